This is an optimization exercise on Yosys and OpenROAD, whose aim is small area, a short achievable clock period and few clock cycles, not a production implementation.
The RTL was checked by simulation tests, not by an equivalence proof against the original design.
The runs stand in the order in which they began. Some may have run side by side, so a run need not build on the results above it, and the first need not be the original design.
Some runs may be left out. An edit can pass the tests and still lose a function that they never use.

===== run.sh =====
#!/bin/bash
# synth_recipe.tcl (not shown) runs the flow's synth.tcl, then flattens the netlist and writes it again
# the make line also repeats each setting of config.mk as NAME=value (left out here)
make -C /OpenROAD-flow-scripts/flow DESIGN_CONFIG=/design/flow/config.mk WORK_HOME=/design/flow/orfs CLKGATE_MAP_FILE= SYNTH_SCRIPT=/design/flow/synth_recipe.tcl finish

===== config.mk =====
export PLATFORM = sky130hd
export DESIGN_NAME = mips_param_core
export DESIGN_NICKNAME = mips_param_core
export VERILOG_FILES = /design/flow/design.v
export SDC_FILE = /design/flow/constraint.sdc
export NUM_CORES = 4
export LEC_CHECK = 0
export CAP_MARGIN = 20
export CORE_MARGIN = 2
export CORE_UTILIZATION = 40
export SLEW_MARGIN = 20

===== constraint.sdc =====
create_clock -name core_clock -period 32.0 [get_ports {clk}]
set_input_delay 6.4000 -clock core_clock [delete_from_list [all_inputs] [get_ports {clk}]]
set_output_delay 6.4000 -clock core_clock [all_outputs]
set_load 0.01 [all_outputs]

===== design.v =====
module mips_param_core #(
  parameter int DW   = 16,
  parameter int NREG = 8,
  parameter int NOUT = 4
) (
  input  logic               clk,
  input  logic               rst_n,
  input  logic               in_valid,
  output logic               in_ready,
  input  logic [31:0]        instruction,
  input  logic [NOUT*5-1:0]  output_reg,
  output logic               out_valid,
  output logic               instruction_fail,
  output logic [NOUT*DW-1:0] out_data
);
  localparam int AW = $clog2(NREG);
  localparam logic [5:0] NR = 6'(NREG);
  typedef enum logic {IDLE, BUSY} state_t;
  state_t state, state_nx;
  logic [DW-1:0] rf [NREG];
  logic [DW-1:0] rv [32];
  logic [5:0] op, fn;
  logic [4:0] rs, rt, rd, sh, wi, g_rd;
  logic [DW-1:0] a, b, imm, slt, alu, wv, ga, gb;
  logic [NOUT*5-1:0] oi, g_oi;
  logic [NOUT*DW-1:0] od;
  logic r_type, addi, known, is_gcd, bad, take, gdone, done, ofail, wen;
  assign {op, rs, rt, rd, sh, fn} = instruction;
  for (genvar i = 0; i < 32; i++) begin : g_rv
    if (i < NREG) begin : g_in
      assign rv[i] = rf[i];
    end else begin : g_oor
      assign rv[i] = '0;
    end
  end
  assign a = rv[rs];
  assign b = rv[rt];
  assign imm = DW'($signed(instruction[15:0]));
  assign slt = {{(DW-1){1'b0}}, ($signed(a) < $signed(b))};
  assign r_type = op == 6'b000000;
  assign addi = op == 6'b001000;
  assign known = fn == 6'b100000 || fn == 6'b100010 || fn == 6'b100100 || fn == 6'b100101 ||
                 fn == 6'b100111 || fn == 6'b101010 || fn == 6'b000000 || fn == 6'b000010 ||
                 fn == 6'b111000;
  assign is_gcd = r_type && fn == 6'b111000;
  assign alu = fn == 6'b100000 ? a + b :
               fn == 6'b100010 ? a - b :
               fn == 6'b100100 ? a & b :
               fn == 6'b100101 ? a | b :
               fn == 6'b100111 ? ~(a | b) :
               fn == 6'b101010 ? slt :
               fn == 6'b000000 ? b << sh :
               fn == 6'b000010 ? b >> sh : '0;
  assign bad = !(addi || (r_type && known)) || {1'b0, rs} >= NR || {1'b0, rt} >= NR ||
               (r_type && {1'b0, rd} >= NR) || (is_gcd && (a == '0 || b == '0));
  assign in_ready = state == IDLE;
  assign take = in_valid && state == IDLE;
  assign gdone = state == BUSY && gb == '0;
  assign done = (take && (bad || !is_gcd)) || gdone;
  assign ofail = state == IDLE && bad;
  assign wen = done && !ofail;
  assign wi = state == BUSY ? g_rd : addi ? rt : rd;
  assign wv = state == BUSY ? ga : addi ? a + imm : alu;
  assign oi = state == BUSY ? g_oi : output_reg;
  assign state_nx = (take && is_gcd && !bad) ? BUSY : gdone ? IDLE : state;
  for (genvar k = 0; k < NOUT; k++) begin : g_o
    logic [4:0] x;
    assign x = oi[5*k +: 5];
    assign od[DW*k +: DW] = ofail ? '0 : (wen && x == wi && x != 5'd0) ? wv : rv[x];
  end
  always_ff @(posedge clk or negedge rst_n) begin
    if (!rst_n) begin
      state <= IDLE;
      ga <= '0;
      gb <= '0;
      g_rd <= '0;
      g_oi <= '0;
      out_valid <= 1'b0;
      instruction_fail <= 1'b0;
      out_data <= '0;
      for (int j = 0; j < NREG; j++) rf[j] <= '0;
    end else begin
      state <= state_nx;
      out_valid <= done;
      if (done) begin
        instruction_fail <= ofail;
        out_data <= od;
      end
      if (wen && wi != 5'd0) rf[wi[AW-1:0]] <= wv;
      if (take && is_gcd && !bad) begin
        ga <= a;
        gb <= b;
        g_rd <= rd;
        g_oi <= output_reg;
      end else if (state == BUSY && !gdone) begin
        ga <= gb;
        gb <= ga % gb;
      end
    end
  end
endmodule

==> results.ini, run 1 <==
[worst_setup_path]
path_max_fanout=17
cp_top_family=compound AO/OA/AOI/OAI gates
required_ns=32.51
critPathArrivalTime_ns=30.57
cpMostUsedCell=ha_1
end_kind=register
slowest_stage=or4_1
max_stage_delay_ns=0.72
critPathKind=register to register
r2r_slack_ns=1.94
start_kind=register
worst-path-buf-inv=8

[timing]
fin_skew_ns=0.04380
maxSlewViolCount=0
max_freq_mhz=33.27
finalCriticalPeriod_ns=30.06
setup_slack_ns=1.941
max_slew_margin_pct=10.38
hold_viol=0
worstMarginPinSlew_ns=1.339
report.final.setup_viol=0
min_period_over_period_pct=93.93

[hold_path]
hp-class=register to register

[route]
wire_per_inst_um=30.00
viasPerCell=6.942
drc_errors=0
drt_pre_antenna_iters=7
drt_iter0_drc=5208
finalWirelength_um=141000
dr_total_vias=32630
final_antenna_net_count=0

[floorplan]
initial_utilization_pct=40.22
die_y_um=271.4
rows=98
pin_count=122
dieWidth_um=271.4
core_area_mm2=0.07112
die_area_mm2=0.07366

[status]
outcome=finished clean

[global_routing]
grt_pass1_wl_um=204400
antenna_found_initial=8
grt_max_degree=156
track_usage_pct=36.65
grt_overflow_total=0
grt_pass1_vias=30470

[cts]
numCtsBuffers=31
cts_tree=built
htreeDepth=1
clock_path_buffers=3
worst_skew_pair.late_latency_ns=0.64
root_buffer=clkbuf_16
path_clk_slew_ns=0.07
clock-sinks=252
cts_hold_buf=0

[synth]
syn_area_per_cell_um2=7.791
syn-num-nets=3930
yosysWarnings=3
synth-async-reset-ratio_pct=100.0
synth_top_area_share_pct=22.05
synth_cell_types=94
yosysTopAreaCell=dfrtp_1
syn_inst=3671
synth_area_leaders=dfrtp_1 22%, ha_1 8.7%, nand2_1 5.4%
synth-main-ff-cell=dfrtp_1
syn-cell-area_mm2=0.02860
synth_edf_count=0
ys_seq_area_share_pct=22.05
synth_seq_cells=252

[run]
cap_violations=0

[layout]
finalNetCount=3979
final_util_pct=45.67
drive_above_1_share_pct=10.84
syn2layout_area_growth_pct=13.55

[placement]
dpl.hpwl_um=99610
port_buffers=121
gp_congestion=1.071
post-place-ws_ns=0.1179

==> registers in the layout (all words and copies together) (netlist names) <==
name and flops:
rf 128, out_valid 1, out_data 64, state 1, g_rd 5, ga 16
g_oi 20, gb 16, instruction_fail 1
==> worst min-delay path, delay by kind of cell, from the launching register on <==
kind	cells	cell delay (ns)
flip-flops	1	0.34
AND/OR/NAND/NOR	2	0.10
==> synthesized netlist by cell type, types with 25 or more instances <==
library cell	instances
o21ai_0	244
ha_1	200
nor4_1	28
o22ai_1	27
nand2b_1	49
or2_2	30
mux2_2	80
and3_1	27
o221ai_1	25
nand2_1	408
xnor2_1	76
and2_1	30
nand4_1	54
nor2b_1	34
o211ai_1	45
a22o_1	64
mux2i_1	85
o31ai_1	28
a21oi_1	222
xor2_1	58
o21a_1	34
a22oi_1	168
a21o_1	44
dfrtp_1	252
nor3_1	106
or3_1	38
a211oi_1	37
a221o_1	28
clkbuf_1	188
a31oi_1	44
nand3_1	78
buf_2	29
a221oi_1	96
inv_1	123
nor2_1	287
==> metal layers <==
layer  share of wire [%]  track usage [%]  up-vias  routed length [um]
li1                    -                -    14080                   -
met1                  37            45.43    15500               52620
met2                  43            55.93     2391               60370
met3                  12            9.943      652               16890
met4                 7.9            24.00        8               11090
met5               0.038                0        -                  54
==> kinds of logic (layout without fill, tap and decap cells) <==
kind of cell / after synthesis / after routing / share of synthesized area, %
and+or+nand+nor: 1241 / 1241 / 20.80
other: 0 / 6 / 0
adders and majority gates: 204 / 204 / 9.029
AOI/OAI and AO/OA: 1295 / 1296 / 31.59
muxes: 183 / 183 / 7.542
xor gates and xnor gates: 134 / 134 / 4.103
buffers and inverters: 362 / 435 / 4.891
DFF: 252 / 252 / 22.05
==> final cells by class <==
| class | instances | area [um^2] |
|---|---|---|
| inverters | 126 | 473.0 |
| diodes | 6 | 15.01 |
| fillers | 7099 | 38640 |
| well taps | 950 | 1189 |
| repair buffers | 251 | 2197 |
| multi-input cells | 3058 | 21170 |
| flip-flops and latches | 252 | 6307 |
| clock buffers | 40 | 889.6 |
| clock inverters | 18 | 234.0 |
==> timing repair <==
action | 4_1_cts | 5_1_grt
resized for setup | 1 | 26
setup buffers | 0 | 4
endpoints found under the setup margin | 1 | 16
pin swaps | 0 | 2
cloned | 0 | 1
==> through the flow <==
step	cell area [um^2]	setup TNS [ns]	hold WS (ns)	std cells
after CTS	32260	0	0.4727	4688
final	32480	0	0.4687	4701
after global placement	31130	0	0.4547	4630
after global routing	32460	-0.08811	0.4902	4695
after floorplan	28600	0	0.4716	3671
after detailed placement	31140	0	0.4594	4630
==> path summary, 6_finish.rpt <==
check | cells past startpoint | endpoint | startpoint
max | 117 | gb[9] | gb[13]
min | 2 | out_data[50] | out_data[50]
max reg2reg | 117 | gb[9] | gb[13]
min reg2reg | 2 | out_data[50] | out_data[50]
max in group asynchronous | 2 | state | rst_n
min in group asynchronous | 1 | out_data[45] | rst_n
==> cells in the final DEF, fill, tap and decap left out, types with 31 or more instances in the layout <==
master / synthesis / final
ha_1: 200 / 200
or3_1: 38 / 37
nor3_1: 106 / 98
mux2_2: 80 / 80
o21a_1: 34 / 33
a221oi_1: 96 / 96
clkdlybuf4s50_1: 0 / 117
a22oi_1: 168 / 168
a22o_1: 64 / 64
xor2_1: 58 / 58
xnor2_1: 76 / 76
a31oi_1: 44 / 42
nand3_1: 78 / 76
nand2b_1: 49 / 49
inv_1: 123 / 123
nand4_1: 54 / 54
nor2_1: 287 / 281
o211ai_1: 45 / 45
a21oi_1: 222 / 216
clkbuf_16: 0 / 31
mux2i_1: 85 / 83
nand2_1: 408 / 408
buf_4: 1 / 128
nor2b_1: 34 / 34
a211oi_1: 37 / 36
dfrtp_1: 252 / 251
a21o_1: 44 / 43
o21ai_0: 244 / 238
Testbench counts, summed over its fixed seeds: cycles 5,986.
Power of run 1 is not shown: the default activity estimate is doubtful for this run.
==> run 2, diff against run 1 <==
==> design.v (replaced) <==
module mips_param_core #(
  parameter int DW   = 16,
  parameter int NREG = 8,
  parameter int NOUT = 4
) (
  input  logic               clk,
  input  logic               rst_n,
  input  logic               in_valid,
  output logic               in_ready,
  input  logic [31:0]        instruction,
  input  logic [NOUT*5-1:0]  output_reg,
  output logic               out_valid,
  output logic               instruction_fail,
  output logic [NOUT*DW-1:0] out_data
);
  localparam int AW = $clog2(NREG);
  localparam int CW = $clog2(DW);
  function automatic logic [CW-1:0] ctz(input logic [DW-1:0] x);
    ctz = '0;
    for (int i = DW - 1; i >= 0; i--) if (x[i]) ctz = CW'(i);
  endfunction
  logic [DW-1:0]      rf [1:NREG-1];
  logic [DW-1:0]      rv [NREG];
  logic               s0_valid, s0_fa, s0_fr;
  logic [AW-1:0]      s0_rs, s0_rt;
  logic [15:0]        s0_lo;
  logic [NOUT*AW-1:0] s0_oi, o_idx;
  logic               busy;
  logic [DW-1:0]      gu, gv;
  logic [CW-1:0]      gk;
  logic [AW-1:0]      g_rd;
  assign rv[0] = '0;
  for (genvar i = 1; i < NREG; i++) begin : g_rv
    assign rv[i] = rf[i];
  end
  logic acc;
  logic [5:0] i_op;
  logic [4:0] i_rs, i_rt, i_rd;
  logic       i_rok;
  logic [NOUT*AW-1:0] i_oi;
  assign i_op = instruction[31:26];
  assign i_rs = instruction[25:21];
  assign i_rt = instruction[20:16];
  assign i_rd = instruction[15:11];
  assign i_rok = i_rs[4:AW] == '0 && i_rt[4:AW] == '0;
  for (genvar k = 0; k < NOUT; k++) begin : g_oi
    assign i_oi[AW*k +: AW] = output_reg[5*k+AW +: 5-AW] == '0 ? output_reg[5*k +: AW] : '0;
  end
  assign in_ready = !(s0_valid && busy);
  assign acc = in_valid && in_ready;
  logic          ex;          
  logic [5:0]    fn;
  logic [4:0]    sh;
  logic [AW-1:0] rd, wa;
  logic [DW-1:0] a, b, imm, op2, sum, alu, wv;
  logic          known, is_gcd, bad, sub, slt, we, done, fin;
  assign ex = s0_valid && !busy;
  assign fn = s0_lo[5:0];
  assign sh = s0_lo[10:6];
  assign rd = s0_lo[11 +: AW];
  assign imm = s0_lo;
  assign a = rv[s0_rs];
  assign b = rv[s0_rt];
  assign known = fn == 6'b100000 || fn == 6'b100010 || fn == 6'b100100 || fn == 6'b100101 ||
                 fn == 6'b100111 || fn == 6'b101010 || fn == 6'b000000 || fn == 6'b000010 ||
                 fn == 6'b111000;
  assign is_gcd = s0_fr && fn == 6'b111000;
  assign bad = !(s0_fa || (s0_fr && known)) || (is_gcd && (a == '0 || b == '0));
  assign sub = !s0_fa && (fn == 6'b100010 || fn == 6'b101010);
  assign op2 = s0_fa ? imm : sub ? ~b : b;
  assign sum = a + op2 + DW'(sub);
  assign slt = (a[DW-1] != b[DW-1]) ? a[DW-1] : sum[DW-1];
  always_comb begin
    case (fn)
      6'b100100: alu = a & b;
      6'b100101: alu = a | b;
      6'b100111: alu = ~(a | b);
      6'b101010: alu = DW'(slt);
      6'b000000: alu = sh[4] ? '0 : b << sh[3:0];
      6'b000010: alu = sh[4] ? '0 : b >> sh[3:0];
      default:   alu = sum;
    endcase
    if (s0_fa) alu = sum;
  end
  logic [CW-1:0] ca, cb, k0, kin, ct;
  logic [DW-1:0] u0, uin, vin, t, gmin, dut, dtu, vn, pk;
  logic          lt, gdone;
  assign ca = ctz(a);
  assign cb = ctz(b);
  assign k0 = ca < cb ? ca : cb;
  assign u0 = a >> (ca - k0);
  assign uin = busy ? gu : u0;
  assign vin = busy ? gv : b;
  assign kin = busy ? gk : k0;
  assign ct = ctz(vin) - kin;
  assign t = vin >> ct;
  assign {lt, dut} = {1'b0, uin} - {1'b0, t};
  assign dtu = t - uin;
  assign gmin = lt ? uin : t;
  assign vn = lt ? dtu : dut;
  assign pk = DW'(1) << kin;
  assign gdone = uin == t || uin == pk || t == pk;
  assign fin = busy ? gdone : ex && !(is_gcd && !bad && !gdone);
  assign we = busy ? gdone : ex && !bad;
  assign wa = busy ? g_rd : s0_fa ? s0_rt : rd;
  assign wv = (busy || is_gcd) ? gmin : alu;
  always_ff @(posedge clk or negedge rst_n) begin
    if (!rst_n) begin
      s0_valid <= 1'b0;
      busy <= 1'b0;
      out_valid <= 1'b0;
      for (int j = 1; j < NREG; j++) rf[j] <= '0;
    end else begin
      s0_valid <= acc || (s0_valid && busy);
      busy <= busy ? !gdone : ex && is_gcd && !bad && !gdone;
      out_valid <= fin;
      if (we && wa != '0) rf[wa] <= wv;
    end
  end
  always_ff @(posedge clk) begin
    if (acc) begin
      s0_rs <= i_rs[AW-1:0];
      s0_rt <= i_rt[AW-1:0];
      s0_lo <= instruction[15:0];
      s0_fa <= i_op == 6'b001000 && i_rok;
      s0_fr <= i_op == 6'b000000 && i_rok && i_rd[4:AW] == '0;
      s0_oi <= i_oi;
    end
    if (ex) begin
      o_idx <= bad ? '0 : s0_oi;
      instruction_fail <= bad;
      g_rd <= rd;
    end
    if (fin) instruction_fail <= !busy && bad;
    gu <= gmin;
    gv <= vn;
    if (!busy) gk <= k0;
  end
  for (genvar k = 0; k < NOUT; k++) begin : g_o
    assign out_data[DW*k +: DW] = rv[o_idx[AW*k +: AW]];
  end
endmodule
==> results.ini, run 2 <==
[floorplan]
initial_utilization_pct=40.42  ; +0.20 points
core_area_mm2=0.05255  ; -26%
rows=84  ; -14%
die_y_um=234.4  ; -14%
dieWidth_um=234.4  ; -14%
pin_count=122  ; unchanged
die_area_mm2=0.05496  ; -25%

[layout]
regMostFlops=rf
n_antenna_cell=0  ; -6
final_common_cell=nand2_1
drive_above_1_share_pct=12.36  ; +1.5 points
stdcell_area_mm2=0.02373  ; -27%
largest_reg_flops=112  ; -13%
finalNetCount=2559  ; -36%
syn2layout_area_growth_pct=11.74
final_cell_mix=208 x nand2_1, 177 x o21ai_0, 174 x a21oi_1
final_util_pct=45.16  ; -0.51 points

[cts]
worst_skew_pair.late_latency_ns=0.58  ; -0.06 ns
cts_resized=0  ; -1
clock-sinks=203  ; -19%
path_clk_slew_ns=0.06  ; about the same
cts_setup_buffers=0  ; unchanged
root_buffer=clkbuf_16
clock_path_buffers=3  ; unchanged
numCtsBuffers=25  ; -19%
htreeDepth=1  ; unchanged
cts_tree=built
cts_hold_buf=0  ; unchanged

[global_routing]
grt_pass1_wl_um=130300  ; -36%
grt_max_degree=75  ; -52%
antenna_found_initial=3  ; -5
track_usage_pct=31.58  ; -5.1 points
grt_overflow_total=0  ; unchanged
grt_pass1_vias=19560  ; -36%

[timing]
max_freq_mhz=84.26  ; +150%
finalCriticalPeriod_ns=11.87  ; -18.19 ns
min_period_over_period_pct=37.09  ; -57 points
maxSlewViolCount=0  ; unchanged
fin_skew_ns=0.02465  ; -0.01915 ns
worstMarginPinSlew_ns=1.187  ; -0.1519 ns
max_slew_margin_pct=20.84  ; +10 points
hold_viol=0  ; unchanged
fin_setup_tns_ns=0  ; unchanged
report.final.setup_viol=0  ; unchanged
rsz0062_at_grt=false

[status]
outcome=finished clean

[worst_setup_path]
required_ns=32.49  ; -0.02 ns
start_kind=register
critPathKind=register to register
end_kind=register
critPathArrivalTime_ns=12.36  ; -18.21 ns
slowest_stage=a211oi_1
max_stage_delay_ns=0.73  ; about the same
path_max_fanout=47  ; +30

[synth]
synth-async-reset-ratio_pct=56.65  ; -43 points
yosysMostFrequentCell=nand2_1
syn-cell-area_mm2=0.02124  ; -26%
synth_top_area_share_pct=13.55  ; -8.5 points
yosysTopAreaCell=dfrtp_1
syn_area_per_cell_um2=8.737  ; +12%
synth_seq_cells=203  ; -19%
synth_edf_count=52  ; +52
synth_cell_types=89  ; -5.3%
ys_seq_area_share_pct=24.29  ; +2.2 points
yosysWarnings=3  ; unchanged
syn-num-nets=2549  ; -35%
synth_common_cells=208 x nand2_1, 177 x o21ai_0, 175 x a21oi_1, 147 x nor2_1, 138 x clkbuf_1
synth-main-ff-cell=dfrtp_1
synth_area_leaders=dfrtp_1 14%, mux4_2 7.8%, edfxtp_1 7.4%
syn_inst=2431  ; -34%

[hold_path]
hp-class=register to register

[route]
finalWirelength_um=88450  ; -37%
final_antenna_net_count=0  ; unchanged
viasPerCell=6.704  ; -3.4%
drc_errors=0  ; unchanged
dr_total_vias=21110  ; -35%
drt_iter0_drc=2663  ; -49%
drt_pre_antenna_iters=10  ; +3
wire_per_inst_um=28.10  ; -6.3%

[placement]
postPlaceCellArea_mm2=0.02291  ; -26%
gp_congestion=1.036  ; -3.3%
port_buffers=121  ; unchanged
dpl.hpwl_um=66000  ; -34%

[run]
cap_violations=0  ; unchanged

-- run 2: path summary, 6_finish.rpt --
kind	from	to	slack, ns	cells after the start
worst min-delay path	s0_oi[9]	o_idx[9]	0.52	1
worst max-delay path	s0_rt[0]	gv[14]	20.13	42
worst max register to register	s0_rt[0]	gv[14]	20.13	42
worst min register to register	s0_oi[9]	o_idx[9]	0.52	1
max in group asynchronous	rst_n	rf[2][9]	24.79	2
min in group asynchronous	rst_n	rf[3][5]	5.82	1
-- run 2: kinds of logic after synthesis --
logic type               after synthesis  share of synthesized area [%]
AND/OR/NAND/NOR                      589                          13.12
multiplexers                         422                          25.53
flip-flops                           203                          24.29
XOR/XNOR                              48                          1.979
AO/OA/AOI/OAI                        769                          24.47
adder cells (fa/ha/maj)               66                          4.065
buffers and inverters                334                          6.539
-- run 2: worst max-delay path: cells and delay by family, from the launching register on --
kind                       cells  cell delay [ns]
xor gates and xnor gates       1             0.14
adders and majority gates      3             1.23
AOI/OAI and AO/OA             21             5.45
and+or+nand+nor                8             1.95
DFF                            1             0.32
buffers and inverters          8             2.46
muxes                          1             0.16
-- run 2: metrics by stage --
step | std cells | setup slack, ns | hold WS (ns)
6_report | 3148 | 20.13 | 0.5156
5_1_grt | 3148 | 19.34 | 0.5311
4_1_cts | 3148 | 20.23 | 0.5166
3_5_place_dp | 3102 | 20.25 | 0.5034
3_3_place_gp | 3102 | 20.74 | 0.5026
2_1_floorplan | 2431 | 22.31 | 0.4453
-- run 2: routing by layer --
metal  GRT usage [%]  vias to the layer above  share of wire (%)
met2           50.72                     1279                 45
li1                -                     9208                  -
met4           11.20                        2                4.1
met1           43.15                    10430                 41
met5               0                        -              0.015
met3           4.833                      183                9.3
-- run 2: area by class of cell --
type                       instances  area, um^2
fill                            5141       28820
sequential                       203        5161
multi-input combinational       1894       14730
timing repair buffer             180        1652
inverter                         137       514.2
clock buffer                      34       680.7
clock inverter                    12       131.4
tap                              688       860.8
Testbench counts for the RTL of run 2, summed over its fixed seeds: cycles 4,895.
Power of run 2 is not shown: default switching activity piles up to over one toggle a cycle in this logic, so the estimate is an artifact.
==> run 3, diff against run 2 <==
--- a/design.v
+++ b/design.v
@@ -21,2 +21,13 @@
   endfunction
+  function automatic logic onehot(input logic [DW-1:0] x);
+    logic [DW-1:0] an, tw;
+    an = x;
+    tw = '0;
+    for (int w = 1; w < DW; w = 2 * w)
+      for (int i = 0; i + w < DW; i += 2 * w) begin
+        tw[i] = tw[i] | tw[i + w] | (an[i] & an[i + w]);
+        an[i] = an[i] | an[i + w];
+      end
+    onehot = an[0] & !tw[0];
+  endfunction
   logic [DW-1:0]      rf [1:NREG-1];
@@ -25,4 +36,6 @@
   logic [AW-1:0]      s0_rs, s0_rt;
+  logic [DW-1:0]      s0_a, s0_b;
   logic [15:0]        s0_lo;
-  logic [NOUT*AW-1:0] s0_oi, o_idx;
+  logic [NOUT*AW-1:0] s0_oi;
+  logic [NREG-1:1]    o_sel [NOUT];    
   logic               busy;
@@ -48,4 +61,4 @@
   end
-  assign in_ready = !(s0_valid && busy);
-  assign acc = in_valid && in_ready;
+  logic rdy, s0_vn, busy_n;
+  assign acc = in_valid && rdy;
   logic          ex;          
@@ -61,4 +74,4 @@
   assign imm = s0_lo;
-  assign a = rv[s0_rs];
-  assign b = rv[s0_rt];
+  assign a = s0_a;
+  assign b = s0_b;
   assign known = fn == 6'b100000 || fn == 6'b100010 || fn == 6'b100100 || fn == 6'b100101 ||
@@ -85,3 +98,3 @@
   logic [CW-1:0] ca, cb, k0, kin, ct;
-  logic [DW-1:0] u0, uin, vin, t, gmin, dut, dtu, vn, pk;
+  logic [DW-1:0] u0, uin, vin, t, gmin, dut, dtu, vn, pk, gres;
   logic          lt, gdone;
@@ -101,7 +114,10 @@
   assign pk = DW'(1) << kin;
-  assign gdone = uin == t || uin == pk || t == pk;
+  assign gdone = busy ? (gv == '0 || onehot(gu) || onehot(gv)) : (onehot(a) || onehot(b));
+  assign gres = (busy && gv == '0) ? gu : pk;
   assign fin = busy ? gdone : ex && !(is_gcd && !bad && !gdone);
+  assign s0_vn = rdy ? in_valid : s0_valid;
+  assign busy_n = busy ? !gdone : ex && is_gcd && !bad && !gdone;
   assign we = busy ? gdone : ex && !bad;
   assign wa = busy ? g_rd : s0_fa ? s0_rt : rd;
-  assign wv = (busy || is_gcd) ? gmin : alu;
+  assign wv = (busy || is_gcd) ? gres : alu;
   always_ff @(posedge clk or negedge rst_n) begin
@@ -110,2 +126,4 @@
       busy <= 1'b0;
+      rdy <= 1'b1;
+      in_ready <= 1'b1;
       out_valid <= 1'b0;
@@ -113,4 +131,6 @@
     end else begin
-      s0_valid <= acc || (s0_valid && busy);
-      busy <= busy ? !gdone : ex && is_gcd && !bad && !gdone;
+      s0_valid <= s0_vn;
+      busy <= busy_n;
+      rdy <= !(s0_vn && busy_n);
+      in_ready <= !(s0_vn && busy_n);
       out_valid <= fin;
@@ -119,4 +139,12 @@
   end
+  logic [AW-1:0] ra, rb;
+  logic [DW-1:0] na, nb;
+  assign ra = rdy ? i_rs[AW-1:0] : s0_rs;
+  assign rb = rdy ? i_rt[AW-1:0] : s0_rt;
+  assign na = (we && wa == ra && ra != '0) ? wv : rdy ? rv[i_rs[AW-1:0]] : s0_a;
+  assign nb = (we && wa == rb && rb != '0) ? wv : rdy ? rv[i_rt[AW-1:0]] : s0_b;
   always_ff @(posedge clk) begin
-    if (acc) begin
+    s0_a <= na;
+    s0_b <= nb;
+    if (rdy) begin
       s0_rs <= i_rs[AW-1:0];
@@ -129,3 +157,5 @@
     if (ex) begin
-      o_idx <= bad ? '0 : s0_oi;
+      for (int k = 0; k < NOUT; k++)
+        for (int j = 1; j < NREG; j++)
+          o_sel[k][j] <= !bad && s0_oi[AW*k +: AW] == AW'(j);
       instruction_fail <= bad;
@@ -139,3 +169,6 @@
   for (genvar k = 0; k < NOUT; k++) begin : g_o
-    assign out_data[DW*k +: DW] = rv[o_idx[AW*k +: AW]];
+    always_comb begin
+      out_data[DW*k +: DW] = '0;
+      for (int j = 1; j < NREG; j++) out_data[DW*k +: DW] |= o_sel[k][j] ? rf[j] : '0;
+    end
   end
==> flow/run.sh (new file) <==
#!/bin/bash
# Standard ORFS layout, with the standard synthesis unchanged. Only the
# optimisation effort differs: repair_timing is asked to leave
# SETUP_SLACK_MARGIN ns of setup slack at the design's own clock period and
# constraints, and the port buffers are buf_4 rather than the smallest buffer.
set -euo pipefail
bash standard.sh synth > synth.log 2>&1
bash standard.sh SETUP_SLACK_MARGIN=23.5 "BUFFER_PORTS_ARGS=-buffer_cell sky130_fd_sc_hd__buf_4" finish > layout.log 2>&1
==> standard.sh (new file) <==
#!/bin/bash
# synth_recipe.tcl (not shown) runs the flow's synth.tcl, then flattens the netlist and writes it again
# the make line also repeats each setting of config.mk as NAME=value (left out here)
make -C /OpenROAD-flow-scripts/flow DESIGN_CONFIG=/design/flow/config.mk WORK_HOME=/design/flow/orfs CLKGATE_MAP_FILE= SYNTH_SCRIPT=/design/flow/synth_recipe.tcl "${@:-finish}"
--- a/config.mk
+++ b/config.mk
@@ -7,2 +7,3 @@
 export LEC_CHECK = 0
+export ABC_AREA = 1
 export CAP_MARGIN = 20
removed: run.sh
==> results.ini, run 3 <==
[layout]
syn2layout_area_growth_pct=17.35
n_antenna_cell=0  ; unchanged
largest_reg_flops=112  ; unchanged
final_cell_mix=1133 x nand2_1, 331 x inv_1, 206 x o21ai_0
finalNetCount=3436  ; +34%
regMostFlops=rf
fin_cells=4033  ; +28%
final_common_cell=nand2_1
reg.largest.list=rf: 112 flops, o_sel: 28 flops
fill_cells=5381  ; +4.7%
drive_above_1_share_pct=12.20  ; -0.16 points

[floorplan]
die_area_mm2=0.05448  ; -0.88%
initial_utilization_pct=40.22  ; -0.20 points
dieWidth_um=233.4  ; -0.44%
pin_count=122  ; unchanged
core_area_mm2=0.05234  ; -0.40%
rows=84  ; unchanged
die_y_um=233.4  ; -0.44%

[timing]
max_slew_margin_pct=23.19  ; +2.3 points
min_period_over_period_pct=26.80  ; -10 points
finalCriticalPeriod_ns=8.576  ; -3.292 ns
worstMarginPinSlew_ns=1.137  ; -0.05010 ns
rsz0062_at_grt=true
report.final.setup_viol=0  ; unchanged
hold_viol=0  ; unchanged
max_freq_mhz=116.6  ; +38%
maxSlewViolCount=0  ; unchanged
fin_skew_ns=0.02030  ; -0.004348 ns
hold_ws_ns=0.5168  ; +0.001196 ns
fin_setup_tns_ns=0  ; unchanged

[worst_setup_path]
critPathArrivalTime_ns=2.18  ; -10.18 ns
path_max_fanout=6  ; -87%
max_stage_delay_ns=0.46  ; -0.27 ns
critPathKind=register to output pin
end_kind=output pin
cpMostUsedCell=buf_4
start_kind=register
crit_chain=clkinvlp_4 -> buf_12 -> buf_4 -> o21ai_0 -> a221oi_1 -> nand4_1 -> buf_4
slowest_stage=edfxtp_1
required_ns=25.60  ; -6.89 ns

[synth]
synth-main-ff-cell=dfrtp_1
synth_cell_types=65  ; -27%
syn-cell-area_mm2=0.02105  ; -0.89%
synth_top_area_share_pct=20.24  ; +6.7 points
synth_edf_count=94  ; +81%
synth_area_leaders=nand2_1 20%, dfrtp_1 14%, edfxtp_1 13%
syn_area_per_cell_um2=6.578  ; -25%
yosysWarnings=4  ; +1
yosysMostFrequentCell=nand2_1
ys_seq_area_share_pct=31.20  ; +6.9 points
syn-num-nets=3315  ; +30%
synth_common_cells=1135 x nand2_1, 336 x inv_1, 214 x o21ai_0, 193 x nor2_1, 120 x clkbuf_1
syn_inst=3200  ; +32%
synth_seq_cells=252  ; +24%
yosysTopAreaCell=nand2_1
synth-async-reset-ratio_pct=46.03  ; -11 points

[cts]
cts_tree=built
path_clk_slew_ns=0.06  ; about the same
worst_skew_pair.late_latency_ns=0.58  ; about the same
clock_path_buffers=3  ; unchanged
numCtsBuffers=34  ; +36%
root_buffer=clkbuf_16
htreeDepth=2  ; +1
clock-sinks=252  ; +24%

[placement]
gp_congestion=1.014  ; -2.2%
dpl.hpwl_um=71370  ; +8.1%
place_inst=3894  ; +26%
port_buffers=121  ; unchanged

[route]
drt_pre_antenna_iters=6  ; -4
dr_total_vias=24520  ; +16%
drt_iter0_drc=3188  ; +20%
drc_errors=0  ; unchanged
viasPerCell=6.080  ; -9.3%
final_antenna_net_count=0  ; unchanged
wire_per_inst_um=24.41  ; -13%
finalWirelength_um=98440  ; +11%

[global_routing]
grt_pass1_vias=22970  ; +17%
grt_overflow_total=0  ; unchanged
grt_util_met3_pct=5.811  ; +0.98 points
grt_pass1_wl_um=144200  ; +11%
top_usage_layer=met2
met2_usage_pct=57.10  ; +6.4 points
track_usage_pct=35.25  ; +3.7 points
use_met1_pct=45.19  ; +2.0 points
grt_max_degree=68  ; -9.3%
antenna_found_initial=1  ; -2

[run]
cap_violations=0  ; unchanged

[hold_path]
hp-class=register to register

[status]
outcome=finished clean

## run 3: cell types whose count changed in the layout (fill, tap and decap cells not counted), sizes merged, moves of 54 or more
cell,change
clkdlybuf4s50,-120
mux2,-218
o22ai,+64
inv,+221
nor2,+54
mux2i,-125
buf,+165
o21ai,+78
mux4,-74
a21oi,-69
nand4,+70
nand2,+947
## run 3: kinds of logic after synthesis
group | count (synthesis) | synth area share [%]
simple gates | 1622 | 31.93
compound gates | 716 | 21.95
buf+inv | 513 | 9.498
flops | 252 | 31.20
fa+ha+maj | 60 | 3.780
xor+xnor | 32 | 1.403
mux | 5 | 0.2378
## run 3: path summary, 6_finish.rpt
path | startpoint | end | slack (ns) | cells after the start
max | o_sel[1][1] | out_data[25] | 23.42 | 7
min | rf[1][3] | rf[1][3] | 0.52 | 2
max reg2reg | s0_b[4] | gv[11] | 24.18 | 28
min reg2reg | rf[1][3] | rf[1][3] | 0.52 | 2
max in group asynchronous | rst_n | out_valid | 24.74 | 2
min in group asynchronous | rst_n | rf[1][12] | 5.87 | 1
## run 3: layout make-up
cell class | count | area, um^2 | share of cell area (%)
repair buffers | 227 | 2022 | 8.185
clock inverters | 11 | 181.4 | 0.7344
repair inverters | 1 | 7.507 | 0.03039
flip-flops and latches | 252 | 6568 | 26.59
multi-input cells | 2435 | 12660 | 51.23
clock buffers | 49 | 989.7 | 4.006
inverters | 370 | 1418 | 5.739
well taps | 688 | 860.8 | 3.485
## run 3: what timing repair did
action	in CTS	in global routing
setup buffers	57	19
pin swaps	3	15
gates resized for setup	14	34
hold buffers	0	0
gates cloned	1	2
endpoints found under the setup margin	80	66
## run 3: per-layer routing
metal	wire (um)	vias up
met5	0	-
met4	5898	0
met3	9481	365
met2	44250	1559
met1	38800	11470
li1	-	11120
## run 3: per-stage QoR
stage / instance area, um^2 / worst slack, ns / utilization (%)
6_report: 24700 / 23.42 / 47.20
5_1_grt: 24700 / 23.39 / 47.20
4_1_cts: 24320 / 23.46 / 46.46
3_5_place_dp: 22440 / 22.69 / 42.87
3_3_place_gp: 22440 / 22.78 / 42.87
2_1_floorplan: 21050 / 23.57 / -
## run 3: worst max-delay path, delay by kind of cell, from the launching register on
family / cells / cell delay [ns]
AOI/OAI and AO/OA: 2 / 0.42
buffers and inverters: 4 / 0.57
and+or+nand+nor: 1 / 0.15
DFF: 1 / 0.46
Testbench counts for the RTL of run 3, summed over its fixed seeds: cycles 5,036.
Power of run 3 is left out for the same reason.
==> run 4, diff against run 3 <==
--- a/design.v
+++ b/design.v
@@ -21,2 +21,27 @@
   endfunction
+  function automatic void csub(input logic [DW-1:0] x, input logic [DW-1:0] y,
+                               output logic [DW-1:0] s0, output logic [DW-1:0] s1,
+                               output logic co);
+    logic [DW-1:0] p, g, gg, pp;
+    p = x ^ ~y;
+    g = x & ~y;
+    gg = g;
+    pp = p;
+    for (int l = 0; (1 << l) < DW; l++)
+      for (int i = 0; i < DW; i++)
+        if ((i >> l) & 1) begin
+          gg[i] = gg[i] | (pp[i] & gg[((i >> l) << l) - 1]);
+          pp[i] = pp[i] & pp[((i >> l) << l) - 1];
+        end
+    s0[0] = p[0];
+    s1[0] = ~p[0];
+    for (int i = 1; i < DW; i++) begin
+      s0[i] = p[i] ^ gg[i-1];
+      s1[i] = p[i] ^ (gg[i-1] | pp[i-1]);
+    end
+    co = gg[DW-1] | pp[DW-1];
+  endfunction
+  function automatic logic [DW-1:0] rev(input logic [DW-1:0] x);
+    for (int i = 0; i < DW; i++) rev[i] = x[DW-1-i];
+  endfunction
   function automatic logic onehot(input logic [DW-1:0] x);
@@ -36,3 +61,2 @@
   logic [AW-1:0]      s0_rs, s0_rt;
-  logic [DW-1:0]      s0_a, s0_b;
   logic [15:0]        s0_lo;
@@ -74,4 +98,4 @@
   assign imm = s0_lo;
-  assign a = s0_a;
-  assign b = s0_b;
+  assign a = rv[s0_rs];
+  assign b = rv[s0_rt];
   assign known = fn == 6'b100000 || fn == 6'b100010 || fn == 6'b100100 || fn == 6'b100101 ||
@@ -91,4 +115,4 @@
       6'b101010: alu = DW'(slt);
-      6'b000000: alu = sh[4] ? '0 : b << sh[3:0];
-      6'b000010: alu = sh[4] ? '0 : b >> sh[3:0];
+      6'b000000: alu = sh[4] ? '0 : rev(sa_o);
+      6'b000010: alu = sh[4] ? '0 : t;
       default:   alu = sum;
@@ -97,16 +121,23 @@
   end
-  logic [CW-1:0] ca, cb, k0, kin, ct;
-  logic [DW-1:0] u0, uin, vin, t, gmin, dut, dtu, vn, pk, gres;
-  logic          lt, gdone;
+  logic [CW-1:0] ca, cv, k0, kin, ct;
+  logic [DW-1:0] u0, uin, vin, t, gmin, dut, dtu, vn, pk, gres, sa_i, sa_o;
+  logic          lt, gdone, gm;
+  assign gm = busy || is_gcd;
+  assign vin = busy ? gv : b;
   assign ca = ctz(a);
-  assign cb = ctz(b);
-  assign k0 = ca < cb ? ca : cb;
-  assign u0 = a >> (ca - k0);
+  assign cv = ctz(vin);
+  assign k0 = ca < cv ? ca : cv;
+  assign sa_i = is_gcd ? a : rev(b);
+  assign sa_o = sa_i >> (is_gcd ? ca - k0 : sh[CW-1:0]);
+  assign u0 = sa_o;
   assign uin = busy ? gu : u0;
-  assign vin = busy ? gv : b;
   assign kin = busy ? gk : k0;
-  assign ct = ctz(vin) - kin;
+  assign ct = gm ? cv - kin : sh[CW-1:0];
   assign t = vin >> ct;
-  assign {lt, dut} = {1'b0, uin} - {1'b0, t};
-  assign dtu = t - uin;
+  logic [DW-1:0] cs0, cs1;
+  logic          cco;
+  always_comb csub(uin, t, cs0, cs1, cco);
+  assign dut = cs1;
+  assign dtu = ~cs0;
+  assign lt = !cco;
   assign gmin = lt ? uin : t;
@@ -139,11 +170,3 @@
   end
-  logic [AW-1:0] ra, rb;
-  logic [DW-1:0] na, nb;
-  assign ra = rdy ? i_rs[AW-1:0] : s0_rs;
-  assign rb = rdy ? i_rt[AW-1:0] : s0_rt;
-  assign na = (we && wa == ra && ra != '0) ? wv : rdy ? rv[i_rs[AW-1:0]] : s0_a;
-  assign nb = (we && wa == rb && rb != '0) ? wv : rdy ? rv[i_rt[AW-1:0]] : s0_b;
   always_ff @(posedge clk) begin
-    s0_a <= na;
-    s0_b <= nb;
     if (rdy) begin
==> flow/run.sh (replaced) <==
#!/bin/bash
# Standard ORFS layout, with the standard synthesis unchanged. Only the
# optimisation effort differs: repair_timing is asked to leave
# SETUP_SLACK_MARGIN ns of setup slack at the design's own clock period and
# constraints, and the port buffers are buf_2 rather than the smallest buffer.
set -euo pipefail
bash standard.sh synth > synth.log 2>&1
bash standard.sh SETUP_SLACK_MARGIN=23.5 "BUFFER_PORTS_ARGS=-buffer_cell sky130_fd_sc_hd__buf_2" finish > layout.log 2>&1
==> results.ini, run 4 <==
[synth]
synth_cell_types=66  ; +1.5%
synth_comb_area_leader=simple AND/OR/NAND/NOR gates
ys_seq_area_share_pct=30.25  ; -0.95 points
synth_fa_ha_area_share_pct=3.660  ; -0.12 points
synth_seq_cells=220  ; -13%
synth_top_area_share_pct=17.87  ; -2.4 points
syn-cell-area_mm2=0.01873  ; -11%
yosysWarnings=4  ; unchanged
yosysTopAreaCell=nand2_1
syn-num-nets=2917  ; -12%
yosysMostFrequentCell=nand2_1
synth-async-reset-ratio_pct=52.73  ; +6.7 points
yosys.area_share.simple_pct=32.76  ; +0.83 points
syn_inst=2812  ; -12%
synthMuxAreaShare_pct=0.4274  ; +0.19 points
synth_common_cells=892 x nand2_1, 284 x inv_1, 227 x o21ai_0, 200 x nor2_1, 127 x nand3_1
synth_edf_count=68  ; -28%
synth-main-ff-cell=dfrtp_1
synth_area_leaders=nand2_1 18%, dfrtp_1 15%, edfxtp_1 11%
synth_compound_area_share_pct=21.15  ; -0.80 points
synthXorXnorAreaFrac_pct=1.964  ; +0.56 points
syn_area_per_cell_um2=6.662  ; +1.3%

[global_routing]
grt_max_degree=66  ; -2.9%
grt_pass1_vias=20770  ; -9.6%
antenna_found_initial=1  ; unchanged
grt_pass1_wl_um=136200  ; -5.6%
grt_overflow_total=0  ; unchanged
track_usage_pct=37.78  ; +2.5 points

[floorplan]
die_area_mm2=0.04858  ; -11%
initial_utilization_pct=40.41  ; +0.19 points
rows=79  ; -6.0%
pin_count=122  ; unchanged
dieWidth_um=220.4  ; -5.6%
core_area_mm2=0.04636  ; -11%
die_y_um=220.4  ; -5.6%

[cts]
numCtsBuffers=29  ; -15%
cts_tree=built
clock-sinks=220  ; -13%
worst_skew_pair.late_latency_ns=0.61  ; +0.03 ns
path_clk_slew_ns=0.06  ; about the same
htreeDepth=1  ; -1
clock_path_buffers=3  ; unchanged
root_buffer=clkbuf_16

[worst_setup_path]
path_max_fanout=5  ; -1
start_kind=register
critPathKind=register to output pin
required_ns=25.60  ; about the same
critPathArrivalTime_ns=2.13  ; -0.05 ns
end_kind=output pin

[layout]
seq_area_mm2=0.005667  ; -14%
reg.largest.list=rf: 112 flops, o_sel: 28 flops
multi_input_area_mm2=0.01190  ; -5.9%
n_antenna_cell=0  ; unchanged
regMostFlops=rf
final_util_pct=50.01  ; +2.8 points
drive_above_1_share_pct=20.36  ; +8.2 points
largest_reg_flops=112  ; unchanged
fill_cells=4712  ; -12%
finalNetCount=3157  ; -8.1%
syn2layout_area_growth_pct=23.76
final_cell_mix=889 x nand2_1, 264 x inv_1, 204 x o21ai_0
final_common_cell=nand2_1

[timing]
hold_viol=0  ; unchanged
worstMarginPinSlew_ns=1.219  ; +0.08172 ns
finalCriticalPeriod_ns=8.533  ; -0.04290 ns
min_period_over_period_pct=26.67  ; -0.13 points
maxSlewViolCount=0  ; unchanged
fin_setup_tns_ns=0  ; unchanged
max_slew_margin_pct=18.64  ; -4.5 points
rsz0062_at_grt=true
report.final.setup_viol=0  ; unchanged
max_freq_mhz=117.2  ; +0.50%
fin_skew_ns=0.02061  ; +0.0003037 ns

[hold_path]
hp-class=register to register

[route]
drt_pre_antenna_iters=7  ; +1
final_antenna_net_count=0  ; unchanged
finalWirelength_um=94390  ; -4.1%
drc_errors=0  ; unchanged
dr_total_vias=22650  ; -7.6%
viasPerCell=6.152  ; +1.2%
drt_iter0_drc=3355  ; +5.2%
wire_per_inst_um=25.63  ; +5.0%

[placement]
port_buffers=121  ; unchanged
dpl.hpwl_um=66640  ; -6.6%
gp_congestion=1.080  ; +6.5%

[status]
outcome=finished clean

[run]
cap_violations=0  ; unchanged

==> run 4: changes by cell type after synthesis, moves of 14 or more <==
cell / before / now
nand2_1: 1135 / 892
nand3_1: 86 / 127
edfxtp_1: 94 / 68
a22oi_1: 17 / 1
o21ai_2: 10 / 24
nor3_1: 48 / 28
inv_1: 336 / 284
clkbuf_1: 120 / 99
a22o_1: 25 / 8
a21oi_1: 106 / 69
==> run 4: metrics by stage <==
stage	cells	area [um^2]	hold WS (ns)	setup WS (ns)
finish	3682	23180	0.4671	23.47
global route	3682	23180	0.4860	23.39
CTS	3595	21930	0.4714	23.38
detailed placement	3436	19690	0.4590	21.54
global placement	3436	19690	0.4634	21.45
floorplan	2812	18730	0.4264	24.35
==> run 4: per-layer routing <==
| metal | global-route usage, % | part of all wire, % |
|---|---|---|
| met1 | 47.84 | 38 |
| met2 | 58.50 | 43 |
| met3 | 8.137 | 10 |
| met4 | 23.85 | 8.2 |
| met5 | 0 | 0.011 |
==> run 4: final cells by class <==
cell class,count,area share [%]
Clock buffer,43,3.708
Clock inverter,11,0.4317
Inverter,318,5.521
Multi-Input combinational cell,2145,51.34
Sequential cell,220,24.44
Tap cell,607,3.276
Timing Repair Buffer,335,11.19
Timing Repair inverter,3,0.08635
==> run 4: cell families (layout without fill, tap and decap cells) <==
family,after synthesis,count (layout)
buf+inv,451,710
compound gates,620,620
mux,8,8
simple gates,1421,1425
fa+ha+maj,50,50
xor+xnor,42,42
flops,220,220
==> run 4: worst paths after layout <==
path,start,endpoint,slack [ns],depth (start not counted)
max,o_sel[1][3],out_data[26],23.47,7
min,s0_lo[13],g_rd[2],0.47,0
max reg2reg,s0_rs[0],gv[9],23.98,52
min reg2reg,s0_lo[13],g_rd[2],0.47,0
max in group asynchronous,rst_n,rf[6][13],24.70,2
min in group asynchronous,rst_n,rf[7][2],5.88,1
==> run 4: critical path, cell delays in order, from the launching register on <==
cell        delay (ns)
edfxtp_1          0.38
buf_6             0.16
clkinvlp_4        0.12
buf_8             0.15
o22ai_1           0.08
a221oi_1          0.22
nand4_1           0.22
buf_2             0.20
==> run 4: timing repair <==
action	4_1_cts	5_1_grt
resized for setup	61	132
pin swaps	9	52
hold buffers	0	0
endpoints found under the setup margin	105	82
setup buffers	102	80
gates cloned	3	5
Testbench counts for the RTL of run 4, summed over its fixed seeds: cycles 5,036.
Power of run 4 is not shown: the default activity estimate is doubtful for this run.
==> run 5, diff against run 4 <==
--- a/design.v
+++ b/design.v
@@ -145,4 +145,4 @@
   assign pk = DW'(1) << kin;
-  assign gdone = busy ? (gv == '0 || onehot(gu) || onehot(gv)) : (onehot(a) || onehot(b));
-  assign gres = (busy && gv == '0) ? gu : pk;
+  assign gdone = busy ? (gv == '0 || onehot(gu) || onehot(gv)) : (s0_rs == s0_rt || onehot(a) || onehot(b));
+  assign gres = busy ? (gv == '0 ? gu : pk) : (s0_rs == s0_rt ? a : pk);
   assign fin = busy ? gdone : ex && !(is_gcd && !bad && !gdone);
--- a/config.mk
+++ b/config.mk
@@ -10,3 +10,6 @@
 export CORE_MARGIN = 2
-export CORE_UTILIZATION = 40
+export CORE_UTILIZATION = 70
+export CTS_BUF_LIST = sky130_fd_sc_hd__clkbuf_16
+export CTS_CLUSTER_DIAMETER = 200
+export CTS_CLUSTER_SIZE = 60
 export SLEW_MARGIN = 20
==> results.ini, run 5 <==
[timing]
worst_endpoint=out_data[24]
endpoint_type=output port

[cts]
clock-sinks=220  ; unchanged
numCtsBuffers=7  ; -76%
clock_path_buffers=3  ; unchanged
htreeDepth=1  ; unchanged
cts_hold_buf=0  ; unchanged
root_buffer=clkbuf_16

[placement]
dpl.hpwl_um=57600  ; -14%
gp_congestion=1.223  ; +13%
post-place-ws_ns=22.12  ; +0.5806 ns
port_buffers=121  ; unchanged

[floorplan]
pin_count=122  ; unchanged
initial_utilization_pct=70.69  ; +30 points
dieWidth_um=168.3  ; -24%
die_y_um=168.3  ; -24%
rows=60  ; -24%

[synth]
syn-cell-area_mm2=0.01889  ; +0.85%
yosysTopAreaCell=nand2_1
synth_seq_cells=220  ; unchanged
syn_area_per_cell_um2=6.484  ; -2.7%
yosysMostFrequentCell=nand2_1
synth_top_area_share_pct=20.50  ; +2.6 points
synth_common_cells=1032 x nand2_1, 301 x inv_1, 213 x nor2_1, 209 x o21ai_0, 115 x dfrtp_1
synth-async-reset-ratio_pct=52.73  ; unchanged
syn_inst=2914  ; +3.6%
ys_seq_area_share_pct=29.99  ; -0.25 points
syn-num-nets=3019  ; +3.5%
synth-main-ff-cell=dfrtp_1
yosysWarnings=4  ; unchanged
synth_edf_count=68  ; unchanged
synth_area_leaders=nand2_1 21%, dfrtp_1 15%, edfxtp_1 11%
synth_cell_types=63  ; -4.5%

[status]
failed_stage=global routing
error=[ERROR GRT-0232] Routing congestion too high. Check the congestion heatmap in the GUI.
outcome=stopped before the end

[global_routing]
track_usage_pct=77.90
grt_max_degree=77
grt_overflow_total=125

==> run 5: worst max-delay path by stage <==
stage                 from           end  slack [ns]  cells after the start
2_1_floorplan     s0_rs[2]         gv[9]       24.27                     47
3_3_place_gp      s0_rs[2]         gu[2]       22.47                     47
3_5_place_dp      s0_rs[1]         gu[2]       22.12                     44
4_1_cts        o_sel[1][3]  out_data[19]       23.51                      5
==> run 5: cells by family after synthesis <==
logic type / count (synthesis) / synth area share (%)
flops: 220 / 29.99
mux: 10 / 0.5298
compound gates: 575 / 19.63
simple gates: 1558 / 34.59
fa+ha+maj: 50 / 3.629
xor+xnor: 46 / 2.132
buf+inv: 455 / 9.497
==> run 5: through the flow <==
step                      cell area (um^2)  instances
after detailed placement             19560       3269
after floorplan                      18890       2914
after global placement               19560       3269
after CTS                            20630       3359
==> run 5: timing repair <==
action                     in CTS
setup endpoints to repair      93
setup buffers                  81
gates resized for setup        37
cloned                          0
==> run 5: metal layers <==
metal / overflow / track usage (%)
met1: 4 / 80.53
met2: 68 / 94.19
met5: 2 / 36.00
met3: 3 / 62.74
met4: 48 / 70.54
Testbench counts for the RTL of run 5, summed over its fixed seeds: cycles 4,967.
==> run 6, diff against run 5 <==
--- a/design.v
+++ b/design.v
@@ -62,4 +62,3 @@
   logic [15:0]        s0_lo;
-  logic [NOUT*AW-1:0] s0_oi;
-  logic [NREG-1:1]    o_sel [NOUT];    
+  logic [NOUT*AW-1:0] s0_oi, gq_oi;
   logic               busy;
@@ -85,3 +84,4 @@
   end
-  logic rdy, s0_vn, busy_n;
+  logic rdy, hold, s0_vn, busy_n;
+  assign rdy = !hold;
   assign acc = in_valid && rdy;
@@ -92,3 +92,3 @@
   logic [DW-1:0] a, b, imm, op2, sum, alu, wv;
-  logic          known, is_gcd, bad, sub, slt, we, done, fin;
+  logic          known, is_gcd, bad, sub, slt, we, fin;
   assign ex = s0_valid && !busy;
@@ -109,2 +109,9 @@
   assign slt = (a[DW-1] != b[DW-1]) ? a[DW-1] : sum[DW-1];
+  logic [CW-1:0] ca, cb, k0;
+  logic [DW-1:0] sa_i, sa_o;
+  assign ca = ctz(a);
+  assign cb = ctz(b);
+  assign k0 = ca < cb ? ca : cb;
+  assign sa_i = is_gcd ? a : fn == 6'b000000 ? rev(b) : b;
+  assign sa_o = sa_i >> (is_gcd ? ca - k0 : sh[CW-1:0]);
   always_comb begin
@@ -116,3 +123,3 @@
       6'b000000: alu = sh[4] ? '0 : rev(sa_o);
-      6'b000010: alu = sh[4] ? '0 : t;
+      6'b000010: alu = sh[4] ? '0 : sa_o;
       default:   alu = sum;
@@ -121,20 +128,8 @@
   end
-  logic [CW-1:0] ca, cv, k0, kin, ct;
-  logic [DW-1:0] u0, uin, vin, t, gmin, dut, dtu, vn, pk, gres, sa_i, sa_o;
-  logic          lt, gdone, gm;
-  assign gm = busy || is_gcd;
-  assign vin = busy ? gv : b;
-  assign ca = ctz(a);
-  assign cv = ctz(vin);
-  assign k0 = ca < cv ? ca : cv;
-  assign sa_i = is_gcd ? a : rev(b);
-  assign sa_o = sa_i >> (is_gcd ? ca - k0 : sh[CW-1:0]);
-  assign u0 = sa_o;
-  assign uin = busy ? gu : u0;
-  assign kin = busy ? gk : k0;
-  assign ct = gm ? cv - kin : sh[CW-1:0];
-  assign t = vin >> ct;
+  logic [DW-1:0] t, gmin, dut, dtu, vn, gres;
+  logic          lt, gdone;
+  assign t = gv >> (ctz(gv) - gk);
   logic [DW-1:0] cs0, cs1;
   logic          cco;
-  always_comb csub(uin, t, cs0, cs1, cco);
+  always_comb csub(gu, t, cs0, cs1, cco);
   assign dut = cs1;
@@ -142,10 +137,9 @@
   assign lt = !cco;
-  assign gmin = lt ? uin : t;
+  assign gmin = lt ? gu : t;
   assign vn = lt ? dtu : dut;
-  assign pk = DW'(1) << kin;
   assign gdone = busy ? (gv == '0 || onehot(gu) || onehot(gv)) : (s0_rs == s0_rt || onehot(a) || onehot(b));
-  assign gres = busy ? (gv == '0 ? gu : pk) : (s0_rs == s0_rt ? a : pk);
-  assign fin = busy ? gdone : ex && !(is_gcd && !bad && !gdone);
+  assign gres = busy ? (gv == '0 ? gu : DW'(1) << gk) : (s0_rs == s0_rt ? a : DW'(1) << k0);
   assign s0_vn = rdy ? in_valid : s0_valid;
   assign busy_n = busy ? !gdone : ex && is_gcd && !bad && !gdone;
+  assign fin = busy ? gdone : ex && !(is_gcd && !bad && !gdone);
   assign we = busy ? gdone : ex && !bad;
@@ -153,2 +147,17 @@
   assign wv = (busy || is_gcd) ? gres : alu;
+  logic [NOUT*AW-1:0] oi;
+  logic [NOUT*DW-1:0] od;
+  assign oi = busy ? gq_oi : s0_oi;
+  for (genvar k = 0; k < NOUT; k++) begin : g_od
+    logic [AW-1:0] x;
+    assign x = oi[AW*k +: AW];
+    always_comb begin
+      od[DW*k +: DW] = '0;
+      if (we && wa == x && x != '0)
+        od[DW*k +: DW] = wv;
+      else
+        for (int j = 1; j < NREG; j++) od[DW*k +: DW] |= x == AW'(j) ? rf[j] : '0;
+      if (!busy && bad) od[DW*k +: DW] = '0;
+    end
+  end
   always_ff @(posedge clk or negedge rst_n) begin
@@ -157,3 +166,3 @@
       busy <= 1'b0;
-      rdy <= 1'b1;
+      hold <= 1'b0;
       in_ready <= 1'b1;
@@ -164,3 +173,3 @@
       busy <= busy_n;
-      rdy <= !(s0_vn && busy_n);
+      hold <= s0_vn && busy_n;
       in_ready <= !(s0_vn && busy_n);
@@ -179,19 +188,11 @@
     end
-    if (ex) begin
-      for (int k = 0; k < NOUT; k++)
-        for (int j = 1; j < NREG; j++)
-          o_sel[k][j] <= !bad && s0_oi[AW*k +: AW] == AW'(j);
-      instruction_fail <= bad;
+    out_data <= od;
+    instruction_fail <= !busy && bad;
+    if (!busy) begin
       g_rd <= rd;
+      gq_oi <= s0_oi;
+      gk <= k0;
     end
-    if (fin) instruction_fail <= !busy && bad;
-    gu <= gmin;
-    gv <= vn;
-    if (!busy) gk <= k0;
-  end
-  for (genvar k = 0; k < NOUT; k++) begin : g_o
-    always_comb begin
-      out_data[DW*k +: DW] = '0;
-      for (int j = 1; j < NREG; j++) out_data[DW*k +: DW] |= o_sel[k][j] ? rf[j] : '0;
-    end
+    gu <= busy ? gmin : sa_o;
+    gv <= busy ? vn : b;
   end
--- a/flow/run.sh
+++ b/flow/run.sh
@@ -7,2 +7,2 @@
 bash standard.sh synth > synth.log 2>&1
-bash standard.sh SETUP_SLACK_MARGIN=23.5 "BUFFER_PORTS_ARGS=-buffer_cell sky130_fd_sc_hd__buf_2" finish > layout.log 2>&1
+bash standard.sh SETUP_SLACK_MARGIN=24.5 "BUFFER_PORTS_ARGS=-buffer_cell sky130_fd_sc_hd__buf_2" finish > layout.log 2>&1
--- a/config.mk
+++ b/config.mk
@@ -10,6 +10,3 @@
 export CORE_MARGIN = 2
-export CORE_UTILIZATION = 70
-export CTS_BUF_LIST = sky130_fd_sc_hd__clkbuf_16
-export CTS_CLUSTER_DIAMETER = 200
-export CTS_CLUSTER_SIZE = 60
+export CORE_UTILIZATION = 55
 export SLEW_MARGIN = 20
==> results.ini, run 6 <==
[global_routing]
antenna_found_initial=2
grt_pass1_vias=23760
top_usage_layer=met2
met2_usage_pct=76.66
grt_max_degree=73
grt_pass1_wl_um=150900
track_usage_pct=52.53
grt_util_met3_pct=23.45
use_met1_pct=59.28
grt_overflow_total=0

[worst_setup_path]
required_ns=25.60
rr_startpoint=s0_rt[1]
crit_start=in_ready
r2r_slack_ns=24.72
path_max_fanout=1
crit_chain=buf_6
rr_worst_depth=39
r2r-end=rf[3][3]
slowest_stage=dfstp_2
critPathKind=register to output pin
crit_cells=1
end_kind=output pin
worst-path-buf-inv=1
critPathArrivalTime_ns=1.22
cp_top_family=flip-flops
crit_end=in_ready
max_stage_delay_ns=0.53
start_kind=register

[synth]
synth_edf_count=59  ; -13%
yosysMostFrequentCell=nand2_1
synth_cell_types=66  ; +4.8%
synth_compound_area_share_pct=23.99  ; +4.4 points
synthXorXnorAreaFrac_pct=1.684  ; -0.45 points
synth-async-reset-ratio_pct=43.49  ; -9.2 points
synth_fa_ha_area_share_pct=3.417  ; -0.21 points
syn-cell-area_mm2=0.02080  ; +10%
synthMuxAreaShare_pct=0.7700  ; +0.24 points
synth_comb_area_leader=simple AND/OR/NAND/NOR gates
synth_common_cells=830 x nand2_1, 375 x inv_1, 227 x o22ai_1, 191 x nor2_1, 181 x o21ai_0
synth_seq_cells=269  ; +22%
synth-main-ff-cell=dfrtp_1
yosysWarnings=3  ; -1
yosys.area_share.simple_pct=28.21  ; -6.4 points
yosysTopAreaCell=nand2_1
synth_area_leaders=nand2_1 15%, dfrtp_1 14%, dfxtp_1 9.0%
syn-num-nets=3167  ; +4.9%
ys_seq_area_share_pct=31.55  ; +1.6 points
synth_top_area_share_pct=14.98  ; -5.5 points
syn_inst=3060  ; +5.0%
syn_area_per_cell_um2=6.797  ; +4.8%

[timing]
rsz0062_at_grt=true
finalCriticalPeriod_ns=7.618
max_freq_mhz=131.3
worstMarginPinSlew_ns=1.168
fin_skew_ns=0.02670
min_period_over_period_pct=23.81
maxSlewViolCount=0
hold_viol=0
fin_setup_tns_ns=0
report.final.setup_viol=0
max_slew_margin_pct=20.09

[cts]
cts_hold_buf=0  ; unchanged
clock_path_buffers=3  ; unchanged
root_buffer=clkbuf_16
numCtsBuffers=30  ; +23
htreeDepth=1  ; unchanged
clock-sinks=269  ; +22%
cts_tree=built
path_clk_slew_ns=0.06
worst_skew_pair.late_latency_ns=0.61

[layout]
regMostFlops=rf
final_cell_mix=818 x nand2_1, 371 x inv_1, 227 x o22ai_1
drive_above_1_share_pct=13.54
finalNetCount=3280
final_common_cell=nand2_1
reg.largest.list=rf: 112 flops, out_data: 64 flops
largest_reg_flops=112
syn2layout_area_growth_pct=12.24

[run]
cap_violations=0

[route]
wire_per_inst_um=28.66
drt_iter0_drc=4498
viasPerCell=6.848
finalWirelength_um=106400
final_antenna_net_count=0
dr_total_vias=25420
drt_pre_antenna_iters=16
drc_errors=0

[hold_path]
min_from=rf[7][9]
hp-class=register to register

[placement]
port_buffers=121  ; unchanged
gp_congestion=1.117  ; -8.7%
dpl.hpwl_um=73780  ; +28%

[floorplan]
initial_utilization_pct=55.48  ; -15 points
pin_count=122  ; unchanged
dieWidth_um=198.5  ; +18%
core_area_mm2=0.03749
die_y_um=198.5  ; +18%
die_area_mm2=0.03939
rows=71  ; +18%

[status]
outcome=finished clean

-- run 6: cell count changes after synthesis, moves of 39 or more --
| cell | previous run | this run |
|---|---|---|
| a21oi_1 | 66 | 166 |
| inv_1 | 301 | 375 |
| clkbuf_1 | 107 | 54 |
| nand2_1 | 1032 | 830 |
| a221oi_1 | 81 | 17 |
| dfxtp_1 | 36 | 93 |
| o22ai_1 | 67 | 227 |
| nor3_1 | 28 | 69 |
| nand4_1 | 99 | 38 |
| a2111oi_0 | 5 | 44 |
-- run 6: how the worst min path moves through the flow --
stage | endpoint | slack, ns | depth (start not counted)
finish | rf[7][9] | 0.49 | 2
global placement | rf[7][2] | 0.46 | 2
CTS | rf[4][0] | 0.48 | 2
detailed placement | rf[4][0] | 0.46 | 2
global route | rf[7][9] | 0.50 | 2
floorplan | rf[4][0] | 0.45 | 2
-- run 6: worst register-to-register path: cells and delay by family (launching register included) --
family | cells | cell delay, ns
AOI/OAI and AO/OA | 7 | 1.24
buffers and inverters | 7 | 1.33
adders and majority gates | 3 | 1.05
and+or+nand+nor | 22 | 3.03
DFF | 1 | 0.51
-- run 6: logic make-up after synthesis --
family	Yosys count
buffers and inverters	533
adder cells (fa/ha/maj)	52
flip-flops	269
multiplexers	16
XOR/XNOR	40
AO/OA/AOI/OAI	799
AND/OR/NAND/NOR	1351
-- run 6: what timing repair did --
| action | 4_1_cts | 5_1_grt |
|---|---|---|
| hold endpoints to repair | 0 | 0 |
| cloned | 0 | 0 |
| setup buffers | 6 | 32 |
| pin swaps | 2 | 8 |
| gates resized for setup | 19 | 58 |
| endpoints found under the setup margin | 145 | 214 |
-- run 6: area by class of cell --
| type | count | area [um^2] |
|---|---|---|
| fillers | 3437 | 14140 |
| multi-input cells | 2258 | 12360 |
| flip-flops and latches | 269 | 6573 |
| inverters | 416 | 1594 |
| repair buffers | 198 | 1206 |
| clock buffers | 39 | 815.8 |
| well taps | 511 | 639.4 |
| clock inverters | 17 | 146.4 |
| diodes | 4 | 10.01 |
-- run 6: through the flow --
| step | worst slack [ns] | hold slack [ns] | util (%) | area (um^2) | cells |
|---|---|---|---|---|---|
| after floorplan | 24.93 | 0.4489 | - | 20800 | 3060 |
| after global placement | 24.14 | 0.4643 | 58.09 | 21780 | 3613 |
| after detailed placement | 24.07 | 0.4647 | 58.11 | 21790 | 3613 |
| after CTS | 24.37 | 0.4811 | 60.98 | 22860 | 3675 |
| after global routing | 24.34 | 0.4957 | 62.25 | 23330 | 3708 |
| final | 24.38 | 0.4878 | 62.27 | 23340 | 3712 |
-- run 6: routing by layer --
layer | up-vias | share of wire, %
met2 | 2323 | 41
met3 | 801 | 15
met1 | 11540 | 33
li1 | 10760 | -
met4 | 4 | 11
met5 | - | 0.051
Testbench counts for the RTL of run 6, summed over its fixed seeds: cycles 5,203.
Power of run 6 is not shown: the default activity estimate is doubtful for this run.
==> run 7, diff against run 6 <==
--- a/design.v
+++ b/design.v
@@ -139,4 +139,6 @@
   assign vn = lt ? dtu : dut;
-  assign gdone = busy ? (gv == '0 || onehot(gu) || onehot(gv)) : (s0_rs == s0_rt || onehot(a) || onehot(b));
-  assign gres = busy ? (gv == '0 ? gu : DW'(1) << gk) : (s0_rs == s0_rt ? a : DW'(1) << k0);
+  logic gsame;
+  assign gsame = gv == '0 || t == gu;
+  assign gdone = busy ? (gsame || onehot(gu) || onehot(gv)) : (s0_rs == s0_rt || onehot(a) || onehot(b));
+  assign gres = busy ? (gsame ? gu : DW'(1) << gk) : (s0_rs == s0_rt ? a : DW'(1) << k0);
   assign s0_vn = rdy ? in_valid : s0_valid;
==> results.ini, run 7 <==
[worst_setup_path]
path_max_fanout=1  ; unchanged
cp_top_family=flip-flops
rr_worst_depth=39  ; unchanged
slowest_stage=dfstp_2
crit_chain=buf_6
worst-path-buf-inv=1  ; unchanged
r2r-end=rf[1][2]
rr_startpoint=s0_rt[2]
critPathKind=register to output pin
r2r_slack_ns=24.65  ; -0.07 ns
start_kind=register
critPathArrivalTime_ns=1.25  ; +0.03 ns
end_kind=output pin
max_stage_delay_ns=0.54  ; about the same
required_ns=25.60  ; about the same

[layout]
finalNetCount=3315  ; +1.1%
regMostFlops=rf
final_cell_mix=759 x nand2_1, 381 x inv_1, 237 x o22ai_1
largest_reg_flops=112  ; unchanged
reg.largest.list=rf: 112 flops, out_data: 64 flops
syn2layout_area_growth_pct=14.05
drive_above_1_share_pct=15.13  ; +1.6 points
final_common_cell=nand2_1

[synth]
syn-num-nets=3191  ; +0.76%
ys_seq_area_share_pct=31.56  ; about the same
syn_inst=3084  ; +0.78%
synth_seq_cells=269  ; unchanged
yosysTopAreaCell=dfrtp_1
yosysMostFrequentCell=nand2_1
synth_cell_types=61  ; -7.6%
synth-main-ff-cell=dfrtp_1
syn_area_per_cell_um2=6.742  ; -0.82%
synth_edf_count=59  ; unchanged
yosysWarnings=3  ; unchanged
synth-async-reset-ratio_pct=43.49  ; unchanged
syn-cell-area_mm2=0.02079  ; about the same
synth_area_leaders=dfrtp_1 14%, nand2_1 14%, dfxtp_1 9.0%
synth_common_cells=768 x nand2_1, 393 x inv_1, 237 x o22ai_1, 201 x o21ai_0, 177 x nor2_1
synth_top_area_share_pct=13.96  ; -1.0 points

[timing]
max_freq_mhz=130.7  ; -0.40%
fin_setup_tns_ns=0  ; unchanged
report.final.setup_viol=0  ; unchanged
fin_skew_ns=0.03186  ; +0.005159 ns
hold_viol=0  ; unchanged
worstMarginPinSlew_ns=1.320  ; +0.1511 ns
maxSlewViolCount=0  ; unchanged
finalCriticalPeriod_ns=7.648  ; +0.03070 ns
hold_ws_ns=0.4862  ; -0.001603 ns
rsz0062_at_grt=true
max_slew_margin_pct=9.758  ; -10 points
min_period_over_period_pct=23.90  ; +0.096 points

[floorplan]
dieWidth_um=198.4  ; about the same
rows=71  ; unchanged
die_y_um=198.4  ; about the same
core_area_mm2=0.03749  ; unchanged
die_area_mm2=0.03937  ; about the same
initial_utilization_pct=55.46  ; about the same
pin_count=122  ; unchanged

[cts]
worst_skew_pair.late_latency_ns=0.63  ; +0.02 ns
htreeDepth=1  ; unchanged
root_buffer=clkbuf_16
cts_tree=built
clock_path_buffers=3  ; unchanged
path_clk_slew_ns=0.06  ; about the same
numCtsBuffers=30  ; unchanged
clock-sinks=269  ; unchanged

[global_routing]
grt_pass1_vias=23800  ; +0.14%
grt_overflow_total=0  ; unchanged
antenna_found_initial=4  ; +2
grt_pass1_wl_um=150400  ; -0.30%
grt_max_degree=77  ; +5.5%
track_usage_pct=52.04  ; -0.50 points

[route]
drc_errors=0  ; unchanged
met3_length_um=15840  ; -3.7%
final_antenna_net_count=0  ; unchanged
viasPerCell=6.903  ; +0.80%
met1_length_um=35290  ; +0.65%
dr_total_vias=25850  ; +1.7%
finalWirelength_um=104900  ; -1.4%
drt_iter0_drc=4585  ; +1.9%
met2RoutedLength_um=42550  ; -2.2%
top_layer=met5
wire_per_inst_um=28.01  ; -2.3%
drt_pre_antenna_iters=9  ; -7

[hold_path]
hold_path_end=rf[7][0]
holdPathStages=2  ; unchanged
min_from=rf[7][0]
hp-class=register to register

[placement]
dpl.hpwl_um=74060  ; +0.38%
port_buffers=121  ; unchanged
gp_congestion=1.142  ; +2.2%

[status]
outcome=finished clean

[run]
cap_violations=0  ; unchanged

[run 7: area by class of cell]
class,count,area (um^2)
Inverter,434,1682
Timing Repair Buffer,226,1455
Clock buffer,41,884.6
Antenna cell,1,2.502
Sequential cell,269,6580
Timing Repair inverter,1,5.005
Tap cell,511,639.4
Clock inverter,15,166.4
Multi-Input combinational cell,2246,12300
Fill cell,3373,13780
[run 7: cell families (layout without fill, tap and decap cells)]
family	Yosys count	count (layout)	share of synthesized area [%]
and+or+nand+nor	1309	1309	27.66
AOI/OAI and AO/OA	831	832	24.32
buffers and inverters	570	717	10.69
DFF	269	269	31.56
adders and majority gates	52	52	3.418
xor gates and xnor gates	35	35	1.474
muxes	18	18	0.8726
other	0	1	0
[run 7: worst max-delay path by stage]
stage	start	endpoint	slack, ns	depth (start not counted)
4_1_cts	in_ready	in_ready	24.37	1
5_1_grt	in_ready	in_ready	24.32	1
3_3_place_gp	s0_rt[0]	rf[2][9]	23.59	29
2_1_floorplan	instruction[28]	s0_fr	24.93	3
6_report	in_ready	in_ready	24.35	1
3_5_place_dp	s0_rt[0]	rf[4][9]	23.40	29
[run 7: per-layer routing]
| layer | GRT usage (%) | vias up |
|---|---|---|
| li1 | - | 10860 |
| met5 | 2.810 | - |
| met2 | 76.06 | 2455 |
| met4 | 40.05 | 8 |
| met3 | 20.52 | 762 |
| met1 | 61.00 | 11760 |
[run 7: through the flow]
step                      std cells  utilization [%]  cell area, um^2  worst slack (ns)
after floorplan                3084                -            20790             24.93
after global placement         3632            58.38            21890             23.59
after detailed placement       3632            58.39            21890             23.40
after CTS                      3710            61.95            23220             24.37
after global routing           3743            63.25            23710             24.32
final                          3744            63.25            23710             24.35
[run 7: timing repair]
| action | 4_1_cts | 5_1_grt |
|---|---|---|
| setup buffers | 22 | 31 |
| hold buffers | 0 | 0 |
| setup endpoints to repair | 193 | 219 |
| gates cloned | 0 | 2 |
| pin swaps | 4 | 9 |
| gates resized for setup | 26 | 59 |
Testbench counts for the RTL of run 7, summed over its fixed seeds: cycles 5,131.
Power of run 7 is not shown: the default activity estimate is doubtful for this run.
==> run 8, diff against run 7 <==
--- a/flow/run.sh
+++ b/flow/run.sh
@@ -7,2 +7,2 @@
 bash standard.sh synth > synth.log 2>&1
-bash standard.sh SETUP_SLACK_MARGIN=24.5 "BUFFER_PORTS_ARGS=-buffer_cell sky130_fd_sc_hd__buf_2" finish > layout.log 2>&1
+bash standard.sh SETUP_SLACK_MARGIN=24.2 "BUFFER_PORTS_ARGS=-buffer_cell sky130_fd_sc_hd__buf_2" finish > layout.log 2>&1
==> results.ini, run 8 <==
[synth]
syn-cell-area_mm2=0.02079  ; unchanged
synth_cell_types=61  ; unchanged
yosysTopAreaCell=dfrtp_1
synth-main-ff-cell=dfrtp_1
yosysWarnings=3  ; unchanged
ys_seq_area_share_pct=31.56  ; unchanged
synth_area_leaders=dfrtp_1 14%, nand2_1 14%, dfxtp_1 9.0%
synth_common_cells=768 x nand2_1, 393 x inv_1, 237 x o22ai_1, 201 x o21ai_0, 177 x nor2_1
synth_edf_count=59  ; unchanged
syn_inst=3084  ; unchanged
synth_seq_cells=269  ; unchanged
syn-num-nets=3191  ; unchanged
syn_area_per_cell_um2=6.742  ; unchanged
synth-async-reset-ratio_pct=43.49  ; unchanged
yosysMostFrequentCell=nand2_1
synth_top_area_share_pct=13.96  ; unchanged

[worst_setup_path]
critPathArrivalTime_ns=1.26  ; about the same
max_stage_delay_ns=0.52  ; -0.02 ns
path_max_fanout=1  ; unchanged
required_ns=25.60  ; about the same
cp_top_family=flip-flops
critPathKind=register to output pin
crit_chain=buf_2
slowest_stage=dfstp_2
end_kind=output pin
start_kind=register
worst-path-buf-inv=1  ; unchanged

[layout]
fill_cells=3429  ; +1.7%
reg.largest.list=rf: 112 flops, out_data: 64 flops
largest_reg_flops=112  ; unchanged
final_cell_mix=761 x nand2_1, 384 x inv_1, 237 x o22ai_1
final_common_cell=nand2_1
finalNetCount=3292  ; -0.69%
syn2layout_area_growth_pct=12.45
drive_above_1_share_pct=13.93  ; -1.2 points
regMostFlops=rf

[cts]
clock-sinks=269  ; unchanged
clock_path_buffers=3  ; unchanged
path_clk_slew_ns=0.06  ; about the same
root_buffer=clkbuf_16
cts_tree=built
cts_hold_buf=0  ; unchanged
worst_skew_pair.late_latency_ns=0.63  ; about the same
htreeDepth=1  ; unchanged
numCtsBuffers=30  ; unchanged

[route]
wire_per_inst_um=28.03  ; about the same
finalWirelength_um=104300  ; -0.53%
viasPerCell=6.847  ; -0.82%
drc_errors=0  ; unchanged
final_antenna_net_count=0  ; unchanged
dr_total_vias=25480  ; -1.4%
drt_iter0_drc=4674  ; +1.9%
drt_pre_antenna_iters=22  ; +13

[timing]
min_period_over_period_pct=23.95  ; +0.045 points
report.final.setup_viol=0  ; unchanged
hold_viol=0  ; unchanged
max_slew_margin_pct=8.381  ; -1.4 points
fin_skew_ns=0.02605  ; -0.005812 ns
rsz0062_at_grt=false
finalCriticalPeriod_ns=7.663  ; +0.01450 ns
maxSlewViolCount=0  ; unchanged
fin_setup_tns_ns=0  ; unchanged
max_freq_mhz=130.5  ; -0.19%
setup_slack_ns=24.34  ; -0.01450 ns
worstMarginPinSlew_ns=1.340  ; +0.02014 ns
hold_ws_ns=0.4866  ; +0.0004230 ns

[hold_path]
hp-class=register to register

[placement]
post-place-ws_ns=23.40  ; unchanged
port_buffers=121  ; unchanged
gp_congestion=1.142  ; unchanged
dpl.hpwl_um=74060  ; unchanged

[run]
cap_violations=0  ; unchanged

[floorplan]
core_area_mm2=0.03749  ; unchanged
pin_count=122  ; unchanged
initial_utilization_pct=55.46  ; unchanged
die_y_um=198.4  ; unchanged
dieWidth_um=198.4  ; unchanged
rows=71  ; unchanged
die_area_mm2=0.03937  ; unchanged

[global_routing]
grt_overflow_total=0  ; unchanged
grt_pass1_vias=23690  ; -0.45%
grt_max_degree=77  ; unchanged
grt_pass1_wl_um=149600  ; -0.53%
antenna_found_initial=1  ; -3
track_usage_pct=51.82  ; -0.22 points

[status]
outcome=finished clean

run 8: cell count changes in the layout (fill, tap and decap cells not counted), sizes merged:
cell,delta
buf,-22
clkinvlp,-3
diode,+1
inv,+3
o21ai,-1
run 8: worst paths after layout:
| kind | start | to | depth (start not counted) | slack, ns |
|---|---|---|---|---|
| setup / recovery | in_ready | in_ready | 1 | 24.34 |
| hold / removal | rf[4][1] | rf[4][1] | 2 | 0.49 |
| setup reg to reg | s0_rs[2] | rf[1][5] | 35 | 24.38 |
| hold reg to reg | rf[4][1] | rf[4][1] | 2 | 0.49 |
| max in group asynchronous | rst_n | rf[6][14] | 2 | 24.74 |
| min in group asynchronous | rst_n | rf[6][0] | 1 | 5.80 |
run 8: cell type report:
class | instances | area [um^2] | area share, %
diodes | 2 | 5.005 | 0.02141
clock buffers | 41 | 884.6 | 3.784
clock inverters | 15 | 166.4 | 0.7118
inverters | 434 | 1663 | 7.113
multi-input cells | 2245 | 12220 | 52.28
flip-flops and latches | 269 | 6564 | 28.08
well taps | 511 | 639.4 | 2.735
repair buffers | 204 | 1229 | 5.256
repair inverters | 1 | 5.005 | 0.02141
run 8: kinds of logic (layout without fill, tap and decap cells):
| family | count (synthesis) | count (layout) | synth area share (%) |
|---|---|---|---|
| flip-flops | 269 | 269 | 31.56 |
| XOR/XNOR | 35 | 35 | 1.474 |
| buffers and inverters | 570 | 695 | 10.69 |
| other | 0 | 2 | 0 |
| AO/OA/AOI/OAI | 831 | 831 | 24.32 |
| multiplexers | 18 | 18 | 0.8726 |
| AND/OR/NAND/NOR | 1309 | 1309 | 27.66 |
| adder cells (fa/ha/maj) | 52 | 52 | 3.418 |
run 8: layer usage:
metal	wire length [um]	GRT usage, %	up-vias
met5	181	1.277	-
met4	10370	39.19	6
met3	16300	20.40	717
met2	42300	75.46	2307
met1	35170	61.40	11650
li1	-	-	10800
run 8: repair_timing:
| action | in CTS | in global routing |
|---|---|---|
| resized for setup | 14 | 32 |
| endpoints found under the setup margin | 176 | 200 |
| setup buffers | 11 | 19 |
| cloned | 0 | 1 |
| pin swaps | 4 | 2 |
run 8: worst register-to-register path: cells and delay by family (launching register included):
family                     cells  cell delay, ns
and+or+nand+nor               18            2.85
AOI/OAI and AO/OA              8            2.07
adders and majority gates      3            1.08
buffers and inverters          6            1.05
DFF                            1            0.53
run 8: through the flow:
stage          util, %  area, um^2  cells
2_1_floorplan        -       20790   3084
3_3_place_gp     58.38       21890   3632
3_5_place_dp     58.39       21890   3632
4_1_cts          61.57       23080   3699
5_1_grt          62.35       23370   3720
6_report         62.36       23380   3722
Power of run 8 is not shown: the default activity estimate is doubtful for this run.
==> run 9, diff against run 8 <==
--- a/flow/run.sh
+++ b/flow/run.sh
@@ -7,2 +7,2 @@
 bash standard.sh synth > synth.log 2>&1
-bash standard.sh SETUP_SLACK_MARGIN=24.2 "BUFFER_PORTS_ARGS=-buffer_cell sky130_fd_sc_hd__buf_2" finish > layout.log 2>&1
+bash standard.sh SETUP_SLACK_MARGIN=24.5 TNS_END_PERCENT=5 "BUFFER_PORTS_ARGS=-buffer_cell sky130_fd_sc_hd__buf_2" finish > layout.log 2>&1
==> results.ini, run 9 <==
[status]
outcome=finished clean

[floorplan]
initial_utilization_pct=55.46  ; unchanged
die_area_mm2=0.03937  ; unchanged
die_y_um=198.4  ; unchanged
rows=71  ; unchanged
core_area_mm2=0.03749  ; unchanged
dieWidth_um=198.4  ; unchanged
pin_count=122  ; unchanged

[placement]
port_buffers=121  ; unchanged
gp_congestion=1.142  ; unchanged
dpl.hpwl_um=74060  ; unchanged
place_inst=3632  ; unchanged

[global_routing]
antenna_found_initial=2  ; +1
grt_pass1_vias=23830  ; +0.58%
met2_usage_pct=76.00  ; +0.53 points
grt_pass1_wl_um=150500  ; +0.56%
grt_max_degree=77  ; unchanged
use_met1_pct=61.07  ; -0.33 points
track_usage_pct=52.07  ; +0.25 points
top_usage_layer=met2
grt_util_met3_pct=20.62  ; +0.22 points
grt_overflow_total=0  ; unchanged

[route]
drc_errors=0  ; unchanged
dr_total_vias=25780  ; +1.2%
finalWirelength_um=105000  ; +0.63%
viasPerCell=6.869  ; +0.33%
wire_per_inst_um=27.97  ; -0.20%
drt_pre_antenna_iters=9  ; -59%
final_antenna_net_count=0  ; unchanged
drt_iter0_drc=4683  ; +0.19%

[synth]
synth_seq_cells=269  ; unchanged
syn_area_per_cell_um2=6.742  ; unchanged
yosysMostFrequentCell=nand2_1
synth_fa_ha_area_share_pct=3.418  ; unchanged
ys_seq_area_share_pct=31.56  ; unchanged
synthMuxAreaShare_pct=0.8726  ; unchanged
yosys.area_share.simple_pct=27.66  ; unchanged
synth_edf_count=59  ; unchanged
syn-num-nets=3191  ; unchanged
yosysWarnings=3  ; unchanged
synth-main-ff-cell=dfrtp_1
synth-async-reset-ratio_pct=43.49  ; unchanged
synth_area_leaders=dfrtp_1 14%, nand2_1 14%, dfxtp_1 9.0%
syn_inst=3084  ; unchanged
synthXorXnorAreaFrac_pct=1.474  ; unchanged
synth_top_area_share_pct=13.96  ; unchanged
synth_compound_area_share_pct=24.32  ; unchanged
synth_cell_types=61  ; unchanged
yosysTopAreaCell=dfrtp_1
synth_comb_area_leader=simple AND/OR/NAND/NOR gates
syn-cell-area_mm2=0.02079  ; unchanged
synth_common_cells=768 x nand2_1, 393 x inv_1, 237 x o22ai_1, 201 x o21ai_0, 177 x nor2_1

[timing]
report.final.setup_viol=0  ; unchanged
maxSlewViolCount=0  ; unchanged
worstMarginPinSlew_ns=1.336  ; -0.003256 ns
max_freq_mhz=130.5  ; about the same
hold_viol=0  ; unchanged
rsz0062_at_grt=true
finalCriticalPeriod_ns=7.662  ; -0.001300 ns
fin_skew_ns=0.02564  ; -0.0004130 ns
max_slew_margin_pct=8.604  ; +0.22 points
fin_setup_tns_ns=0  ; unchanged
min_period_over_period_pct=23.94  ; about the same

[worst_setup_path]
start_kind=register
worst-path-buf-inv=1  ; unchanged
critPathKind=register to output pin
r2r_slack_ns=24.57  ; +0.19 ns
crit_start=in_ready
slowest_stage=dfstp_2
path_max_fanout=1  ; unchanged
rr_startpoint=s0_rs[2]
end_kind=output pin
required_ns=25.60  ; about the same
crit_chain=buf_6
max_stage_delay_ns=0.54  ; +0.02 ns
cp_top_family=flip-flops
critPathArrivalTime_ns=1.26  ; about the same

[layout]
final_cell_mix=759 x nand2_1, 381 x inv_1, 237 x o22ai_1
final_common_cell=nand2_1
reg.largest.list=rf: 112 flops, out_data: 64 flops
finalNetCount=3323  ; +0.94%
regMostFlops=rf
final_util_pct=63.33  ; +0.97 points
multi_input_area_mm2=0.01230  ; +0.60%
syn2layout_area_growth_pct=14.20
fin_cells=3753  ; +0.83%
seq_area_mm2=0.006564  ; unchanged
drive_above_1_share_pct=14.91  ; +0.98 points
largest_reg_flops=112  ; unchanged
fill_cells=3385  ; -1.3%

[cts]
cts_tree=built
cts_hold_buf=0  ; unchanged
clock_path_buffers=3  ; unchanged
root_buffer=clkbuf_16
numCtsBuffers=30  ; unchanged
htreeDepth=1  ; unchanged
clock-sinks=269  ; unchanged
path_clk_slew_ns=0.07  ; about the same
worst_skew_pair.late_latency_ns=0.63  ; about the same

[hold_path]
hp-class=register to register
min_from=rf[3][11]

[run]
cap_violations=0  ; unchanged

run 9: cell type report:
class	count	area share, %
Multi-Input combinational cell	2246	51.79
Sequential cell	269	27.65
Inverter	434	7.083
Timing Repair Buffer	234	6.319
Clock buffer	41	3.726
Tap cell	511	2.693
Clock inverter	15	0.7009
Timing Repair inverter	1	0.02108
Antenna cell	2	0.02108
run 9: cell families (layout without fill, tap and decap cells):
family / Yosys count / in the layout
and+or+nand+nor: 1309 / 1309
AOI/OAI and AO/OA: 831 / 832
buffers and inverters: 570 / 725
DFF: 269 / 269
adders and majority gates: 52 / 52
xor gates and xnor gates: 35 / 35
muxes: 18 / 18
other: 0 / 2
run 9: stage by stage:
step / hold WS (ns) / instance area (um^2) / setup WS (ns)
floorplan: 0.4490 / 20790 / 24.93
global placement: 0.4636 / 21890 / 23.59
detailed placement: 0.4650 / 21890 / 23.40
CTS: 0.4819 / 23210 / 24.37
global route: 0.5101 / 23740 / 24.28
finish: 0.4860 / 23740 / 24.34
run 9: final timing paths:
kind / cells past startpoint / to
worst max-delay path: 1 / in_ready
worst min-delay path: 2 / rf[3][11]
worst max register to register: 35 / rf[2][2]
worst min register to register: 2 / rf[3][11]
max in group asynchronous: 2 / rf[6][14]
min in group asynchronous: 1 / rf[6][0]
run 9: per-layer routing:
metal,share of wire [%],vias to the layer above
met5,0.13,-
met4,10,4
li1,-,10860
met1,34,11870
met2,41,2299
met3,15,741
run 9: repair_timing:
item,CTS,global route
setup endpoints to repair,193,222
pin swaps,4,13
gates resized for setup,20,49
setup buffers,22,39
cloned,0,2
run 9: worst reg2reg max path: cells and delay by family, from the launching register on:
| kind | cells | cell delay (ns) |
|---|---|---|
| fa+ha+maj | 3 | 1.04 |
| simple gates | 16 | 2.29 |
| buf+inv | 7 | 1.24 |
| compound gates | 9 | 2.24 |
| flops | 1 | 0.56 |
Power of run 9 is not shown: the default activity estimate is doubtful for this run.

[re-timing with driven ports]
In the flow no input, the clock included, has a driving cell. The finished layouts below were timed again as built, in two steps.
Step 1 assumes that a clkbuf_16 drives the clock port and a buf_2 every other input.
Step 2 also shifts input and output timing later by t, the mid clock arrival at the registers, as if the neighbouring blocks saw the same clock.
a / b / c = ideal / step 1 / step 2; a / b = the first two.
| run | t (ns) | setup WS [ns] | worst hold slack (ns) |
|---|---|---|---|
| run 1 | 0.670 | 1.941 / 1.941 / 1.941 | 0.469 / 0.469 / 0.469 |
| run 2 | 0.623 | 20.132 / 20.132 / 20.132 | 0.516 / 0.516 / 0.516 |
| run 3 | 0.630 | 23.424 / 23.364 / 23.135 | 0.517 / 0.517 / 0.517 |
| run 4 | 0.663 | 23.467 / 23.405 / 23.981 | 0.467 / 0.467 / 0.467 |
| run 6 | 0.659 | 24.382 / 24.320 / 24.028 | 0.488 / 0.488 / 0.488 |
| run 7 | 0.669 | 24.351 / 24.293 / 24.128 | 0.486 / 0.486 / 0.486 |
| run 8 | 0.675 | 24.337 / 24.278 / 24.102 | 0.487 / 0.487 / 0.487 |
| run 9 | 0.673 | 24.338 / 24.279 / 24.131 | 0.486 / 0.486 / 0.486 |
After both steps every run listed still meets setup and hold. For run 6, which loses most, drivers alone change the setup slack by -0.062 ns; drivers and shift together by -0.354 ns. The worst setup slack also covers recovery checks on asynchronous resets.
